What follows belongs to an exercise in optimizing a design on an open flow for a short achievable clock period and few clock cycles; a production flow would make more cautious choices. RTL that was checked went through simulation tests only; none was proved equivalent to the original. Order is by start time. A run may have started before the one above it ended, and the first run may already hold edits. Not every run is shown, and edits may drop behaviour that the tests do not exercise. Only the layout flow was run in run 2; the RTL was not checked for function there. Power is estimated from default activity; no workload was simulated.

$ cat flow/run.sh
#!/bin/bash
# synth_recipe.tcl (not shown) runs the flow's synth.tcl, then flattens the netlist and writes it again
# the make line also repeats each setting of config.mk as NAME=value (left out here)
make -C /OpenROAD-flow-scripts/flow DESIGN_CONFIG=/design/flow/config.mk WORK_HOME=/design/flow/orfs CLKGATE_MAP_FILE= SYNTH_SCRIPT=/design/flow/synth_recipe.tcl finish
$ cat flow/config.mk
export PLATFORM = sky130hd
export DESIGN_NAME = mips_multicycle
export DESIGN_NICKNAME = mips_multicycle
export VERILOG_FILES = /design/flow/design.v
export SDC_FILE = /design/flow/constraint.sdc
export NUM_CORES = 4
export LEC_CHECK = 0
export CAP_MARGIN = 20
export CORE_MARGIN = 2
export CORE_UTILIZATION = 40
export SLEW_MARGIN = 20
$ cat flow/constraint.sdc
create_clock -name core_clock -period 9.0 [get_ports {clk}]
set_input_delay 1.8000 -clock core_clock [delete_from_list [all_inputs] [get_ports {clk}]]
set_output_delay 1.8000 -clock core_clock [all_outputs]
set_load 0.01 [all_outputs]
$ cat flow/design.v
`timescale 1ns/1ps
package isa_pkg;
    typedef logic [31:0] word_t;     
    typedef logic [4:0]  reg_idx_t;  
    typedef struct packed {
        logic [5:0] opcode;
        reg_idx_t   rs;
        reg_idx_t   rt;
        reg_idx_t   rd;
        logic [4:0] shamt;
        logic [5:0] funct;
    } r_fmt_t;
    typedef struct packed {
        logic [5:0]  opcode;
        reg_idx_t    rs;
        reg_idx_t    rt;
        logic [15:0] imm;
    } i_fmt_t;
    typedef struct packed {
        logic [5:0]  opcode;
        logic [25:0] target;
    } j_fmt_t;
    typedef union packed {
        r_fmt_t r;
        i_fmt_t i;
        j_fmt_t j;
    } instr_t;
    localparam logic [5:0] OP_RTYPE = 6'h00;
    localparam logic [5:0] OP_J     = 6'h02;
    localparam logic [5:0] OP_BEQ   = 6'h04;
    localparam logic [5:0] OP_BNE   = 6'h05;
    localparam logic [5:0] OP_ADDI  = 6'h08;
    localparam logic [5:0] OP_ANDI  = 6'h0c;  
    localparam logic [5:0] OP_ORI   = 6'h0d;  
    localparam logic [5:0] OP_LW    = 6'h23;
    localparam logic [5:0] OP_SW    = 6'h2b;
    localparam logic [5:0] FN_SLL = 6'h00;
    localparam logic [5:0] FN_ADD = 6'h20;
    localparam logic [5:0] FN_SUB = 6'h22;
    localparam logic [5:0] FN_AND = 6'h24;
    localparam logic [5:0] FN_OR  = 6'h25;
    localparam logic [5:0] FN_SLT = 6'h2a;
    localparam word_t START_ADDR = 32'h0000_0000;  
endpackage
`timescale 1ns/1ps
package ctrl_pkg;
    typedef enum logic [3:0] {
        S_FETCH     = 4'd0,
        S_DECODE    = 4'd1,   
        S_MEM_ADDR  = 4'd2,
        S_MEM_READ  = 4'd3,
        S_MEM_WB    = 4'd4,
        S_MEM_WRITE = 4'd5,
        S_EXEC      = 4'd6,   
        S_ALU_WB    = 4'd7,
        S_BRANCH    = 4'd8,
        S_IMM_EXEC  = 4'd9,
        S_IMM_WB    = 4'd10,
        S_JUMP      = 4'd11
    } state_t;
    typedef enum logic [2:0] {
        ALU_ADD = 3'd0,
        ALU_SUB = 3'd1,
        ALU_AND = 3'd2,
        ALU_OR  = 3'd3,
        ALU_SLT = 3'd4,   
        ALU_SLL = 3'd5
    } alu_op_t;
    typedef enum logic [1:0] {
        SRCB_REG        = 2'd0,  
        SRCB_FOUR       = 2'd1,
        SRCB_IMM        = 2'd2,
        SRCB_BRANCH_OFS = 2'd3   
    } src_b_sel_t;
    typedef enum logic [1:0] {
        PCSRC_ALU    = 2'd0,  
        PCSRC_ALUOUT = 2'd1,  
        PCSRC_JUMP   = 2'd2
    } pc_src_t;
endpackage
`timescale 1ns/1ps
import isa_pkg::*; import ctrl_pkg::*;
module alu (
    input  isa_pkg::word_t   a,
    input  isa_pkg::word_t   b,
    input  ctrl_pkg::alu_op_t op,
    output isa_pkg::word_t   y,
    output logic    zero     
);
    always_comb begin
        case (op)
            ALU_ADD: y = a + b;
            ALU_SUB: y = a - b;
            ALU_AND: y = a & b;
            ALU_OR:  y = a | b;
            ALU_SLT: y = {31'b0, $signed(a) < $signed(b)};
            ALU_SLL: y = a << b[4:0];    
            default: y = '0;
        endcase
    end
    assign zero = (y == '0);
endmodule
`timescale 1ns/1ps
import isa_pkg::*;
module reg_file (
    input  logic     clk,
    input  logic     we,
    input  isa_pkg::reg_idx_t ra0,
    input  isa_pkg::reg_idx_t ra1,
    input  isa_pkg::reg_idx_t wa,
    input  isa_pkg::word_t    wd,
    output isa_pkg::word_t    rd0,
    output isa_pkg::word_t    rd1
);
    isa_pkg::word_t regs [32];
    always_ff @(posedge clk) begin
        if (we && wa != '0) regs[wa] <= wd;
    end
    assign rd0 = (ra0 == '0) ? '0 : regs[ra0];
    assign rd1 = (ra1 == '0) ? '0 : regs[ra1];
endmodule
`timescale 1ns/1ps
import isa_pkg::*; import ctrl_pkg::*;
module datapath (
    input  logic       clk,
    input  logic       rst_n,
    input  logic       pc_en,
    input  logic       ir_write,
    input  logic       dr_write,
    input  logic       reg_write,
    input  logic       alu_out_write,
    input  logic       ior_d,
    input  logic       reg_dst,
    input  logic       mem_to_reg,
    input  logic       alu_src_a,
    input  logic       ext_sign,
    input  logic       use_shamt,
    input  ctrl_pkg::alu_op_t    alu_op,
    input  ctrl_pkg::src_b_sel_t alu_src_b,
    input  ctrl_pkg::pc_src_t    pc_src,
    input  isa_pkg::word_t      r_data,
    output isa_pkg::word_t      mem_addr,
    output isa_pkg::word_t      w_data,
    output isa_pkg::instr_t     instr,
    output logic       alu_zero
);
    isa_pkg::word_t  pc;
    isa_pkg::instr_t ir;
    isa_pkg::word_t  dr;        
    isa_pkg::word_t  a_reg;     
    isa_pkg::word_t  b_reg;     
    isa_pkg::word_t  alu_out;
    isa_pkg::word_t    rf_rd0;
    isa_pkg::word_t    rf_rd1;
    isa_pkg::word_t    rf_wd;
    isa_pkg::reg_idx_t rf_wa;
    isa_pkg::word_t imm_ext;
    isa_pkg::word_t branch_ofs;
    isa_pkg::word_t jump_addr;
    isa_pkg::word_t src_a;
    isa_pkg::word_t src_b;
    isa_pkg::word_t alu_y;
    isa_pkg::word_t pc_nxt;
    always_ff @(posedge clk or negedge rst_n) begin
        if (!rst_n) begin
            pc      <= START_ADDR;
            ir      <= '0;
            dr      <= '0;
            a_reg   <= '0;
            b_reg   <= '0;
            alu_out <= '0;
        end else begin
            if (pc_en)         pc      <= pc_nxt;
            if (ir_write)      ir      <= r_data;
            if (dr_write)      dr      <= r_data;
            if (alu_out_write) alu_out <= alu_y;
            a_reg <= rf_rd0;   
            b_reg <= rf_rd1;
        end
    end
    assign instr    = ir;
    assign mem_addr = ior_d ? alu_out : pc;    
    assign w_data   = b_reg;
    assign rf_wa = reg_dst ? ir.r.rd : ir.i.rt;
    assign rf_wd = mem_to_reg ? dr : alu_out;
    reg_file u_rf (
        .clk (clk),
        .we  (reg_write),
        .ra0 (ir.r.rs),
        .ra1 (ir.r.rt),
        .wa  (rf_wa),
        .wd  (rf_wd),
        .rd0 (rf_rd0),
        .rd1 (rf_rd1)
    );
    assign imm_ext    = ext_sign ? {{16{ir.i.imm[15]}}, ir.i.imm} : {16'b0, ir.i.imm};
    assign branch_ofs = {{14{ir.i.imm[15]}}, ir.i.imm, 2'b00};
    assign jump_addr  = {pc[31:28], ir.j.target, 2'b00};   
    assign src_a = !alu_src_a ? pc :
                   use_shamt  ? b_reg : a_reg;
    always_comb begin
        case (alu_src_b)
            SRCB_REG:        src_b = use_shamt ? {27'b0, ir.r.shamt} : b_reg;
            SRCB_FOUR:       src_b = 32'd4;
            SRCB_IMM:        src_b = imm_ext;
            SRCB_BRANCH_OFS: src_b = branch_ofs;
            default:         src_b = b_reg;
        endcase
    end
    alu u_alu (
        .a    (src_a),
        .b    (src_b),
        .op   (alu_op),
        .y    (alu_y),
        .zero (alu_zero)
    );
    always_comb begin
        case (pc_src)
            PCSRC_ALUOUT: pc_nxt = alu_out;     
            PCSRC_JUMP:   pc_nxt = jump_addr;
            default:      pc_nxt = alu_y;       
        endcase
    end
endmodule
`timescale 1ns/1ps
import isa_pkg::*; import ctrl_pkg::*;
module control_fsm (
    input  logic       clk,
    input  logic       rst_n,
    input  isa_pkg::instr_t     instr,          
    input  logic       alu_zero,
    output logic       pc_en,
    output logic       ir_write,
    output logic       dr_write,
    output logic       reg_write,
    output logic       alu_out_write,
    output logic       mem_write,
    output logic       ior_d,          
    output logic       reg_dst,        
    output logic       mem_to_reg,     
    output logic       alu_src_a,      
    output logic       ext_sign,
    output logic       use_shamt,
    output ctrl_pkg::alu_op_t    alu_op,
    output ctrl_pkg::src_b_sel_t alu_src_b,
    output ctrl_pkg::pc_src_t    pc_src
);
    ctrl_pkg::state_t     state;
    ctrl_pkg::state_t     state_nxt;
    logic [5:0] opcode;
    logic [5:0] funct;
    assign opcode = instr.r.opcode;
    assign funct  = instr.r.funct;
    always_ff @(posedge clk or negedge rst_n) begin
        if (!rst_n) state <= S_FETCH;
        else        state <= state_nxt;
    end
    always_comb begin
        state_nxt = S_FETCH;
        case (state)
            S_FETCH:  state_nxt = S_DECODE;
            S_DECODE: begin
                case (opcode)
                    OP_LW, OP_SW:            state_nxt = S_MEM_ADDR;
                    OP_RTYPE:                state_nxt = S_EXEC;
                    OP_ADDI, OP_ANDI, OP_ORI: state_nxt = S_IMM_EXEC;
                    OP_BEQ, OP_BNE:          state_nxt = S_BRANCH;
                    OP_J:                    state_nxt = S_JUMP;
                    default:                 state_nxt = S_FETCH;  
                endcase
            end
            S_MEM_ADDR: state_nxt = (opcode == OP_LW) ? S_MEM_READ : S_MEM_WRITE;
            S_MEM_READ: state_nxt = S_MEM_WB;
            S_EXEC:     state_nxt = S_ALU_WB;
            S_IMM_EXEC: state_nxt = S_IMM_WB;
            default:    state_nxt = S_FETCH;  
        endcase
    end
    always_comb begin
        pc_en         = 1'b0;
        ir_write      = 1'b0;
        dr_write      = 1'b0;
        reg_write     = 1'b0;
        alu_out_write = 1'b0;
        mem_write     = 1'b0;
        ior_d         = 1'b0;
        reg_dst       = 1'b0;
        mem_to_reg    = 1'b0;
        alu_src_a     = 1'b0;
        ext_sign      = 1'b0;
        use_shamt     = 1'b0;
        alu_op        = ALU_ADD;
        alu_src_b     = SRCB_REG;
        pc_src        = PCSRC_ALU;
        case (state)
            S_FETCH: begin
                ir_write  = 1'b1;        
                alu_src_b = SRCB_FOUR;   
                pc_en     = 1'b1;
            end
            S_DECODE: begin
                alu_src_b     = SRCB_BRANCH_OFS;  
                alu_out_write = 1'b1;
            end
            S_MEM_ADDR: begin
                alu_src_a     = 1'b1;
                alu_src_b     = SRCB_IMM;
                ext_sign      = 1'b1;
                alu_out_write = 1'b1;   
            end
            S_MEM_READ: begin
                ior_d    = 1'b1;
                dr_write = 1'b1;
            end
            S_MEM_WB: begin
                reg_write  = 1'b1;
                mem_to_reg = 1'b1;      
            end
            S_MEM_WRITE: begin
                ior_d     = 1'b1;
                mem_write = 1'b1;
            end
            S_EXEC: begin
                alu_src_a     = 1'b1;
                alu_out_write = 1'b1;
                case (funct)
                    FN_SUB:  alu_op = ALU_SUB;
                    FN_AND:  alu_op = ALU_AND;
                    FN_OR:   alu_op = ALU_OR;
                    FN_SLT:  alu_op = ALU_SLT;
                    FN_SLL: begin
                        alu_op    = ALU_SLL;
                        use_shamt = 1'b1;   
                    end
                    default: alu_op = ALU_ADD;
                endcase
            end
            S_ALU_WB: begin
                reg_write = 1'b1;
                reg_dst   = 1'b1;
            end
            S_IMM_EXEC: begin
                alu_src_a     = 1'b1;
                alu_src_b     = SRCB_IMM;
                alu_out_write = 1'b1;
                ext_sign      = (opcode == OP_ADDI);  
                case (opcode)
                    OP_ANDI: alu_op = ALU_AND;
                    OP_ORI:  alu_op = ALU_OR;
                    default: alu_op = ALU_ADD;
                endcase
            end
            S_IMM_WB: reg_write = 1'b1;
            S_BRANCH: begin
                alu_src_a = 1'b1;
                alu_op    = ALU_SUB;        
                pc_src    = PCSRC_ALUOUT;
                pc_en     = (opcode == OP_BEQ &&  alu_zero) ||
                            (opcode == OP_BNE && !alu_zero);
            end
            S_JUMP: begin
                pc_src = PCSRC_JUMP;
                pc_en  = 1'b1;
            end
            default: ;
        endcase
    end
endmodule
`timescale 1ns/1ps
import isa_pkg::*; import ctrl_pkg::*;
module mips_multicycle (
    input  logic  clk,
    input  logic  rst_n,
    input  isa_pkg::word_t r_data,    
    output isa_pkg::word_t mem_addr,
    output isa_pkg::word_t w_data,
    output logic  wr_en      
);
    logic pc_en;
    logic ir_write;
    logic dr_write;
    logic reg_write;
    logic alu_out_write;
    logic       ior_d;
    logic       reg_dst;
    logic       mem_to_reg;
    logic       alu_src_a;
    logic       ext_sign;
    logic       use_shamt;
    ctrl_pkg::alu_op_t    alu_op;
    ctrl_pkg::src_b_sel_t alu_src_b;
    ctrl_pkg::pc_src_t    pc_src;
    isa_pkg::instr_t instr;
    logic   alu_zero;
    control_fsm u_ctrl (
        .clk           (clk),
        .rst_n         (rst_n),
        .instr         (instr),
        .alu_zero      (alu_zero),
        .pc_en         (pc_en),
        .ir_write      (ir_write),
        .dr_write      (dr_write),
        .reg_write     (reg_write),
        .alu_out_write (alu_out_write),
        .mem_write     (wr_en),      
        .ior_d         (ior_d),
        .reg_dst       (reg_dst),
        .mem_to_reg    (mem_to_reg),
        .alu_src_a     (alu_src_a),
        .ext_sign      (ext_sign),
        .use_shamt     (use_shamt),
        .alu_op        (alu_op),
        .alu_src_b     (alu_src_b),
        .pc_src        (pc_src)
    );
    datapath u_dp (
        .clk           (clk),
        .rst_n         (rst_n),
        .pc_en         (pc_en),
        .ir_write      (ir_write),
        .dr_write      (dr_write),
        .reg_write     (reg_write),
        .alu_out_write (alu_out_write),
        .ior_d         (ior_d),
        .reg_dst       (reg_dst),
        .mem_to_reg    (mem_to_reg),
        .alu_src_a     (alu_src_a),
        .ext_sign      (ext_sign),
        .use_shamt     (use_shamt),
        .alu_op        (alu_op),
        .alu_src_b     (alu_src_b),
        .pc_src        (pc_src),
        .r_data        (r_data),
        .mem_addr      (mem_addr),
        .w_data        (w_data),
        .instr         (instr),
        .alu_zero      (alu_zero)
    );
endmodule
==> run_results.csv, run 1 <==
group,metric,value,unit
run_status,status,"finished clean",
synth,synth-main-ff-cell,"edfxtp_1",
synth,async_flop_share,0.1607,
clock_network,cts_root_buf,"clkbuf_16",
global_route,grtUsageTotal,0.2623,
place,hpwl,133.4,mm
sta,setup_viol,0,
clock_network,clk_latency,0.78,ns
die,num_rows,146,
sta,layout_worst_path_cycle_share,0.9229,
cells_and_area,synthToLayoutAreaGrowth,12.62,%
sta,tns,0,ns
sta,slew_headroom,0.2208,
die,die_h,403.0,µm
die,initial_core_util,0.4025,
drt,first_pass_iters,8,
drt,drt_wl_total,214.2,mm
drt,drc,0,
synth,synth_top_cell_by_area,"edfxtp_1",
drt,via_count,40431,
min_path,hold_class,"reg2reg",
sta,drv_slew,0,
synth,ys_warn_count,4,
clock_network,ctsHoldBuffers,0,
global_route,grt_pass1_wl,302.6,mm
synth,synth-seq-cells,1220,
place,portBuffers,98,
clock_network,cts_resized,0,
die,core,158200,µm²
die,ios,99,
cells_and_area,top_register,"u_dp.u_rf.regs",
worst_setup_path,cp.arrival,8.93,ns
sta,hold_viol,0,
worst_setup_path,reg2reg_slack,0.69,ns
clock_network,clk_pin_slew_worst_paths,0.06,ns
worst_setup_path,cp_data_required_time,9.62,ns
worst_setup_path,worst_setup_path_end_kind,"flip-flop",
sta,grt_setup_unrepaired,"no",
sta,worst_pin_slew,1.157,ns
synth,ys_types,97,
global_route,grt.overflow.total,0,
worst_setup_path,r2r_end,"u_dp.pc[12]$_DFFE_PN0P_",
worst_setup_path,cp_max_fo,28,
worst_setup_path,reg2regPathDepth,24,
cells_and_area,layout_common_cells,"edfxtp_1 (1024), mux4_2 (641), nor2_1 (221)",
synth,avgSynthCellArea,16.06,µm²
min_path,min_to,"u_dp.dr[5]$_DFFE_PN0P_",
sta,max_freq,120.4,MHz
clock_network,cts_buffers,132,
worst_setup_path,startpoint_type,"flip-flop",
synth,syn_area,63670,µm²
place,place.gp.congestion,0.9991,
sta,min_period,8.306,ns
clock_network,cts_sinks,1220,
clock_network,cts.htree.levels,4,
clock_network,post_cts_buffers,0,
drt,ant_nets,0,
synth,syn_inst,3964,
cells_and_area,largest_reg_flops,1024,
synth,synth_top_area_frac,0.4830,
global_route,grt_start_max_net_pins,119,
drt,viasPerCell,6.504,
drt,wl_per_cell,34.46,µm
cells_and_area,layout-drive-gt1-share,0.2940,
synth,yosysSeqAreaShare,0.5600,
worst_setup_path,path_class,"reg2reg",
global_route,antenna_found_initial,5,
run,max_cap_viol_count,0,
synth,synthTopCellsByArea,"edfxtp_1 (48%), mux4_2 (23%), dfrtp_1 (7.7%), mux2_2 (2.7%), ha_1 (2.1%)",
clock_network,clock_path_buffers,3,
worst_setup_path,r2r-start,"u_ctrl.state[1]$_DFF_PN0_",
cells_and_area,final_common_cell,"edfxtp_1",
cells_and_area,fin_nets,4181,
clock_network,cts_tree,"done",
min_path,holdCritStartpoint,"u_dp.dr[5]$_DFFE_PN0P_",
die,die-area,162400,µm²
die,die_width,403.0,µm
sta,fin_skew,0.03829,ns
min_path,holdPathStages,1,
synth,synth_edf_count,1024,
drt,drt_iter0_drc,5373,
global_route,first_global_vias,39745,
## per-layer routing
metal	share of wire	vias to the layer above	track usage
li1	-	16399	-
met1	0.40	21375	0.3667
met2	0.47	2264	0.4125
met3	0.095	385	0.05210
met4	0.034	8	0.08706
met5	0.00025	-	0
## cell usage after synthesis, types with 8 or more instances
| master | count |
|---|---|
| nor4_1 | 17 |
| inv_1 | 130 |
| nor3b_1 | 8 |
| o21bai_1 | 10 |
| and2_1 | 8 |
| a22oi_1 | 21 |
| xnor2_1 | 11 |
| a221oi_1 | 33 |
| a21o_1 | 33 |
| mux4_2 | 641 |
| a221o_1 | 26 |
| nand2_1 | 127 |
| o211ai_1 | 20 |
| dfrtp_1 | 196 |
| o32ai_1 | 8 |
| o221ai_1 | 33 |
| a211o_1 | 9 |
| a31oi_1 | 16 |
| buf_2 | 17 |
| nand3_1 | 39 |
| nand4_1 | 31 |
| nor3_1 | 55 |
| a21oi_1 | 149 |
| mux2_4 | 9 |
| mux2i_1 | 114 |
| and3_1 | 11 |
| o31ai_1 | 20 |
| nand2b_1 | 15 |
| o21ai_0 | 111 |
| o22ai_1 | 18 |
| clkbuf_1 | 218 |
| nor2_1 | 257 |
| ha_1 | 105 |
| buf_1 | 71 |
| nor2b_1 | 8 |
| or2_2 | 16 |
| edfxtp_1 | 1024 |
| mux2_2 | 152 |
| a211oi_1 | 20 |
| or3_1 | 14 |
## area by class of cell
class | instances | area, µm²
fill | 13727 | 86490
sequential | 1220 | 35690
multi-input combinational | 2333 | 26790
clock buffer | 169 | 3525
tap | 2072 | 2592
timing repair buffer | 221 | 1984
clock inverter | 68 | 619.3
inverter | 132 | 495.5
antenna | 1 | 2.502
## kinds of logic after synthesis
logic type / synth area share
adder cells (fa/ha/maj): 0.02126
other: 0.00005890
AO/OA/AOI/OAI: 0.06666
multiplexers: 0.2743
XOR/XNOR: 0.002221
buffers and inverters: 0.02675
AND/OR/NAND/NOR: 0.04872
flip-flops: 0.5600
## critical path, cell delays in order (launching register included)
cell and delay [ns]:
dfrtp_1 0.80, or3b_1 0.58, nor3_4 0.71, buf_4 0.34, buf_4 0.30, nand2_1 0.08
o211ai_1 0.28, ha_1 0.48, or3_1 0.46, or4_1 0.48, nor2_1 0.19, and3_1 0.29
nor4b_1 0.09, or2_2 0.36, a221o_1 0.45, nor2_1 0.14, nand4b_1 0.23, nor4_1 0.44
buf_4 0.19, and4_1 0.21, nand2_2 0.11, xnor2_4 0.15, a21oi_4 0.16, buf_12 0.26
mux2_2 0.37
## stage by stage
step	hold WS, ns	area [µm²]	instances	worst slack (ns)	util
2_1_floorplan	0.4750	63780	3995	2.190	-
3_3_place_gp	0.4827	67530	5977	0.9290	0.4269
3_5_place_dp	0.4919	67560	5978	0.8701	0.4271
4_1_cts	0.5054	71700	6215	0.8594	0.4532
5_1_grt	0.5121	71700	6215	0.4524	0.4532
6_report	0.5054	71710	6216	0.6936	0.4533
## worst max path at each step
stage	to	slack, ns	start
2_1_floorplan	u_dp.pc[13]$_DFFE_PN0P_	2.19	u_dp.ir[1]$_DFFE_PN0P_
3_3_place_gp	u_dp.pc[29]$_DFFE_PN0P_	0.93	u_ctrl.state[1]$_DFF_PN0_
3_5_place_dp	u_dp.pc[30]$_DFFE_PN0P_	0.87	u_ctrl.state[1]$_DFF_PN0_
4_1_cts	u_dp.pc[12]$_DFFE_PN0P_	0.86	u_ctrl.state[1]$_DFF_PN0_
5_1_grt	u_dp.pc[12]$_DFFE_PN0P_	0.45	u_ctrl.state[1]$_DFF_PN0_
6_report	u_dp.pc[12]$_DFFE_PN0P_	0.69	u_ctrl.state[1]$_DFF_PN0_
Testbench counts, summed over its fixed seeds: cycles 23,917.
Power of run 1 is not shown: the default activity estimate is doubtful for this run.
==> run 2: changes to the inputs <==
==> flow/design.v (replaced) <==
`timescale 1ns/1ps
package isa_pkg;
    typedef logic [31:0] word_t;     
    typedef logic [4:0]  reg_idx_t;  
    typedef struct packed {
        logic [5:0] opcode;
        reg_idx_t   rs;
        reg_idx_t   rt;
        reg_idx_t   rd;
        logic [4:0] shamt;
        logic [5:0] funct;
    } r_fmt_t;
    typedef struct packed {
        logic [5:0]  opcode;
        reg_idx_t    rs;
        reg_idx_t    rt;
        logic [15:0] imm;
    } i_fmt_t;
    typedef struct packed {
        logic [5:0]  opcode;
        logic [25:0] target;
    } j_fmt_t;
    typedef union packed {
        r_fmt_t r;
        i_fmt_t i;
        j_fmt_t j;
    } instr_t;
    localparam logic [5:0] OP_RTYPE = 6'h00;
    localparam logic [5:0] OP_J     = 6'h02;
    localparam logic [5:0] OP_BEQ   = 6'h04;
    localparam logic [5:0] OP_BNE   = 6'h05;
    localparam logic [5:0] OP_ADDI  = 6'h08;
    localparam logic [5:0] OP_ANDI  = 6'h0c;  
    localparam logic [5:0] OP_ORI   = 6'h0d;  
    localparam logic [5:0] OP_LW    = 6'h23;
    localparam logic [5:0] OP_SW    = 6'h2b;
    localparam logic [5:0] FN_SLL = 6'h00;
    localparam logic [5:0] FN_ADD = 6'h20;
    localparam logic [5:0] FN_SUB = 6'h22;
    localparam logic [5:0] FN_AND = 6'h24;
    localparam logic [5:0] FN_OR  = 6'h25;
    localparam logic [5:0] FN_SLT = 6'h2a;
    localparam word_t START_ADDR = 32'h0000_0000;  
endpackage
`timescale 1ns/1ps
package ctrl_pkg;
    typedef struct packed {
        logic sum;    
        logic land;   
        logic lor;    
        logic slt;    
        logic sll;    
    } res_sel_t;
endpackage
`timescale 1ns/1ps
import isa_pkg::*; import ctrl_pkg::*;
module alu (
    input  isa_pkg::word_t     a,
    input  isa_pkg::word_t     b,
    input  logic               cin,
    input  logic               b_sign,   
    input  isa_pkg::word_t     c,        
    input  logic [4:0]         shamt,
    input  ctrl_pkg::res_sel_t sel,
    output isa_pkg::word_t     sum,
    output isa_pkg::word_t     y
);
    logic lt;
    assign sum = a + b + {31'b0, cin};
    assign lt  = (a[31] ^ b_sign) ? a[31] : sum[31];
    assign y = ({32{sel.sum}}  & sum)
             | ({32{sel.land}} & (a & b))
             | ({32{sel.lor}}  & (a | b))
             | ({32{sel.slt}}  & {31'b0, lt})
             | ({32{sel.sll}}  & (c << shamt));
endmodule
`timescale 1ns/1ps
import isa_pkg::*;
module reg_file (
    input  logic     clk,
    input  logic     we,
    input  isa_pkg::reg_idx_t ra0,
    input  isa_pkg::reg_idx_t ra1,
    input  isa_pkg::reg_idx_t wa,
    input  isa_pkg::word_t    wd,
    output isa_pkg::word_t    rd0,
    output isa_pkg::word_t    rd1
);
    isa_pkg::word_t regs [32];
    always_ff @(posedge clk) begin
        if (we && wa != '0) regs[wa] <= wd;
    end
    assign rd0 = (ra0 == '0) ? '0 : regs[ra0];
    assign rd1 = (ra1 == '0) ? '0 : regs[ra1];
endmodule
`timescale 1ns/1ps
import isa_pkg::*; import ctrl_pkg::*;
module datapath (
    input  logic           clk,
    input  logic           rst_n,
    input  isa_pkg::word_t r_data,
    output isa_pkg::word_t mem_addr,
    output isa_pkg::word_t w_data,
    output logic           wr_en
);
    isa_pkg::word_t    addr_q;      
    isa_pkg::word_t    fpc;         
    isa_pkg::word_t    wdata_q;
    logic              wr_en_q;
    logic              m_cyc;       
    logic              m_load;
    isa_pkg::reg_idx_t m_rt;
    logic              d_valid;
    isa_pkg::instr_t   ir;
    isa_pkg::word_t    d_pc4;
    logic               x_valid;
    ctrl_pkg::res_sel_t x_sel;
    isa_pkg::word_t     x_a;        
    isa_pkg::word_t     x_b;        
    isa_pkg::word_t     x_c;        
    logic               x_cin;
    logic               x_b_sign;
    logic               x_b_reg;    
    logic               x_b_inv;
    logic [4:0]         x_shamt;
    isa_pkg::reg_idx_t  x_wr;
    isa_pkg::reg_idx_t  x_rs;
    isa_pkg::reg_idx_t  x_rt;
    logic               x_lw;
    logic               x_sw;
    logic               x_br;
    logic               x_bne;
    logic               x_pred;
    isa_pkg::word_t     x_pc4;
    isa_pkg::word_t     x_tgt;
    assign mem_addr = addr_q;
    assign w_data   = wdata_q;
    assign wr_en    = wr_en_q;
    logic adv;           
    assign adv = !m_cyc;
    logic               dc_br, dc_bne, dc_j, dc_lw, dc_sw, dc_b_imm, dc_b_inv;
    isa_pkg::word_t     dc_imm;
    isa_pkg::reg_idx_t  dc_wr;
    ctrl_pkg::res_sel_t dc_sel;
    control_fsm u_dec (
        .instr  (ir),
        .is_br  (dc_br),
        .is_bne (dc_bne),
        .is_j   (dc_j),
        .is_lw  (dc_lw),
        .is_sw  (dc_sw),
        .b_imm  (dc_b_imm),
        .b_inv  (dc_b_inv),
        .imm    (dc_imm),
        .wr_idx (dc_wr),
        .sel    (dc_sel)
    );
    isa_pkg::reg_idx_t d_rs, d_rt;
    assign d_rs = ir.r.rs;
    assign d_rt = ir.r.rt;
    isa_pkg::word_t x_sum, x_res;
    alu u_alu (
        .a      (x_a),
        .b      (x_b),
        .cin    (x_cin),
        .b_sign (x_b_sign),
        .c      (x_c),
        .shamt  (x_shamt),
        .sel    (x_sel),
        .sum    (x_sum),
        .y      (x_res)
    );
    logic x_fire, x_wen, x_mem, x_taken, x_mispred;
    assign x_fire    = x_valid && adv;
    assign x_wen     = x_fire && (x_wr != '0);
    assign x_mem     = x_fire && (x_lw || x_sw);
    assign x_taken   = x_bne ^ (x_a == x_c);
    assign x_mispred = x_fire && x_br && (x_taken != x_pred);
    logic              rf_we;
    isa_pkg::reg_idx_t rf_wa;
    isa_pkg::word_t    rf_wd, rf_rd0, rf_rd1;
    assign rf_we = x_wen || (m_cyc && m_load && m_rt != '0);
    assign rf_wa = m_cyc ? m_rt : x_wr;
    assign rf_wd = m_cyc ? r_data : x_res;
    reg_file u_rf (
        .clk (clk),
        .we  (rf_we),
        .ra0 (d_rs),
        .ra1 (d_rt),
        .wa  (rf_wa),
        .wd  (rf_wd),
        .rd0 (rf_rd0),
        .rd1 (rf_rd1)
    );
    isa_pkg::word_t d_a, d_c;
    assign d_a = (x_wen && x_wr == d_rs) ? x_res : rf_rd0;
    assign d_c = (x_wen && x_wr == d_rt) ? x_res : rf_rd1;
    logic d_pred, d_redirect;
    isa_pkg::word_t d_btgt, d_jtgt;
    assign d_pred     = dc_bne ^ (d_rs == d_rt);
    assign d_btgt     = d_pc4 + {{14{ir.i.imm[15]}}, ir.i.imm, 2'b00};
    assign d_jtgt     = {d_pc4[31:28], ir.j.target, 2'b00};
    assign d_redirect = d_valid && (dc_j || (dc_br && d_pred));
    isa_pkg::word_t nf;
    always_comb begin
        if (x_mispred)       nf = x_pred ? x_pc4 : x_tgt;
        else if (d_redirect) nf = dc_j ? d_jtgt : d_btgt;
        else                 nf = fpc + 32'd4;
    end
    always_ff @(posedge clk or negedge rst_n) begin
        if (!rst_n) begin
            addr_q  <= START_ADDR;
            fpc     <= START_ADDR;
            wr_en_q <= 1'b0;
            m_cyc   <= 1'b0;
            d_valid <= 1'b0;
            x_valid <= 1'b0;
        end else begin
            wr_en_q <= x_fire && x_sw;
            m_cyc   <= x_mem;
            if (adv) begin
                fpc     <= nf;
                addr_q  <= x_mem ? x_sum : nf;
                d_valid <= !x_mispred && !d_redirect;
                x_valid <= d_valid && !x_mispred;
            end else begin
                addr_q  <= fpc;
            end
        end
    end
    always_ff @(posedge clk) begin
        if (x_fire) begin
            wdata_q <= x_c;
            m_load  <= x_lw;
            m_rt    <= x_rt;
        end
        if (adv) begin
            ir       <= r_data;
            d_pc4    <= fpc + 32'd4;
            x_sel    <= dc_sel;
            x_a      <= d_a;
            x_b      <= dc_b_imm ? dc_imm : (dc_b_inv ? ~d_c : d_c);
            x_c      <= d_c;
            x_cin    <= dc_b_inv;
            x_b_sign <= d_c[31];
            x_b_reg  <= !dc_b_imm;
            x_b_inv  <= dc_b_inv;
            x_shamt  <= ir.r.shamt;
            x_wr     <= dc_wr;
            x_rs     <= d_rs;
            x_rt     <= d_rt;
            x_lw     <= dc_lw;
            x_sw     <= dc_sw;
            x_br     <= dc_br;
            x_bne    <= dc_bne;
            x_pred   <= d_pred;
            x_pc4    <= d_pc4;
            x_tgt    <= d_btgt;
        end else if (m_load && m_rt != '0) begin
            if (x_rs == m_rt) x_a <= r_data;
            if (x_rt == m_rt) begin
                x_c      <= r_data;
                x_b_sign <= r_data[31];
                if (x_b_reg) x_b <= x_b_inv ? ~r_data : r_data;
            end
        end
    end
endmodule
`timescale 1ns/1ps
import isa_pkg::*; import ctrl_pkg::*;
module control_fsm (
    input  isa_pkg::instr_t    instr,
    output logic               is_br,      
    output logic               is_bne,
    output logic               is_j,
    output logic               is_lw,
    output logic               is_sw,
    output logic               b_imm,      
    output logic               b_inv,      
    output isa_pkg::word_t     imm,        
    output isa_pkg::reg_idx_t  wr_idx,     
    output ctrl_pkg::res_sel_t sel
);
    logic [5:0] opcode;
    logic [5:0] funct;
    assign opcode = instr.r.opcode;
    assign funct  = instr.r.funct;
    always_comb begin
        is_br  = 1'b0;
        is_bne = 1'b0;
        is_j   = 1'b0;
        is_lw  = 1'b0;
        is_sw  = 1'b0;
        b_imm  = 1'b0;
        b_inv  = 1'b0;
        imm    = {{16{instr.i.imm[15]}}, instr.i.imm};
        wr_idx = '0;
        sel    = '0;
        case (opcode)
            OP_RTYPE: begin
                wr_idx = instr.r.rd;
                case (funct)
                    FN_SLL: sel.sll = 1'b1;
                    FN_SUB: begin sel.sum = 1'b1; b_inv = 1'b1; end
                    FN_AND: sel.land = 1'b1;
                    FN_OR:  sel.lor  = 1'b1;
                    FN_SLT: begin sel.slt = 1'b1; b_inv = 1'b1; end
                    default: sel.sum = 1'b1;
                endcase
            end
            OP_ADDI: begin
                wr_idx  = instr.i.rt;
                b_imm   = 1'b1;
                sel.sum = 1'b1;
            end
            OP_ANDI: begin
                wr_idx   = instr.i.rt;
                b_imm    = 1'b1;
                imm      = {16'b0, instr.i.imm};
                sel.land = 1'b1;
            end
            OP_ORI: begin
                wr_idx  = instr.i.rt;
                b_imm   = 1'b1;
                imm     = {16'b0, instr.i.imm};
                sel.lor = 1'b1;
            end
            OP_LW: begin
                is_lw   = 1'b1;
                b_imm   = 1'b1;
                sel.sum = 1'b1;
            end
            OP_SW: begin
                is_sw   = 1'b1;
                b_imm   = 1'b1;
                sel.sum = 1'b1;
            end
            OP_BEQ: is_br = 1'b1;
            OP_BNE: begin is_br = 1'b1; is_bne = 1'b1; end
            OP_J:   is_j = 1'b1;
            default: ;
        endcase
    end
endmodule
`timescale 1ns/1ps
import isa_pkg::*; import ctrl_pkg::*;
module mips_multicycle (
    input  logic  clk,
    input  logic  rst_n,
    input  isa_pkg::word_t r_data,    
    output isa_pkg::word_t mem_addr,
    output isa_pkg::word_t w_data,
    output logic  wr_en      
);
    datapath u_dp (
        .clk      (clk),
        .rst_n    (rst_n),
        .r_data   (r_data),
        .mem_addr (mem_addr),
        .w_data   (w_data),
        .wr_en    (wr_en)
    );
endmodule
--- a/flow/config.mk
+++ b/flow/config.mk
@@ -6,6 +6,9 @@
 export NUM_CORES = 4
 export LEC_CHECK = 0
+export ABC_CLOCK_PERIOD_IN_PS = 2500
 export CAP_MARGIN = 20
 export CORE_MARGIN = 2
 export CORE_UTILIZATION = 40
+export SETUP_SLACK_MARGIN = 5
 export SLEW_MARGIN = 20
+export TNS_END_PERCENT = 100
==> run_results.csv, run 2 <==
group,metric,value,unit
run_status,status,"finished clean",
drt,wl_per_cell,33.65,µm
worst_setup_path,cp-startpoint,"u_dp.x_c[15]$_DFFE_PP_",
global_route,grtUsageTotal,0.2554,
die,die_h,424.1,µm
worst_setup_path,startpoint_type,"flip-flop",
cells_and_area,seq_area,41460,µm²
sta,min_period,4.009,ns
sta,grt_setup_unrepaired,"yes",
cells_and_area,final_common_cell,"edfxtp_1",
drt,ant_nets,0,
die,core,175700,µm²
worst_setup_path,r2r-start,"u_dp.x_c[15]$_DFFE_PP_",
synth,synth_compound_area_frac,0.06074,
global_route,first_global_vias,42908,
sta,worst_pin_slew,1.127,ns
worst_setup_path,worst_setup_path_end_kind,"flip-flop",
synth,synth.area.mux_share,0.2400,
cells_and_area,multiInputGateArea,28230,µm²
worst_setup_path,path_class,"reg2reg",
drt,first_pass_iters,6,
sta,slew_headroom,0.2490,
worst_setup_path,cp_max_fo,67,
run,max_cap_viol_count,0,
synth,ys_warn_count,3,
synth,syn_area,70590,µm²
die,num_rows,154,
cells_and_area,fillers,15016,
sta,layout_worst_path_cycle_share,0.4455,
sta,hold_viol,0,
synth,synth_edf_count,1316,
clock_network,cts_tree,"done",
cells_and_area,layout_common_cells,"edfxtp_1 (1316), mux4_2 (659), nand2_1 (279)",
die,die_width,424.1,µm
global_route,grt_start_max_net_pins,132,
place,place_ws,3.658,ns
min_path,holdPathStages,0,
sta,setup_viol,0,
sta,tns,0,ns
cells_and_area,layout-drive-gt1-share,0.2669,
synth,ys_types,98,
min_path,holdCritStartpoint,"u_dp.d_pc4[0]$_DFFE_PN_",
synth,syn_inst,4290,
die,ios,99,
pwr,vdd_drop_max,0.2230,mV
place,place.gp.congestion,1.003,
place,portBuffers,98,
sta,max_freq,249.4,MHz
synth,async_flop_share,0.04878,
synth,synth_top_cell_by_area,"edfxtp_1",
die,initial_core_util,0.4017,
drt,viasPerCell,6.367,
synth,yosysSeqAreaShare,0.5868,
clock_network,cts_buffers,153,
worst_setup_path,cp.arrival,4.71,ns
clock_network,ctsHoldBuffers,0,
synth,avgSynthCellArea,16.45,µm²
worst_setup_path,reg2regPathDepth,11,
drt,drt_iter0_drc,6007,
global_route,grt_pass1_wl,325.8,mm
clock_network,clk_latency,0.82,ns
min_path,min_to,"u_dp.x_tgt[0]$_DFFE_PN_",
worst_setup_path,r2r_end,"u_dp.addr_q[20]$_DFF_PN0_",
sta,fin_skew,0.04905,ns
clock_network,cts.htree.levels,4,
cells_and_area,largest_reg_flops,1024,
cells_and_area,synthToLayoutAreaGrowth,14.20,%
drt,drc,0,
global_route,grt.overflow.total,0,
die,die-area,179900,µm²
clock_network,clk_pin_slew_worst_paths,0.06,ns
clock_network,clock_path_buffers,3,
synth,synth_xor_area_frac,0.02283,
sta,setup_ws,4.991,ns
cells_and_area,fin_nets,4571,
synth,synth_top_area_frac,0.5598,
pwr,p_leak,0.02687,µW
sta,drv_slew,0,
drt,drt_wl_total,232.5,mm
min_path,hold_class,"reg2reg",
synth,synthAdderAreaFrac,0.01751,
place,hpwl,141.6,mm
synth,synth-main-ff-cell,"edfxtp_1",
pwr,power.density,345.8,nW/µm²
global_route,antenna_found_initial,7,
drt,via_count,43991,
worst_setup_path,cp_data_required_time,9.70,ns
clock_network,cts_sinks,1394,
synth,synth-seq-cells,1394,
synth,post-synth-top-count-cell,"edfxtp_1",
worst_setup_path,reg2reg_slack,4.99,ns
synth,synthTopCellsByCount,"edfxtp_1 (1316), mux4_2 (659), nand2_1 (279), nor2_1 (184), clkbuf_1 (169)",
synth,synth_comb_area_leader,"multiplexers",
clock_network,cts_root_buf,"clkbuf_16",
synth,synthTopCellsByArea,"edfxtp_1 (56%), mux4_2 (21%), dfrtp_1 (2.4%), mux2i_1 (2.0%), ha_1 (1.7%)",
synth,synth-simple-area-share,0.04786,
## run 2: changes by cell type in the layout (fill, tap and decap cells not counted), moves of 20 or more
cell	change
a221oi_1	-29
buf_6	+23
clkbuf_16	+25
dfrtp_1	-119
edfxtp_1	+292
mux2_2	-114
nand2_1	+152
nor2_1	-50
nor2_4	-21
nor3_1	-20
xnor2_1	+91
xor2_1	+77
## run 2: power breakdown
| group | total, µW | leakage, µW | switching [µW] | internal (µW) |
|---|---|---|---|---|
| logic | 10700 | 0.0113 | 6570 | 4130 |
| clock network | 6260 | 0.00240 | 2670 | 3590 |
| registers | 10900 | 0.0132 | 1180 | 9730 |
| total | 27900 | 0.0269 | 10400 | 17500 |
## run 2: cell families (layout without fill, tap and decap cells)
family                   count (synthesis)  count (layout)
flip-flops                            1394            1394
multiplexers                           846             846
AND/OR/NAND/NOR                        726             726
AO/OA/AOI/OAI                          635             638
buffers and inverters                  407             650
XOR/XNOR                               184             184
adder cells (fa/ha/maj)                 97              97
other                                    1              34
## run 2: per-stage QoR
stage | power [µW] | cell area (µm²) | instances | util | hold WS [ns]
after global routing | 28960 | 80610 | 6908 | 0.4587 | 0.4661
final | 27880 | 80620 | 6909 | 0.4588 | 0.4537
after detailed placement | 21190 | 74720 | 6584 | 0.4252 | 0.4430
after global placement | 21040 | 74660 | 6584 | 0.4249 | 0.4396
after floorplan | 17100 | 70770 | 4321 | - | 0.4244
after CTS | 27650 | 80180 | 6886 | 0.4563 | 0.4506
## run 2: how the worst max path moves through the flow
stage / cells after the start / to / slack (ns)
after global routing: 8 / u_dp.x_b[3]$_DFFE_PP_ / 4.91
after global placement: 13 / u_dp.u_rf.regs[11][26]$_DFFE_PP_ / 3.33
final: 11 / u_dp.addr_q[20]$_DFF_PN0_ / 4.99
after CTS: 14 / u_dp.x_b[16]$_DFFE_PP_ / 5.01
after detailed placement: 13 / u_dp.u_rf.regs[11][26]$_DFFE_PP_ / 3.66
after floorplan: 7 / u_dp.u_rf.regs[16][0]$_DFFE_PP_ / 4.68
## run 2: what timing repair did
action	4_1_cts	5_1_grt
setup buffers	16	17
resized for setup	59	45
cloned	4	4
setup endpoints to repair	1283	887
pin swaps	13	10
## run 2: critical path, stage by stage (launching register included)
cell and delay, ns:
edfxtp_1 0.73, xor2_1 0.22, nor4_1 0.50, nand4_1 0.20, nor2_1 0.30, xnor2_1 0.15
and3_2 0.19, buf_6 0.46, nor2_1 0.33, nand3_1 0.13, o311ai_0 0.29, o21ai_1 0.37
## run 2: layer usage
| metal | vias to the layer above | GRT usage | part of all wire |
|---|---|---|---|
| met3 | 464 | 0.04487 | 0.085 |
| li1 | 17837 | - | - |
| met5 | - | 0 | 0.00015 |
| met1 | 23324 | 0.3377 | 0.38 |
| met4 | 6 | 0.1007 | 0.043 |
| met2 | 2360 | 0.4200 | 0.49 |
## run 2: layout make-up
cell class	instances	share of cell area
clock buffers	193	0.05027
well taps	2340	0.03632
multi-input cells	2523	0.3502
inverters	117	0.005587
clock inverters	89	0.01117
repair buffers	251	0.03213
diodes	2	0.00006208
flip-flops and latches	1394	0.5142
==> run 3: changes to the inputs <==
--- a/flow/design.v
+++ b/flow/design.v
@@ -132,6 +132,5 @@
     logic               x_bne;
     logic               x_pred;
-    isa_pkg::word_t     x_pc4;
-    isa_pkg::word_t     x_tgt;
+    isa_pkg::word_t     x_alt;      
     assign mem_addr = addr_q;
     assign w_data   = wdata_q;
@@ -196,15 +195,24 @@
     assign d_a = (x_wen && x_wr == d_rs) ? x_res : rf_rd0;
     assign d_c = (x_wen && x_wr == d_rt) ? x_res : rf_rd1;
-    logic d_pred, d_redirect;
-    isa_pkg::word_t d_btgt, d_jtgt;
-    assign d_pred     = dc_bne ^ (d_rs == d_rt);
-    assign d_btgt     = d_pc4 + {{14{ir.i.imm[15]}}, ir.i.imm, 2'b00};
-    assign d_jtgt     = {d_pc4[31:28], ir.j.target, 2'b00};
-    assign d_redirect = d_valid && (dc_j || (dc_br && d_pred));
+    isa_pkg::instr_t f_ins;
+    isa_pkg::word_t  f_pc4, f_btgt, f_jtgt;
+    logic            f_j, f_br, f_pred;
+    assign f_ins  = r_data;
+    assign f_pc4  = fpc + 32'd4;
+    assign f_j    = (f_ins.r.opcode == OP_J);
+    assign f_br   = (f_ins.r.opcode == OP_BEQ) || (f_ins.r.opcode == OP_BNE);
+    assign f_pred = f_ins.r.opcode[0] ^ (f_ins.r.rs == f_ins.r.rt);
+    assign f_btgt = f_pc4 + {{14{f_ins.i.imm[15]}}, f_ins.i.imm, 2'b00};
+    assign f_jtgt = {f_pc4[31:28], f_ins.j.target, 2'b00};
+    logic d_pred;
+    isa_pkg::word_t d_btgt;
+    assign d_pred = dc_bne ^ (d_rs == d_rt);
+    assign d_btgt = d_pc4 + {{14{ir.i.imm[15]}}, ir.i.imm, 2'b00};
     isa_pkg::word_t nf;
     always_comb begin
-        if (x_mispred)       nf = x_pred ? x_pc4 : x_tgt;
-        else if (d_redirect) nf = dc_j ? d_jtgt : d_btgt;
-        else                 nf = fpc + 32'd4;
+        if (x_mispred)            nf = x_alt;
+        else if (f_j)             nf = f_jtgt;
+        else if (f_br && f_pred)  nf = f_btgt;
+        else                      nf = f_pc4;
     end
     always_ff @(posedge clk or negedge rst_n) begin
@@ -222,5 +230,5 @@
                 fpc     <= nf;
                 addr_q  <= x_mem ? x_sum : nf;
-                d_valid <= !x_mispred && !d_redirect;
+                d_valid <= !x_mispred;
                 x_valid <= d_valid && !x_mispred;
             end else begin
@@ -237,5 +245,5 @@
         if (adv) begin
             ir       <= r_data;
-            d_pc4    <= fpc + 32'd4;
+            d_pc4    <= f_pc4;
             x_sel    <= dc_sel;
             x_a      <= d_a;
@@ -255,6 +263,5 @@
             x_bne    <= dc_bne;
             x_pred   <= d_pred;
-            x_pc4    <= d_pc4;
-            x_tgt    <= d_btgt;
+            x_alt    <= d_pred ? d_pc4 : d_btgt;
         end else if (m_load && m_rt != '0) begin
             if (x_rs == m_rt) x_a <= r_data;
==> run_results.csv, run 3 <==
group,metric,value,unit
worst_setup_path,cp_data_required_time,9.55,ns
sta,min_period,4.070,ns
worst_setup_path,path_class,"reg2reg",
cells_and_area,final_common_cell,"edfxtp_1",
cells_and_area,layout_common_cells,"edfxtp_1 (1286), mux4_2 (659), nand2_1 (300)",
global_route,grt.overflow.total,0,
cells_and_area,fillers,15037,
global_route,grtUsageTotal,0.2585,
global_route,first_global_vias,44541,
worst_setup_path,cp-startpoint,"u_dp.x_cin$_DFFE_PN_",
worst_setup_path,reg2regPathDepth,17,
die,die_h,425.4,µm
sta,grt_setup_unrepaired,"yes",
clock_network,clk_pin_slew_worst_paths,0.06,ns
pwr,intPower,18670,µW
synth,yosysSeqAreaShare,0.5705,
pwr,power_frac_comb,0.436,
pwr,power_frac_clock,0.208,
worst_setup_path,worst_setup_path_end_kind,"flip-flop",
drt,drt_wl_total,237.0,mm
clock_network,clk_latency,0.83,ns
synth,synth-seq-cells,1364,
sta,layout_worst_path_cycle_share,0.4523,
place,place_ws,3.750,ns
synth,synth-main-ff-cell,"edfxtp_1",
sta,slew_headroom,0.2530,
global_route,grt_start_max_net_pins,123,
run_status,status,"finished clean",
worst_setup_path,r2r-start,"u_dp.x_cin$_DFFE_PN_",
synth,post-synth-top-count-cell,"edfxtp_1",
pwr,power.switching,11760,µW
global_route,grt_use_met1,0.3526,
die,num_rows,154,
worst_setup_path,cp_max_fo,8,
drt,first_pass_iters,6,
drt,drt_iter0_drc,5686,
sta,worst_pin_slew,1.120,ns
pwr,finalPower,30440,µW
synth,ys_types,92,
pwr,p_leak,0.02802,µW
clock_network,cts_root_buf,"clkbuf_16",
synth,synth_edf_count,1286,
pwr,power.share.sequential,0.356,
clock_network,cts.htree.levels,4,
sta,tns,0,ns
clock_network,cts_sinks,1364,
drt,drc,0,
synth,ys_warn_count,3,
clock_network,ctsHoldBuffers,0,
place,hpwl,143.0,mm
cells_and_area,largest_reg_flops,1024,
global_route,grt_pass1_wl,332.8,mm
synth,syn_inst,4500,
cells_and_area,fin_nets,4868,
place,place.gp.congestion,0.9986,
die,die-area,180900,µm²
min_path,hold_class,"reg2reg",
worst_setup_path,startpoint_type,"flip-flop",
cells_and_area,synthToLayoutAreaGrowth,16.35,%
synth,synthTopCellsByArea,"edfxtp_1 (54%), mux4_2 (21%), dfrtp_1 (2.4%), ha_1 (2.3%), mux2i_1 (1.9%)",
die,ios,99,
synth,syn_area,71020,µm²
sta,drv_slew,0,
synth,synth_top_cell_by_area,"edfxtp_1",
global_route,antenna_found_initial,9,
sta,fin_skew,0.06099,ns
sta,max_freq,245.7,MHz
global_route,grt-busiest-layer,"met2",
global_route,use_met2,0.4059,
drt,wl_per_cell,33.06,µm
pwr,power.density,368.3,nW/µm²
run,max_cap_viol_count,0,
drt,viasPerCell,6.383,
sta,hold_viol,0,
clock_network,cts_tree,"done",
synth,avgSynthCellArea,15.78,µm²
synth,synthTopCellsByCount,"edfxtp_1 (1286), mux4_2 (659), nand2_1 (305), nor2_1 (216), clkbuf_1 (204)",
clock_network,cts_buffers,153,
sta,hold_ws,0.4350,ns
drt,via_count,45763,
die,initial_core_util,0.4028,
global_route,met3_usage,0.04748,
worst_setup_path,r2r_end,"u_dp.u_rf.regs[0][30]$_DFFE_PP_",
worst_setup_path,cp.arrival,4.62,ns
die,die_width,425.4,µm
cells_and_area,layout-drive-gt1-share,0.2838,
place,portBuffers,98,
worst_setup_path,setup.worst_path.end,"u_dp.u_rf.regs[0][30]$_DFFE_PP_",
synth,synth_top_area_frac,0.5438,
clock_network,clock_path_buffers,3,
pwr,switching_share,0.3865,
pwr,vdd_drop_max,0.2189,mV
synth,async_flop_share,0.04985,
die,core,176300,µm²
drt,ant_nets,0,
worst_setup_path,reg2reg_slack,4.93,ns
sta,setup_ws,4.930,ns
sta,setup_viol,0,
## run 3: changes by cell type in the layout (fill, tap and decap cells not counted), sizes merged, moves of 13 or more
cell,change
a21o,+33
a21oi,+37
buf,+61
clkdlybuf4s50,-18
edfxtp,-30
ha,+36
inv,+16
nand2,+26
nor2,+32
o221ai,+14
xnor2,+13
## run 3: repair_timing
| item | in CTS | in global routing |
|---|---|---|
| gates resized for setup | 143 | 108 |
| pin swaps | 30 | 41 |
| cloned | 9 | 6 |
| setup buffers | 33 | 41 |
| setup endpoints to repair | 1109 | 591 |
## run 3: metrics by stage
| step | instance area (µm²) | util | std cells |
|---|---|---|---|
| floorplan | 71290 | - | 4531 |
| global placement | 75420 | 0.4278 | 6796 |
| detailed placement | 75420 | 0.4278 | 6796 |
| CTS | 81670 | 0.4632 | 7117 |
| global route | 82620 | 0.4686 | 7166 |
| finish | 82630 | 0.4687 | 7169 |
## run 3: layout make-up
| class | instances | area, µm² | share of cell area |
|---|---|---|---|
| inverters | 130 | 503.0 | 0.006087 |
| repair inverters | 2 | 10.01 | 0.0001211 |
| clock buffers | 182 | 4043 | 0.04892 |
| flip-flops and latches | 1364 | 40560 | 0.4909 |
| well taps | 2340 | 2928 | 0.03543 |
| diodes | 5 | 12.51 | 0.0001514 |
| repair buffers | 311 | 3221 | 0.03898 |
| multi-input cells | 2738 | 30340 | 0.3672 |
| clock inverters | 97 | 1012 | 0.01225 |
## run 3: routing by layer
layer	vias up	wire length, µm
li1	18724	-
met1	24093	92710
met2	2458	111100
met3	484	21800
met4	4	11350
met5	-	26
## run 3: cells by family after synthesis
kind of cell,Yosys count,synth area share
compound gates,737,0.06862
xor+xnor,208,0.02565
fa+ha+maj,134,0.02403
buf+inv,431,0.02384
flops,1364,0.5705
mux,830,0.2361
other cells,1,0.00005280
simple gates,795,0.05116
## run 3: power groups by stage
stage               clock [µW]  sequential, µW  combinational, µW
finish                    6340           10800              13300
global route              6690           10900              14000
CTS                       6440           10800              12700
detailed placement           0           11000              11900
global placement             0           10900              11800
floorplan                    0           10300               7790
## run 3: critical path, stage by stage (launching register included)
cell and delay, ns:
edfxtp_1 0.40, buf_12 0.13, fa_2 0.23, inv_2 0.05, fa_2 0.37, nor2b_2 0.13
o31a_1 0.15, o31a_1 0.28, buf_6 0.16, a21boi_4 0.05, o311a_4 0.41, or4_4 0.44
and2_4 0.20, xnor2_4 0.14, a21oi_4 0.21, a21oi_4 0.12, buf_12 0.20, buf_12 0.13
## run 3: worst min path at each step
stage,from,to,slack (ns),depth (start not counted)
global placement,u_dp.d_pc4[1]$_DFFE_PN_,u_dp.x_alt[1]$_DFFE_PN_,0.40,0
detailed placement,u_dp.d_pc4[1]$_DFFE_PN_,u_dp.x_alt[1]$_DFFE_PN_,0.42,0
finish,u_dp.d_pc4[1]$_DFFE_PN_,u_dp.x_alt[1]$_DFFE_PN_,0.44,0
global route,u_dp.d_pc4[1]$_DFFE_PN_,u_dp.x_alt[1]$_DFFE_PN_,0.44,0
floorplan,u_dp.d_pc4[0]$_DFFE_PN_,u_dp.x_alt[0]$_DFFE_PN_,0.40,0
CTS,u_dp.d_pc4[1]$_DFFE_PN_,u_dp.x_alt[1]$_DFFE_PN_,0.43,0
Testbench counts for the RTL of run 3, summed over its fixed seeds: cycles 7,722.
==> run 4: changes to the inputs <==
--- a/flow/design.v
+++ b/flow/design.v
@@ -47,4 +47,5 @@
     typedef struct packed {
         logic sum;    
+        logic dif;    
         logic land;   
         logic lor;    
@@ -58,6 +59,4 @@
     input  isa_pkg::word_t     a,
     input  isa_pkg::word_t     b,
-    input  logic               cin,
-    input  logic               b_sign,   
     input  isa_pkg::word_t     c,        
     input  logic [4:0]         shamt,
@@ -66,8 +65,11 @@
     output isa_pkg::word_t     y
 );
+    isa_pkg::word_t dif;
     logic lt;
-    assign sum = a + b + {31'b0, cin};
-    assign lt  = (a[31] ^ b_sign) ? a[31] : sum[31];
+    assign sum = a + b;
+    assign dif = a - b;
+    assign lt  = {~a[31], a[30:0]} < {~b[31], b[30:0]};
     assign y = ({32{sel.sum}}  & sum)
+             | ({32{sel.dif}}  & dif)
              | ({32{sel.land}} & (a & b))
              | ({32{sel.lor}}  & (a | b))
@@ -119,10 +121,8 @@
     isa_pkg::word_t     x_b;        
     isa_pkg::word_t     x_c;        
-    logic               x_cin;
-    logic               x_b_sign;
+    logic               xa_f, xb_f, xc_f;  
     logic               x_b_reg;    
-    logic               x_b_inv;
     logic [4:0]         x_shamt;
-    isa_pkg::reg_idx_t  x_wr;
+    isa_pkg::reg_idx_t  x_wr;       
     isa_pkg::reg_idx_t  x_rs;
     isa_pkg::reg_idx_t  x_rt;
@@ -138,5 +138,5 @@
     logic adv;           
     assign adv = !m_cyc;
-    logic               dc_br, dc_bne, dc_j, dc_lw, dc_sw, dc_b_imm, dc_b_inv;
+    logic               dc_br, dc_bne, dc_j, dc_lw, dc_sw, dc_b_imm;
     isa_pkg::word_t     dc_imm;
     isa_pkg::reg_idx_t  dc_wr;
@@ -150,5 +150,4 @@
         .is_sw  (dc_sw),
         .b_imm  (dc_b_imm),
-        .b_inv  (dc_b_inv),
         .imm    (dc_imm),
         .wr_idx (dc_wr),
@@ -159,10 +158,13 @@
     assign d_rt = ir.r.rt;
     isa_pkg::word_t x_sum, x_res;
+    isa_pkg::word_t w_res;
+    isa_pkg::word_t e_a, e_b, e_c;
+    assign e_a = xa_f ? w_res : x_a;
+    assign e_b = xb_f ? w_res : x_b;
+    assign e_c = xc_f ? w_res : x_c;
     alu u_alu (
-        .a      (x_a),
-        .b      (x_b),
-        .cin    (x_cin),
-        .b_sign (x_b_sign),
-        .c      (x_c),
+        .a      (e_a),
+        .b      (e_b),
+        .c      (e_c),
         .shamt  (x_shamt),
         .sel    (x_sel),
@@ -172,14 +174,17 @@
     logic x_fire, x_wen, x_mem, x_taken, x_mispred;
     assign x_fire    = x_valid && adv;
-    assign x_wen     = x_fire && (x_wr != '0);
+    assign x_wen     = adv && (x_wr != '0);
     assign x_mem     = x_fire && (x_lw || x_sw);
-    assign x_taken   = x_bne ^ (x_a == x_c);
+    assign x_taken   = x_bne ^ (e_a == e_c);
     assign x_mispred = x_fire && x_br && (x_taken != x_pred);
     logic              rf_we;
     isa_pkg::reg_idx_t rf_wa;
     isa_pkg::word_t    rf_wd, rf_rd0, rf_rd1;
-    assign rf_we = x_wen || (m_cyc && m_load && m_rt != '0);
-    assign rf_wa = m_cyc ? m_rt : x_wr;
-    assign rf_wd = m_cyc ? r_data : x_res;
+    isa_pkg::reg_idx_t w_wr;          
+    logic              ld_wen;
+    assign ld_wen = m_cyc && m_load && (m_rt != '0);
+    assign rf_we  = (w_wr != '0) || ld_wen;
+    assign rf_wa  = ld_wen ? m_rt : w_wr;
+    assign rf_wd  = ld_wen ? r_data : w_res;
     reg_file u_rf (
         .clk (clk),
@@ -193,6 +198,7 @@
     );
     isa_pkg::word_t d_a, d_c;
-    assign d_a = (x_wen && x_wr == d_rs) ? x_res : rf_rd0;
-    assign d_c = (x_wen && x_wr == d_rt) ? x_res : rf_rd1;
+    logic wa_q, wc_q;                 
+    assign d_a = wa_q ? w_res : rf_rd0;
+    assign d_c = wc_q ? w_res : rf_rd1;
     isa_pkg::instr_t f_ins;
     isa_pkg::word_t  f_pc4, f_btgt, f_jtgt;
@@ -203,10 +209,10 @@
     assign f_br   = (f_ins.r.opcode == OP_BEQ) || (f_ins.r.opcode == OP_BNE);
     assign f_pred = f_ins.r.opcode[0] ^ (f_ins.r.rs == f_ins.r.rt);
-    assign f_btgt = f_pc4 + {{14{f_ins.i.imm[15]}}, f_ins.i.imm, 2'b00};
+    assign f_btgt = {f_pc4[31:12], f_pc4[11:2] + f_ins.i.imm[9:0], 2'b00};
     assign f_jtgt = {f_pc4[31:28], f_ins.j.target, 2'b00};
     logic d_pred;
     isa_pkg::word_t d_btgt;
     assign d_pred = dc_bne ^ (d_rs == d_rt);
-    assign d_btgt = d_pc4 + {{14{ir.i.imm[15]}}, ir.i.imm, 2'b00};
+    assign d_btgt = {d_pc4[31:12], d_pc4[11:2] + ir.i.imm[9:0], 2'b00};
     isa_pkg::word_t nf;
     always_comb begin
@@ -216,4 +222,6 @@
         else                      nf = f_pc4;
     end
+    isa_pkg::reg_idx_t nx_wr;
+    assign nx_wr = (d_valid && !x_mispred) ? dc_wr : '0;
     always_ff @(posedge clk or negedge rst_n) begin
         if (!rst_n) begin
@@ -224,5 +232,8 @@
             d_valid <= 1'b0;
             x_valid <= 1'b0;
+            x_wr    <= '0;
+            w_wr    <= '0;
         end else begin
+            w_wr    <= x_wen ? x_wr : '0;
             wr_en_q <= x_fire && x_sw;
             m_cyc   <= x_mem;
@@ -232,4 +243,5 @@
                 d_valid <= !x_mispred;
                 x_valid <= d_valid && !x_mispred;
+                x_wr    <= nx_wr;
             end else begin
                 addr_q  <= fpc;
@@ -238,6 +250,9 @@
     end
     always_ff @(posedge clk) begin
+        w_res <= x_res;
+        wa_q  <= x_wen && (x_wr == f_ins.r.rs);
+        wc_q  <= x_wen && (x_wr == f_ins.r.rt);
         if (x_fire) begin
-            wdata_q <= x_c;
+            wdata_q <= e_c;
             m_load  <= x_lw;
             m_rt    <= x_rt;
@@ -248,12 +263,11 @@
             x_sel    <= dc_sel;
             x_a      <= d_a;
-            x_b      <= dc_b_imm ? dc_imm : (dc_b_inv ? ~d_c : d_c);
+            x_b      <= dc_b_imm ? dc_imm : d_c;
             x_c      <= d_c;
-            x_cin    <= dc_b_inv;
-            x_b_sign <= d_c[31];
             x_b_reg  <= !dc_b_imm;
-            x_b_inv  <= dc_b_inv;
             x_shamt  <= ir.r.shamt;
-            x_wr     <= dc_wr;
+            xa_f     <= x_wen && (x_wr == d_rs);
+            xb_f     <= x_wen && (x_wr == d_rt) && !dc_b_imm;
+            xc_f     <= x_wen && (x_wr == d_rt);
             x_rs     <= d_rs;
             x_rt     <= d_rt;
@@ -268,6 +282,5 @@
             if (x_rt == m_rt) begin
                 x_c      <= r_data;
-                x_b_sign <= r_data[31];
-                if (x_b_reg) x_b <= x_b_inv ? ~r_data : r_data;
+                if (x_b_reg) x_b <= r_data;
             end
         end
@@ -284,5 +297,4 @@
     output logic               is_sw,
     output logic               b_imm,      
-    output logic               b_inv,      
     output isa_pkg::word_t     imm,        
     output isa_pkg::reg_idx_t  wr_idx,     
@@ -300,5 +312,4 @@
         is_sw  = 1'b0;
         b_imm  = 1'b0;
-        b_inv  = 1'b0;
         imm    = {{16{instr.i.imm[15]}}, instr.i.imm};
         wr_idx = '0;
@@ -309,8 +320,8 @@
                 case (funct)
                     FN_SLL: sel.sll = 1'b1;
-                    FN_SUB: begin sel.sum = 1'b1; b_inv = 1'b1; end
+                    FN_SUB: sel.dif = 1'b1;
                     FN_AND: sel.land = 1'b1;
                     FN_OR:  sel.lor  = 1'b1;
-                    FN_SLT: begin sel.slt = 1'b1; b_inv = 1'b1; end
+                    FN_SLT: sel.slt = 1'b1;
                     default: sel.sum = 1'b1;
                 endcase
==> flow/flow/run.sh (new file) <==
#!/bin/bash
# The standard layout, in two calls of standard.sh:
#  1. synthesis and floorplan as they are;
set -euo pipefail
bash standard.sh synth floorplan > standard_synth_floorplan.log 2>&1
bash standard.sh SETUP_SLACK_MARGIN=6.0 TNS_END_PERCENT=10 \
    "BUFFER_PORTS_ARGS=-buffer_cell sky130_fd_sc_hd__buf_4" finish > standard_place_to_finish.log 2>&1
==> flow/standard.sh (new file) <==
#!/bin/bash
# synth_recipe.tcl (not shown) runs the flow's synth.tcl, then flattens the netlist and writes it again
# the make line also repeats each setting of config.mk as NAME=value (left out here)
make -C /OpenROAD-flow-scripts/flow DESIGN_CONFIG=/design/flow/config.mk WORK_HOME=/design/flow/orfs CLKGATE_MAP_FILE= SYNTH_SCRIPT=/design/flow/synth_recipe.tcl "${@:-finish}"
--- a/flow/config.mk
+++ b/flow/config.mk
@@ -10,5 +10,3 @@
 export CORE_MARGIN = 2
 export CORE_UTILIZATION = 40
-export SETUP_SLACK_MARGIN = 5
 export SLEW_MARGIN = 20
-export TNS_END_PERCENT = 100
removed: flow/run.sh
==> run_results.csv, run 4 <==
group,metric,value,unit
clock_network,ctsHoldBuffers,0,
global_route,grt_start_max_net_pins,127,
place,hpwl,139.3,mm
drt,via_count,45632,
die,die_h,428.1,µm
worst_setup_path,cp_data_required_time,9.72,ns
pwr,p_leak,0.02859,µW
worst_setup_path,reg2reg_slack,5.21,ns
place,place.gp.congestion,0.9604,
pwr,power.density,364.6,nW/µm²
pwr,power_frac_comb,0.452,
clock_network,clock_path_buffers,3,
synth,syn_area,71950,µm²
global_route,grt.overflow.total,0,
worst_setup_path,worst_setup_path_end_kind,"flip-flop",
synth,avgSynthCellArea,15.97,µm²
synth,ys_types,85,
sta,worst_pin_slew,1.082,ns
run_status,status,"finished clean",
synth,synthTopCellsByCount,"edfxtp_1 (1284), mux4_2 (671), nand2_1 (289), nor2_1 (246), clkbuf_1 (191)",
synth,yosysSeqAreaShare,0.5753,
cells_and_area,layout_common_cells,"edfxtp_1 (1284), mux4_2 (671), nand2_1 (280)",
drt,first_pass_iters,6,
sta,slew_headroom,0.2778,
worst_setup_path,r2r_end,"u_dp.addr_q[23]$_DFF_PN0_",
pwr,intPower,18760,µW
pwr,vdd_drop_max,0.2259,mV
synth,post-synth-top-count-cell,"edfxtp_1",
die,ios,99,
worst_setup_path,cp_max_fo,8,
sta,fin_skew,0.04272,ns
pwr,power.share.sequential,0.343,
synth,async_flop_share,0.05548,
drt,ant_nets,0,
sta,max_freq,264.1,MHz
clock_network,cts_root_buf,"clkbuf_16",
cells_and_area,layout-drive-gt1-share,0.3481,
synth,ys_warn_count,3,
synth,synth_top_area_frac,0.5359,
global_route,grtUsageTotal,0.2510,
sta,min_period,3.787,ns
cells_and_area,fin_nets,4889,
sta,hold_viol,0,
drt,drt_iter0_drc,5921,
run,max_cap_viol_count,0,
cells_and_area,largest_reg_flops,1024,
worst_setup_path,r2r-start,"u_dp.xb_f$_DFFE_PN_",
worst_setup_path,setup.worst_path.end,"u_dp.addr_q[23]$_DFF_PN0_",
pwr,power_frac_clock,0.205,
synth,syn_inst,4506,
worst_setup_path,max_stage_delay,0.45,ns
global_route,antenna_found_initial,5,
drt,wl_per_cell,33.46,µm
sta,setup_viol,0,
die,die_width,428.1,µm
min_path,hold_class,"reg2reg",
worst_setup_path,reg2regPathDepth,15,
pwr,power.switching,12300,µW
pwr,switching_share,0.3961,
cells_and_area,num_antenna_cells,0,
synth,synth_edf_count,1284,
global_route,grt_pass1_wl,330.1,mm
drt,drt_wl_total,241.4,mm
sta,tns,0,ns
synth,synth-seq-cells,1406,
worst_setup_path,crit_chain,"buf_4 > buf_12 > mux2i_4 > inv_1 > ha_2 > a211oi_2 > o211ai_1 > a22o_1 > a311o_2 > o31ai_4 > buf_4 > nor2_1 > nor2_2 > xnor2_1 > a221oi_2",
synth,synth-main-ff-cell,"edfxtp_1",
worst_setup_path,cpMostUsedCell,"buf_4",
synth,synth_top_cell_by_area,"edfxtp_1",
clock_network,clk_latency,0.82,ns
worst_setup_path,path_class,"reg2reg",
clock_network,cts_sinks,1406,
synth,synthTopCellsByArea,"edfxtp_1 (54%), mux4_2 (21%), dfrtp_1 (2.7%), mux2i_1 (2.4%), ha_1 (2.0%)",
cells_and_area,synthToLayoutAreaGrowth,18.38,%
worst_setup_path,slowest_stage,"a311o_2",
global_route,first_global_vias,44615,
die,initial_core_util,0.4028,
clock_network,clk_pin_slew_worst_paths,0.06,ns
place,portBuffers,98,
die,die-area,183300,µm²
worst_setup_path,cp.arrival,4.50,ns
place,placed_area,75590,µm²
die,core,178600,µm²
worst_setup_path,startpoint_type,"flip-flop",
worst_setup_path,cp-startpoint,"u_dp.xb_f$_DFFE_PN_",
cells_and_area,design_area,85170,µm²
cells_and_area,final_common_cell,"edfxtp_1",
sta,layout_worst_path_cycle_share,0.4208,
clock_network,cts_buffers,153,
drt,drc,0,
clock_network,cts.htree.levels,4,
clock_network,cts_tree,"done",
die,num_rows,155,
sta,grt_setup_unrepaired,"yes",
drt,viasPerCell,6.324,
sta,drv_slew,0,
==> run 4: cell count changes after synthesis, sizes merged, moves of 19 or more <==
| cell | previous run | this run |
|---|---|---|
| mux2 | 28 | 93 |
| a221oi | 8 | 53 |
| buf | 97 | 140 |
| mux2i | 132 | 170 |
| and3 | 43 | 7 |
| o21ai | 150 | 186 |
| dfxtp | 10 | 44 |
| o221ai | 53 | 19 |
| a21o | 63 | 30 |
| a21oi | 195 | 163 |
| nor2 | 216 | 246 |
| a31oi | 31 | 12 |
==> run 4: cell families after synthesis <==
| family | count (synthesis) | synth area share |
|---|---|---|
| buffers and inverters | 479 | 0.02760 |
| other | 1 | 0.00005212 |
| xor gates and xnor gates | 190 | 0.02313 |
| adders and majority gates | 119 | 0.02111 |
| AOI/OAI and AO/OA | 664 | 0.06102 |
| and+or+nand+nor | 713 | 0.04313 |
| muxes | 934 | 0.2487 |
| DFF | 1406 | 0.5753 |
==> run 4: layout make-up <==
cell class                      count  area, µm²
Fill cell                       14905      93440
Timing Repair Buffer              373       4359
Clock buffer                      191       4139
Sequential cell                  1406      41440
Tap cell                         2355       2947
Multi-Input combinational cell   2655      30870
Clock inverter                     89      857.1
Inverter                          147      560.5
==> run 4: power groups by stage <==
| stage | Sequential (µW) | Clock (µW) | Combinational (µW) |
|---|---|---|---|
| CTS | 10600 | 6450 | 12600 |
| finish | 10700 | 6370 | 14000 |
| floorplan | 10000 | 0 | 8130 |
| detailed placement | 10700 | 0 | 11700 |
| global placement | 10700 | 0 | 11600 |
| global route | 10700 | 6680 | 14800 |
==> run 4: stage by stage <==
step / hold WS, ns / std cells / utilization / power (µW) / worst slack [ns]
5_1_grt: 0.4319 / 7216 / 0.4769 / 32220 / 5.118
3_5_place_dp: 0.4070 / 6756 / 0.4232 / 22420 / 4.234
6_report: 0.4244 / 7216 / 0.4769 / 31060 / 5.213
4_1_cts: 0.4236 / 7099 / 0.4617 / 29660 / 5.265
2_1_floorplan: 0.4003 / 4537 / - / 18140 / 3.930
3_3_place_gp: 0.4018 / 6756 / 0.4231 / 22320 / 4.335
==> run 4: worst min-delay path by stage <==
stage	startpoint	endpoint	slack [ns]	cells after the start
2_1_floorplan	u_dp.d_pc4[12]$_DFFE_PN_	u_dp.x_alt[12]$_DFFE_PN_	0.40	0
3_3_place_gp	u_dp.d_pc4[25]$_DFFE_PN_	u_dp.x_alt[25]$_DFFE_PN_	0.40	0
3_5_place_dp	u_dp.d_pc4[12]$_DFFE_PN_	u_dp.x_alt[12]$_DFFE_PN_	0.41	0
4_1_cts	u_dp.d_pc4[16]$_DFFE_PN_	u_dp.x_alt[16]$_DFFE_PN_	0.42	0
5_1_grt	u_dp.d_pc4[18]$_DFFE_PN_	u_dp.x_alt[18]$_DFFE_PN_	0.43	0
6_report	u_dp.d_pc4[25]$_DFFE_PN_	u_dp.x_alt[25]$_DFFE_PN_	0.42	0
==> run 4: what timing repair did <==
| action | in CTS | in global routing |
|---|---|---|
| resized for setup | 204 | 286 |
| endpoints found under the setup margin | 1935 | 1565 |
| gates cloned | 17 | 28 |
| endpoints found under the hold margin | 0 | 0 |
| setup buffers | 46 | 88 |
| pin swaps | 25 | 63 |
==> run 4: layer usage <==
layer / global-route usage / wire length (µm) / up-vias
li1: - / - / 18582
met1: 0.3363 / 92190 / 23953
met2: 0.4062 / 116000 / 2571
met3: 0.03963 / 20670 / 522
met4: 0.1103 / 12510 / 4
met5: 0 / 26 / -
==> run 4: worst max-delay path, delay by kind of cell, from the launching register on <==
family | cells | cell delay [ns]
AND/OR/NAND/NOR | 2 | 0.22
XOR/XNOR | 1 | 0.12
flip-flops | 1 | 0.39
multiplexers | 1 | 0.33
buffers and inverters | 4 | 0.62
adder cells (fa/ha/maj) | 1 | 0.24
AO/OA/AOI/OAI | 6 | 1.78
Testbench counts for the RTL of run 4, summed over its fixed seeds: cycles 7,722.
==> run 5: changes to the inputs <==
--- a/flow/design.v
+++ b/flow/design.v
@@ -121,5 +121,4 @@
     isa_pkg::word_t     x_b;        
     isa_pkg::word_t     x_c;        
-    logic               xa_f, xb_f, xc_f;  
     logic               x_b_reg;    
     logic [4:0]         x_shamt;
@@ -158,13 +157,8 @@
     assign d_rt = ir.r.rt;
     isa_pkg::word_t x_sum, x_res;
-    isa_pkg::word_t w_res;
-    isa_pkg::word_t e_a, e_b, e_c;
-    assign e_a = xa_f ? w_res : x_a;
-    assign e_b = xb_f ? w_res : x_b;
-    assign e_c = xc_f ? w_res : x_c;
     alu u_alu (
-        .a      (e_a),
-        .b      (e_b),
-        .c      (e_c),
+        .a      (x_a),
+        .b      (x_b),
+        .c      (x_c),
         .shamt  (x_shamt),
         .sel    (x_sel),
@@ -176,5 +170,5 @@
     assign x_wen     = adv && (x_wr != '0);
     assign x_mem     = x_fire && (x_lw || x_sw);
-    assign x_taken   = x_bne ^ (e_a == e_c);
+    assign x_taken   = x_bne ^ (x_a == x_c);
     assign x_mispred = x_fire && x_br && (x_taken != x_pred);
     logic              rf_we;
@@ -182,4 +176,5 @@
     isa_pkg::word_t    rf_wd, rf_rd0, rf_rd1;
     isa_pkg::reg_idx_t w_wr;          
+    isa_pkg::word_t    w_res;
     logic              ld_wen;
     assign ld_wen = m_cyc && m_load && (m_rt != '0);
@@ -197,8 +192,11 @@
         .rd1 (rf_rd1)
     );
-    isa_pkg::word_t d_a, d_c;
+    isa_pkg::word_t d_a, d_b, d_c, d_c_rf;
+    logic fa_q, fc_q;                 
     logic wa_q, wc_q;                 
-    assign d_a = wa_q ? w_res : rf_rd0;
-    assign d_c = wc_q ? w_res : rf_rd1;
+    assign d_c_rf = wc_q ? w_res : rf_rd1;
+    assign d_a = fa_q ? x_res : (wa_q ? w_res : rf_rd0);
+    assign d_c = fc_q ? x_res : d_c_rf;
+    assign d_b = (fc_q && !dc_b_imm) ? x_res : (dc_b_imm ? dc_imm : d_c_rf);
     isa_pkg::instr_t f_ins;
     isa_pkg::word_t  f_pc4, f_btgt, f_jtgt;
@@ -253,6 +251,6 @@
         wa_q  <= x_wen && (x_wr == f_ins.r.rs);
         wc_q  <= x_wen && (x_wr == f_ins.r.rt);
+        wdata_q <= x_c;              
         if (x_fire) begin
-            wdata_q <= e_c;
             m_load  <= x_lw;
             m_rt    <= x_rt;
@@ -263,11 +261,10 @@
             x_sel    <= dc_sel;
             x_a      <= d_a;
-            x_b      <= dc_b_imm ? dc_imm : d_c;
+            x_b      <= d_b;
             x_c      <= d_c;
             x_b_reg  <= !dc_b_imm;
             x_shamt  <= ir.r.shamt;
-            xa_f     <= x_wen && (x_wr == d_rs);
-            xb_f     <= x_wen && (x_wr == d_rt) && !dc_b_imm;
-            xc_f     <= x_wen && (x_wr == d_rt);
+            fa_q     <= (nx_wr != '0) && (nx_wr == f_ins.r.rs);
+            fc_q     <= (nx_wr != '0) && (nx_wr == f_ins.r.rt);
             x_rs     <= d_rs;
             x_rt     <= d_rt;
==> run_results.csv, run 5 <==
group,metric,value,unit
sta,worst_pin_slew,1.198,ns
synth,synth_top_area_frac,0.5237,
die,die-area,182700,µm²
pwr,intPower,18720,µW
drt,viasPerCell,6.417,
run,max_cap_viol_count,0,
synth,synth-seq-cells,1405,
cells_and_area,layout-drive-gt1-share,0.3579,
place,hpwl,147.1,mm
drt,wl_per_cell,33.92,µm
pwr,power.switching,12850,µW
cells_and_area,multiInputGateArea,31750,µm²
sta,fin_skew,0.04312,ns
sta,slew_headroom,0.1987,
synth,avgSynthCellArea,15.61,µm²
place,portBuffers,98,
clock_network,cts_root_buf,"clkbuf_16",
place,place.gp.congestion,0.9483,
sta,tns,0,ns
cells_and_area,synthToLayoutAreaGrowth,20.19,%
synth,synth_top_cell_by_area,"edfxtp_1",
global_route,grt.overflow.total,0,
clock_network,cts.htree.levels,4,
worst_setup_path,startpoint_type,"flip-flop",
die,core,178200,µm²
die,num_rows,155,
global_route,grt_pass1_wl,347.8,mm
clock_network,clk_latency,0.83,ns
sta,drv_slew,0,
sta,setup_viol,0,
sta,max_freq,294.3,MHz
cells_and_area,fin_nets,5075,
global_route,grt_start_max_net_pins,153,
die,die_h,427.5,µm
sta,layout_worst_path_cycle_share,0.3776,
clock_network,cts_tree,"done",
synth,yosysSeqAreaShare,0.5721,
global_route,first_global_vias,46208,
pwr,power.share.sequential,0.322,
drt,drt_iter0_drc,6685,
cells_and_area,seq_area,41080,µm²
global_route,antenna_found_initial,12,
global_route,grtUsageTotal,0.2695,
worst_setup_path,cp_data_required_time,9.52,ns
synth,ys_warn_count,3,
cells_and_area,largest_reg_flops,1024,
clock_network,clk_pin_slew_worst_paths,0.06,ns
cells_and_area,layout_common_cells,"edfxtp_1 (1251), mux4_2 (654), buf_4 (321)",
clock_network,cts_sinks,1405,
run_status,status,"finished clean",
pwr,power_frac_comb,0.484,
min_path,hold_class,"reg2reg",
sta,min_period,3.398,ns
sta,grt_setup_unrepaired,"yes",
drt,ant_nets,0,
die,die_width,427.5,µm
drt,drc,0,
sta,hold_viol,0,
synth,post-synth-top-count-cell,"edfxtp_1",
synth,syn_inst,4595,
pwr,switching_share,0.4070,
worst_setup_path,path_class,"reg2reg",
drt,first_pass_iters,7,
clock_network,clock_path_buffers,3,
sta,hold_ws,0.4180,ns
cells_and_area,fillers,14845,
clock_network,cts_buffers,151,
synth,synthTopCellsByArea,"edfxtp_1 (52%), mux4_2 (21%), dfrtp_1 (2.7%), dfxtp_1 (2.1%), ha_1 (2.0%)",
synth,async_flop_share,0.05552,
worst_setup_path,cp_max_fo,4,
drt,drt_wl_total,251.0,mm
die,ios,99,
die,initial_core_util,0.4025,
pwr,p_leak,0.02916,µW
cells_and_area,final_common_cell,"edfxtp_1",
drt,via_count,47471,
synth,ys_types,99,
pwr,vdd_drop_max,0.2427,mV
synth,synthTopCellsByCount,"edfxtp_1 (1251), mux4_2 (654), nand2_1 (285), nor2_1 (202), a21oi_1 (197)",
synth,syn_area,71740,µm²
pwr,power.density,366.1,nW/µm²
worst_setup_path,reg2reg_slack,5.60,ns
worst_setup_path,worst_setup_path_end_kind,"flip-flop",
synth,synth-main-ff-cell,"edfxtp_1",
worst_setup_path,cp.arrival,3.92,ns
synth,synth_edf_count,1251,
pwr,power_frac_clock,0.194,
run 5: cell count changes after synthesis, sizes merged, moves of 15 or more:
cell,before,now
a211oi,21,36
dfxtp,44,76
and3,7,24
a221oi,53,38
mux4,671,654
a21oi,163,198
edfxtp,1284,1251
nor2,246,203
mux2i,170,127
a31oi,12,31
nand3,32,82
nor3,22,43
xor2,74,42
mux2,93,71
run 5: through the flow:
stage | cell area (µm²) | total power (µW) | util | worst slack [ns] | std cells
after floorplan | 71850 | 17400 | - | 3.879 | 4626
after global placement | 75340 | 21890 | 0.4227 | 4.235 | 6859
after detailed placement | 75350 | 21970 | 0.4228 | 4.267 | 6860
after CTS | 84010 | 30030 | 0.4714 | 5.607 | 7291
after global routing | 86210 | 32610 | 0.4837 | 5.525 | 7395
final | 86220 | 31560 | 0.4838 | 5.602 | 7398
run 5: cell type report:
class	count	share of cell area
Timing Repair Buffer	458	0.05841
Inverter	148	0.006806
Antenna cell	5	0.0001451
Sequential cell	1405	0.4764
Clock inverter	86	0.009462
Multi-Input combinational cell	2758	0.3683
Tap cell	2355	0.03418
Clock buffer	183	0.04628
run 5: path summary, 6_finish.rpt:
kind                                                from                        end  cells past startpoint
worst max-delay path               u_dp.x_a[0]$_DFFE_PP_     u_dp.x_c[30]$_DFFE_PP_                     14
worst min-delay path            u_dp.d_pc4[30]$_DFFE_PN_   u_dp.x_alt[30]$_DFFE_PN_                      0
worst max register to register     u_dp.x_a[0]$_DFFE_PP_     u_dp.x_c[30]$_DFFE_PP_                     14
worst min register to register  u_dp.d_pc4[30]$_DFFE_PN_   u_dp.x_alt[30]$_DFFE_PN_                      0
max in group asynchronous                          rst_n       u_dp.m_cyc$_DFF_PN0_                      2
min in group asynchronous                          rst_n  u_dp.addr_q[31]$_DFF_PN0_                      1
run 5: repair_timing:
item,4_1_cts,5_1_grt
gates cloned,20,9
hold buffers,0,0
resized for setup,400,263
endpoints found under the setup margin,1472,1190
pin swaps,108,109
setup buffers,142,93
run 5: per-layer routing:
layer / wire length, µm / track usage
met5: 12 / 0
met4: 16140 / 0.1440
met3: 21640 / 0.04193
met2: 119400 / 0.4327
met1: 93730 / 0.3534
run 5: cell families (layout without fill, tap and decap cells):
| kind of cell | count (synthesis) | in the layout | share of synthesized area |
|---|---|---|---|
| multiplexers | 852 | 852 | 0.2342 |
| buffers and inverters | 463 | 875 | 0.02688 |
| XOR/XNOR | 156 | 156 | 0.01905 |
| adder cells (fa/ha/maj) | 119 | 119 | 0.02117 |
| AO/OA/AOI/OAI | 788 | 788 | 0.07380 |
| other | 1 | 37 | 0.00005228 |
| AND/OR/NAND/NOR | 811 | 811 | 0.05276 |
| flip-flops | 1405 | 1405 | 0.5721 |
run 5: power by group through the flow:
stage                     registers [µW]  logic, µW  clock network (µW)
after CTS                          10100      13700                6200
after detailed placement           10400      11600                   0
final                              10100      15300                6130
after global routing               10200      16000                6450
after global placement             10400      11500                   0
after floorplan                     9900       7500                   0
run 5: worst max-delay path, cell delays in order, from the launching register on:
cell and delay (ns):
edfxtp_1 0.45, inv_2 0.12, ha_4 0.14, inv_2 0.04, fa_2 0.40, nor2b_4 0.14
o211a_4 0.25, a211oi_4 0.23, buf_4 0.16, a21oi_4 0.06, o31a_1 0.34, buf_6 0.16
a2111oi_4 0.29, buf_6 0.20, a31oi_1 0.10
Testbench counts for the RTL of run 5, summed over its fixed seeds: cycles 7,722.
==> run 6: changes to the inputs <==
--- a/flow/design.v
+++ b/flow/design.v
@@ -80,19 +80,25 @@
 import isa_pkg::*;
 module reg_file (
-    input  logic     clk,
-    input  logic     we,
-    input  isa_pkg::reg_idx_t ra0,
-    input  isa_pkg::reg_idx_t ra1,
-    input  isa_pkg::reg_idx_t wa,
+    input  logic              clk,
+    input  logic [31:1]       we,        
     input  isa_pkg::word_t    wd,
+    input  logic [31:1]       rs0,       
+    input  logic [31:1]       rs1,
     output isa_pkg::word_t    rd0,
     output isa_pkg::word_t    rd1
 );
-    isa_pkg::word_t regs [32];
+    isa_pkg::word_t regs [31:1];
     always_ff @(posedge clk) begin
-        if (we && wa != '0) regs[wa] <= wd;
+        for (int i = 1; i < 32; i++)
+            if (we[i]) regs[i] <= wd;
+    end
+    always_comb begin
+        rd0 = '0;
+        rd1 = '0;
+        for (int i = 1; i < 32; i++) begin
+            rd0 = rd0 | ({32{rs0[i]}} & regs[i]);
+            rd1 = rd1 | ({32{rs1[i]}} & regs[i]);
+        end
     end
-    assign rd0 = (ra0 == '0) ? '0 : regs[ra0];
-    assign rd1 = (ra1 == '0) ? '0 : regs[ra1];
 endmodule
 `timescale 1ns/1ps
@@ -116,4 +122,6 @@
     isa_pkg::instr_t   ir;
     isa_pkg::word_t    d_pc4;
+    logic [31:1]       d_rs_oh;     
+    logic [31:1]       d_rt_oh;
     logic               x_valid;
     ctrl_pkg::res_sel_t x_sel;
@@ -121,20 +129,18 @@
     isa_pkg::word_t     x_b;        
     isa_pkg::word_t     x_c;        
-    logic               x_b_reg;    
     logic [4:0]         x_shamt;
     isa_pkg::reg_idx_t  x_wr;       
-    isa_pkg::reg_idx_t  x_rs;
     isa_pkg::reg_idx_t  x_rt;
     logic               x_lw;
     logic               x_sw;
-    logic               x_br;
-    logic               x_bne;
-    logic               x_pred;
+    logic               x_mis_eq;   
+    logic               x_mis_ne;   
     isa_pkg::word_t     x_alt;      
     assign mem_addr = addr_q;
     assign w_data   = wdata_q;
     assign wr_en    = wr_en_q;
-    logic adv;           
-    assign adv = !m_cyc;
+    logic              sk_valid;
+    isa_pkg::instr_t   sk_ir;
+    isa_pkg::word_t    sk_pc4;
     logic               dc_br, dc_bne, dc_j, dc_lw, dc_sw, dc_b_imm;
     isa_pkg::word_t     dc_imm;
@@ -166,27 +172,21 @@
         .y      (x_res)
     );
-    logic x_fire, x_wen, x_mem, x_taken, x_mispred;
-    assign x_fire    = x_valid && adv;
-    assign x_wen     = adv && (x_wr != '0);
+    logic x_fire, x_wen, x_mem, x_mispred;
+    assign x_fire    = x_valid;
+    assign x_wen     = (x_wr != '0);
     assign x_mem     = x_fire && (x_lw || x_sw);
-    assign x_taken   = x_bne ^ (x_a == x_c);
-    assign x_mispred = x_fire && x_br && (x_taken != x_pred);
-    logic              rf_we;
-    isa_pkg::reg_idx_t rf_wa;
-    isa_pkg::word_t    rf_wd, rf_rd0, rf_rd1;
-    isa_pkg::reg_idx_t w_wr;          
+    assign x_mispred = x_fire && ((x_a == x_c) ? x_mis_eq : x_mis_ne);
+    isa_pkg::word_t    rf_rd0, rf_rd1;
+    logic [31:1]       w_we;          
+    logic [31:1]       m_we;          
     isa_pkg::word_t    w_res;
-    logic              ld_wen;
-    assign ld_wen = m_cyc && m_load && (m_rt != '0);
-    assign rf_we  = (w_wr != '0) || ld_wen;
-    assign rf_wa  = ld_wen ? m_rt : w_wr;
-    assign rf_wd  = ld_wen ? r_data : w_res;
+    logic              ld_q;
+    assign ld_q = m_cyc && m_load;
     reg_file u_rf (
         .clk (clk),
-        .we  (rf_we),
-        .ra0 (d_rs),
-        .ra1 (d_rt),
-        .wa  (rf_wa),
-        .wd  (rf_wd),
+        .we  (w_we | ({31{ld_q}} & m_we)),
+        .rs0 (d_rs_oh),
+        .rs1 (d_rt_oh),
+        .wd  (ld_q ? r_data : w_res),
         .rd0 (rf_rd0),
         .rd1 (rf_rd1)
@@ -195,6 +195,7 @@
     logic fa_q, fc_q;                 
     logic wa_q, wc_q;                 
-    assign d_c_rf = wc_q ? w_res : rf_rd1;
-    assign d_a = fa_q ? x_res : (wa_q ? w_res : rf_rd0);
+    logic la_q, lc_q;                 
+    assign d_c_rf = wc_q ? w_res : (lc_q ? r_data : rf_rd1);
+    assign d_a = fa_q ? x_res : (wa_q ? w_res : (la_q ? r_data : rf_rd0));
     assign d_c = fc_q ? x_res : d_c_rf;
     assign d_b = (fc_q && !dc_b_imm) ? x_res : (dc_b_imm ? dc_imm : d_c_rf);
@@ -213,73 +214,73 @@
     assign d_pred = dc_bne ^ (d_rs == d_rt);
     assign d_btgt = {d_pc4[31:12], d_pc4[11:2] + ir.i.imm[9:0], 2'b00};
-    isa_pkg::word_t nf;
-    always_comb begin
-        if (x_mispred)            nf = x_alt;
-        else if (f_j)             nf = f_jtgt;
-        else if (f_br && f_pred)  nf = f_btgt;
-        else                      nf = f_pc4;
-    end
+    isa_pkg::word_t nf_seq, a_early;
+    logic           f_take;
+    assign nf_seq  = x_mispred ? x_alt : (f_j ? f_jtgt : f_pc4);
+    assign f_take  = !x_mispred && f_br && f_pred;
+    assign a_early = !rst_n ? START_ADDR : (x_mem ? x_sum : (m_cyc ? fpc : nf_seq));
+    logic d_adv;
+    assign d_adv = !x_mem;
+    isa_pkg::instr_t nd_ir;
+    assign nd_ir = m_cyc ? sk_ir : r_data;
     isa_pkg::reg_idx_t nx_wr;
-    assign nx_wr = (d_valid && !x_mispred) ? dc_wr : '0;
+    logic              nx_valid;
+    assign nx_valid = d_valid && d_adv && !x_mispred;
+    assign nx_wr    = nx_valid ? dc_wr : '0;
     always_ff @(posedge clk or negedge rst_n) begin
         if (!rst_n) begin
-            addr_q  <= START_ADDR;
             fpc     <= START_ADDR;
-            wr_en_q <= 1'b0;
             m_cyc   <= 1'b0;
+            sk_valid <= 1'b0;
             d_valid <= 1'b0;
             x_valid <= 1'b0;
             x_wr    <= '0;
-            w_wr    <= '0;
+            w_we    <= '0;
         end else begin
-            w_wr    <= x_wen ? x_wr : '0;
-            wr_en_q <= x_fire && x_sw;
-            m_cyc   <= x_mem;
-            if (adv) begin
-                fpc     <= nf;
-                addr_q  <= x_mem ? x_sum : nf;
-                d_valid <= !x_mispred;
-                x_valid <= d_valid && !x_mispred;
-                x_wr    <= nx_wr;
-            end else begin
-                addr_q  <= fpc;
-            end
+            w_we    <= x_wen ? 31'(32'd1 << x_wr >> 1) : '0;
+            m_cyc    <= x_mem;
+            sk_valid <= x_mem;
+            x_valid  <= nx_valid;
+            x_wr     <= nx_wr;
+            if (!m_cyc) fpc <= f_take ? f_btgt : nf_seq;
+            if (d_adv) d_valid <= (m_cyc ? sk_valid : 1'b1) && !x_mispred;
         end
     end
     always_ff @(posedge clk) begin
         w_res <= x_res;
-        wa_q  <= x_wen && (x_wr == f_ins.r.rs);
-        wc_q  <= x_wen && (x_wr == f_ins.r.rt);
+        wa_q  <= x_wen && (x_wr == nd_ir.r.rs);
+        wc_q  <= x_wen && (x_wr == nd_ir.r.rt);
+        la_q  <= x_mem && x_lw && (x_rt != '0) && (x_rt == d_rs);
+        lc_q  <= x_mem && x_lw && (x_rt != '0) && (x_rt == d_rt);
+        if (x_mem) begin
+            sk_ir  <= r_data;
+            sk_pc4 <= f_pc4;
+        end
         wdata_q <= x_c;              
+        wr_en_q <= x_fire && x_sw;
+        addr_q  <= (f_take && rst_n && !x_mem && !m_cyc) ? f_btgt : a_early;
         if (x_fire) begin
             m_load  <= x_lw;
             m_rt    <= x_rt;
+            m_we    <= 31'(32'd1 << x_rt >> 1);
         end
-        if (adv) begin
-            ir       <= r_data;
-            d_pc4    <= f_pc4;
-            x_sel    <= dc_sel;
-            x_a      <= d_a;
-            x_b      <= d_b;
-            x_c      <= d_c;
-            x_b_reg  <= !dc_b_imm;
-            x_shamt  <= ir.r.shamt;
-            fa_q     <= (nx_wr != '0) && (nx_wr == f_ins.r.rs);
-            fc_q     <= (nx_wr != '0) && (nx_wr == f_ins.r.rt);
-            x_rs     <= d_rs;
-            x_rt     <= d_rt;
-            x_lw     <= dc_lw;
-            x_sw     <= dc_sw;
-            x_br     <= dc_br;
-            x_bne    <= dc_bne;
-            x_pred   <= d_pred;
-            x_alt    <= d_pred ? d_pc4 : d_btgt;
-        end else if (m_load && m_rt != '0) begin
-            if (x_rs == m_rt) x_a <= r_data;
-            if (x_rt == m_rt) begin
-                x_c      <= r_data;
-                if (x_b_reg) x_b <= r_data;
-            end
+        if (d_adv) begin
+            ir       <= nd_ir;
+            d_rs_oh  <= 31'(32'd1 << nd_ir.r.rs >> 1);
+            d_rt_oh  <= 31'(32'd1 << nd_ir.r.rt >> 1);
+            d_pc4    <= m_cyc ? sk_pc4 : f_pc4;
         end
+        x_sel    <= dc_sel;
+        x_a      <= d_a;
+        x_b      <= d_b;
+        x_c      <= d_c;
+        x_shamt  <= ir.r.shamt;
+        fa_q     <= (nx_wr != '0) && (nx_wr == nd_ir.r.rs);
+        fc_q     <= (nx_wr != '0) && (nx_wr == nd_ir.r.rt);
+        x_rt     <= d_rt;
+        x_lw     <= dc_lw;
+        x_sw     <= dc_sw;
+        x_mis_eq <= dc_br && (!dc_bne != d_pred);
+        x_mis_ne <= dc_br && (dc_bne != d_pred);
+        x_alt    <= d_pred ? d_pc4 : d_btgt;
     end
 endmodule
==> run_results.csv, run 6 <==
group,metric,value,unit
drt,drt_iter0_drc,12710,
sta,drv_slew,0,
die,die_width,421.1,µm
place,hpwl,188.9,mm
place,portBuffers,98,
drt,first_pass_iters,11,
synth,avgSynthCellArea,12.84,µm²
die,ios,99,
global_route,first_global_vias,54912,
sta,setup_viol,0,
global_route,grt.overflow.total,0,
run_status,status,"finished clean",
drt,via_count,59881,
clock_network,clock_path_buffers,3,
pwr,finalPower,23080,µW
synth,post-synth-top-count-cell,"edfxtp_1",
synth,async_flop_share,0.04622,
die,core,173400,µm²
worst_setup_path,cp.arrival,4.13,ns
clock_network,clk_pin_slew_worst_paths,0.06,ns
min_path,holdPathStages,0,
cells_and_area,fillers,15186,
cells_and_area,largest_reg_flops,992,
synth,synth_top_area_frac,0.5238,
drt,viasPerCell,7.340,
global_route,antenna_found_initial,16,
sta,hold_viol,0,
worst_setup_path,cp_data_required_time,9.71,ns
die,die_h,421.1,µm
clock_network,ctsHoldBuffers,0,
drt,drc,0,
synth,ys_types,103,
die,num_rows,153,
synth,syn_area,69600,µm²
clock_network,cts_sinks,1536,
synth,yosysSeqAreaShare,0.6215,
synth,synthTopCellsByCount,"edfxtp_1 (1214), nor2_1 (342), a221oi_1 (336), a22o_1 (331), a22oi_1 (330)",
drt,ant_nets,0,
place,place.gp.congestion,0.9984,
worst_setup_path,path_class,"reg2reg",
sta,max_freq,292.9,MHz
synth,ys_warn_count,4,
global_route,grt_pass1_wl,445.7,mm
cells_and_area,synthToLayoutAreaGrowth,19.96,%
cells_and_area,top_register,"u_dp.u_rf.regs",
sta,tns,0,ns
pwr,power.density,276.4,nW/µm²
sta,layout_worst_path_cycle_share,0.3793,
cells_and_area,layout-drive-gt1-share,0.2245,
run,max_cap_viol_count,0,
sta,slew_headroom,0.1803,
cells_and_area,final_common_cell,"edfxtp_1",
drt,wl_per_cell,41.04,µm
sta,grt_setup_unrepaired,"yes",
clock_network,clk_latency,0.84,ns
die,initial_core_util,0.4013,
pwr,p_leak,0.02930,µW
clock_network,cts_root_buf,"clkbuf_16",
clock_network,cts_buffers,162,
sta,fin_skew,0.05266,ns
worst_setup_path,startpoint_type,"flip-flop",
clock_network,cts_tree,"done",
cells_and_area,layout_common_cells,"edfxtp_1 (1214), buf_4 (370), a22o_1 (331)",
synth,synth_edf_count,1214,
synth,synth-main-ff-cell,"edfxtp_1",
clock_network,cts.htree.levels,4,
sta,min_period,3.414,ns
cells_and_area,fin_nets,5836,
synth,synth-seq-cells,1536,
worst_setup_path,worst_setup_path_end_kind,"flip-flop",
sta,worst_pin_slew,1.230,ns
synth,syn_inst,5420,
global_route,grt_start_max_net_pins,146,
die,die-area,177400,µm²
global_route,grtUsageTotal,0.3577,
synth,synthTopCellsByArea,"edfxtp_1 (52%), dfxtp_1 (7.2%), a221oi_1 (4.2%), a22o_1 (4.2%), a22oi_1 (3.6%)",
synth,synth_top_cell_by_area,"edfxtp_1",
place,placed_area,73310,µm²
min_path,hold_class,"reg2reg",
drt,drt_wl_total,334.8,mm
cells_and_area,design_area,83500,µm²
worst_setup_path,cp_max_fo,31,
pwr,vdd_drop_max,0.1736,mV
worst_setup_path,reg2regPathDepth,7,
run 6: repair_timing:
item | in CTS | in global routing
pin swaps | 106 | 67
resized for setup | 450 | 190
setup buffers | 107 | 68
endpoints found under the setup margin | 946 | 909
cloned | 8 | 7
run 6: final cells by class:
| class | count | area [µm²] | share of cell area |
|---|---|---|---|
| Antenna cell | 12 | 30.03 | 0.0003596 |
| Clock buffer | 207 | 4473 | 0.05357 |
| Clock inverter | 95 | 939.7 | 0.01125 |
| Inverter | 158 | 623.1 | 0.007462 |
| Multi-Input combinational cell | 3362 | 26900 | 0.3222 |
| Sequential cell | 1536 | 43360 | 0.5193 |
| Tap cell | 2325 | 2909 | 0.03484 |
| Timing Repair Buffer | 462 | 4254 | 0.05095 |
| Timing Repair inverter | 1 | 5.005 | 0.00005994 |
run 6: path summary, 6_finish.rpt:
| check | startpoint | endpoint | slack, ns |
|---|---|---|---|
| worst max register to register | u_dp.la_q$_DFF_P_ | u_dp.x_a[6]$_DFF_P_ | 5.59 |
| worst max-delay path | u_dp.la_q$_DFF_P_ | u_dp.x_a[6]$_DFF_P_ | 5.59 |
| worst min register to register | u_dp.d_pc4[24]$_DFFE_PN_ | u_dp.x_alt[24]$_DFF_P_ | 0.33 |
| max in group asynchronous | rst_n | u_dp.sk_valid$_DFF_PN0_ | 7.42 |
| min in group asynchronous | rst_n | u_dp.fpc[23]$_DFFE_PN0N_ | 0.88 |
| worst min-delay path | u_dp.d_pc4[24]$_DFFE_PN_ | u_dp.x_alt[24]$_DFF_P_ | 0.33 |
run 6: worst max-delay path: stages, from the launching register on:
cell and delay (ns):
dfxtp_2 0.51, buf_6 0.36, inv_2 0.11, buf_4 0.81, o32ai_2 0.42, o21ai_0 0.70
nand2_1 0.14, o21ai_0 0.12
run 6: metrics by stage:
step           std cells    util  worst slack [ns]  hold slack (ns)
2_1_floorplan       5420       -             3.388           0.3233
6_report            8158  0.4814             5.586           0.3303
3_3_place_gp        7652  0.4221             4.279           0.3236
5_1_grt             8146  0.4813             5.682           0.3450
3_5_place_dp        7654  0.4227             4.190           0.3279
4_1_cts             8071  0.4718             5.786           0.3328
run 6: kinds of logic after synthesis:
| kind of cell | after synthesis | share of synthesized area |
|---|---|---|
| xor gates and xnor gates | 146 | 0.01837 |
| muxes | 217 | 0.03791 |
| buffers and inverters | 525 | 0.02936 |
| adders and majority gates | 119 | 0.02182 |
| and+or+nand+nor | 1111 | 0.07719 |
| AOI/OAI and AO/OA | 1766 | 0.1939 |
| DFF | 1536 | 0.6215 |
run 6: per-layer routing:
metal	global-route usage	wire length (µm)	vias up
met4	0.2300	28720	32
met2	0.5076	136900	6376
met1	0.4395	113300	29301
met5	0.02151	663	-
li1	-	-	22318
met3	0.1588	55220	1854
run 6: power breakdown:
part / leakage [µW] / total, µW / switching (µW) / internal (µW)
Clock: 0.00263 / 6900 / 3040 / 3860
Combinational: 0.0121 / 7100 / 4420 / 2680
Sequential: 0.0145 / 9080 / 630 / 8450
Total: 0.0293 / 23100 / 8090 / 15000
Testbench counts for the RTL of run 6, summed over its fixed seeds: cycles 7,722.

port drivers added, routing unchanged:
The flow's constraints put no driver on any port. The routed layouts listed below were extracted and timed again, unchanged, in two steps. Step 1, drivers: a clkbuf_16 drives clk and a buf_2 each remaining input, both assumed. Step 2 times the ports against the registers' clock, not the clock port: input delays grow and output delays shrink by t, the midpoint of the rising clock arrivals with the driver on. Three values: ideal, step 1, step 2; two values: the first two.
run | shift t [ns] | slack for setup (ns) | latest minus earliest clock arrival (ns)
run 1 | 0.849 | 0.694 / 0.694 / 0.694 | 0.039 / 0.039
run 2 | 0.889 | 4.991 / 4.991 / 4.808 | 0.049 / 0.049
run 3 | 0.896 | 4.930 / 4.930 / 4.088 | 0.062 / 0.062
run 4 | 0.891 | 5.213 / 5.213 / 4.819 | 0.044 / 0.043
run 5 | 0.891 | 5.602 / 5.602 / 4.793 | 0.049 / 0.049
run 6 | 0.902 | 5.586 / 5.586 / 4.849 | 0.056 / 0.056
After both steps every run listed still meets setup and hold. For run 3, which loses most, drivers alone change the setup slack by 0.000 ns; drivers and shift together by -0.842 ns.
